This is an optimization exercise on Yosys and OpenROAD, whose aim is small area, a short achievable clock period and few clock cycles per item, not a production implementation.
Where RTL was checked, it was by simulation tests only, not by an equivalence proof against the original.
Order is by start time. A run may have started before the one above it ended, and the first run may already hold edits.
Not every run is shown, and edits may drop behaviour that the tests do not exercise.
Function not checked in run 2: the RTL went through the layout flow alone.
No activity file was given, so power comes from the tool's default toggle rates.

===== flow/config.mk =====
export PLATFORM = sky130hd
export DESIGN_NAME = outLayerTop
export DESIGN_NICKNAME = outLayerTop
export VERILOG_FILES = /design/flow/design.v
export SDC_FILE = /design/flow/constraint.sdc
export NUM_CORES = 4
export LEC_CHECK = 0
export CAP_MARGIN = 20
export CORE_MARGIN = 2
export CORE_UTILIZATION = 40
export SLEW_MARGIN = 20

===== flow/constraint.sdc =====
create_clock -name core_clock -period 6.0 [get_ports {Clk}]
set_input_delay 1.2000 -clock core_clock [delete_from_list [all_inputs] [get_ports {Clk}]]
set_output_delay 1.2000 -clock core_clock [all_outputs]
set_load 0.01 [all_outputs]

===== flow/design.v =====
`timescale 1ns/1ps
`default_nettype none
package nnTypesPkg;
    localparam int NUM_TAPS    = 30;
    localparam int NUM_NEURONS = 10;
    localparam int DATA_W      = 8;
    localparam int ACC_W       = 24;
    localparam int W_ADDR_W    = 9;
    localparam int TAP_W       = 5;
    localparam int NEURON_W    = 4;
    typedef struct packed {
        logic                     en;
        logic [W_ADDR_W-1:0]      addr;
        logic signed [DATA_W-1:0] data;
    } weightWrT;
    typedef struct packed {
        logic                     en;
        logic [TAP_W-1:0]         idx;
        logic signed [DATA_W-1:0] data;
    } pixelWrT;
    typedef struct packed {
        logic                valid;
        logic                first;
        logic                last;
        logic [W_ADDR_W-1:0] wAddr;
        logic [TAP_W-1:0]    tapIdx;
    } tapT;
    typedef struct packed {
        logic                     valid;
        logic                     first;
        logic                     last;
        logic signed [DATA_W-1:0] weight;
        logic signed [DATA_W-1:0] pixel;
    } tapDataT;
    typedef struct packed {
        logic                    valid;
        logic [NEURON_W-1:0]     idx;
        logic signed [ACC_W-1:0] value;
    } neuronScoreT;
endpackage
`default_nettype wire
`timescale 1ns/1ps
`default_nettype none
package olCtrlPkg;
    typedef enum logic [1:0] {
        aguIdle,
        aguSweep,
        aguHold
    } aguStateT;
    typedef enum logic [1:0] {
        seqIdle,
        seqIssue,
        seqWait,
        seqAck
    } seqStateT;
endpackage
`default_nettype wire
`timescale 1ns/1ps
`default_nettype none
module outLayerAgu (
    input  wire logic                Clk,
    input  wire logic                rstN,
    input  wire logic                aguReq,
    input  wire logic [nnTypesPkg::NEURON_W-1:0] neuronIdx,
    input  wire logic                aguAck,
    output nnTypesPkg::tapT                      tap,
    output logic                     aguDone
);
    olCtrlPkg::aguStateT state;
    always_ff @(posedge Clk) begin
        if (!rstN) begin
            state   <= olCtrlPkg::aguIdle;
            tap     <= '0;
            aguDone <= 1'b0;
        end else begin
            case (state)
                olCtrlPkg::aguIdle: begin
                    if (aguReq) begin
                        state      <= olCtrlPkg::aguSweep;
                        tap.valid  <= 1'b1;
                        tap.first  <= 1'b1;
                        tap.last   <= 1'b0;
                        tap.tapIdx <= '0;
                        tap.wAddr  <= nnTypesPkg::W_ADDR_W'(neuronIdx) * nnTypesPkg::W_ADDR_W'(nnTypesPkg::NUM_TAPS);
                    end
                end
                olCtrlPkg::aguSweep: begin
                    if (tap.last) begin
                        state     <= olCtrlPkg::aguHold;
                        tap.valid <= 1'b0;
                        tap.first <= 1'b0;
                        tap.last  <= 1'b0;
                        aguDone   <= 1'b1;
                    end else begin
                        tap.first  <= 1'b0;
                        tap.last   <= (tap.tapIdx == nnTypesPkg::TAP_W'(nnTypesPkg::NUM_TAPS - 2));
                        tap.tapIdx <= tap.tapIdx + 1'b1;
                        tap.wAddr  <= tap.wAddr + 1'b1;
                    end
                end
                olCtrlPkg::aguHold: begin
                    if (aguAck) begin
                        state   <= olCtrlPkg::aguIdle;
                        aguDone <= 1'b0;
                    end
                end
                default: begin
                    state <= olCtrlPkg::aguIdle;
                end
            endcase
        end
    end
endmodule
`default_nettype wire
`timescale 1ns/1ps
`default_nettype none
module weightMem (
    input  wire logic                Clk,
    input  nnTypesPkg::weightWrT                 weightWr,
    input  nnTypesPkg::tapT                      tap,
    output logic signed [nnTypesPkg::DATA_W-1:0] weight,
    output nnTypesPkg::tapT                      tapOut
);
    logic signed [nnTypesPkg::DATA_W-1:0] mem [nnTypesPkg::NUM_TAPS*nnTypesPkg::NUM_NEURONS];
    always_ff @(posedge Clk) begin
        if (weightWr.en && (weightWr.addr < nnTypesPkg::W_ADDR_W'(nnTypesPkg::NUM_TAPS * nnTypesPkg::NUM_NEURONS))) begin
            mem[weightWr.addr] <= weightWr.data;
        end
    end
    always_ff @(posedge Clk) begin
        weight <= mem[tap.wAddr];
        tapOut <= tap;
    end
endmodule
`default_nettype wire
`timescale 1ns/1ps
`default_nettype none
module pixelBuf (
    input  wire logic                Clk,
    input  nnTypesPkg::pixelWrT                  pixelWr,
    input  nnTypesPkg::tapT                      tap,
    output logic signed [nnTypesPkg::DATA_W-1:0] pixel
);
    logic signed [nnTypesPkg::DATA_W-1:0] pixRegs [nnTypesPkg::NUM_TAPS];
    always_ff @(posedge Clk) begin
        if (pixelWr.en && (pixelWr.idx < nnTypesPkg::TAP_W'(nnTypesPkg::NUM_TAPS))) begin
            pixRegs[pixelWr.idx] <= pixelWr.data;
        end
    end
    always_ff @(posedge Clk) begin
        pixel <= pixRegs[tap.tapIdx];
    end
endmodule
`default_nettype wire
`timescale 1ns/1ps
`default_nettype none
module macUnit (
    input  wire logic Clk,
    input  wire logic rstN,
    input  nnTypesPkg::tapDataT   tapData,
    output nnTypesPkg::neuronScoreT macScore
);
    logic                       prodValid;
    logic                       prodFirst;
    logic                       prodLast;
    logic signed [2*nnTypesPkg::DATA_W-1:0] prod;
    logic signed [nnTypesPkg::ACC_W-1:0]    acc;
    logic                       scoreValid;
    always_ff @(posedge Clk) begin
        if (!rstN) begin
            prodValid <= 1'b0;
            prodFirst <= 1'b0;
            prodLast  <= 1'b0;
        end else begin
            prodValid <= tapData.valid;
            prodFirst <= tapData.first;
            prodLast  <= tapData.last;
        end
        prod <= tapData.weight * tapData.pixel;
    end
    always_ff @(posedge Clk) begin
        if (!rstN) begin
            scoreValid <= 1'b0;
        end else begin
            scoreValid <= prodValid && prodLast;
        end
        if (prodValid) begin
            acc <= prodFirst ? nnTypesPkg::ACC_W'(prod) : acc + nnTypesPkg::ACC_W'(prod);
        end
    end
    assign macScore.valid = scoreValid;
    assign macScore.idx   = '0;
    assign macScore.value = acc;
endmodule
`default_nettype wire
`timescale 1ns/1ps
`default_nettype none
module argmaxSel (
    input  wire logic                Clk,
    input  wire logic                rstN,
    input  wire logic                runStart,
    input  nnTypesPkg::neuronScoreT              score,
    output logic [nnTypesPkg::NEURON_W-1:0]      classIdx,
    output logic signed [nnTypesPkg::ACC_W-1:0]  classScore
);
    logic haveMax;
    logic takeNew;
    assign takeNew = score.valid && (!haveMax || (score.value > classScore));
    always_ff @(posedge Clk) begin
        if (!rstN) begin
            haveMax    <= 1'b0;
            classIdx   <= '0;
            classScore <= '0;
        end else if (runStart) begin
            haveMax <= 1'b0;
        end else if (takeNew) begin
            haveMax    <= 1'b1;
            classIdx   <= score.idx;
            classScore <= score.value;
        end
    end
endmodule
`default_nettype wire
`timescale 1ns/1ps
`default_nettype none
module layerSeq (
    input  wire logic           Clk,
    input  wire logic           rstN,
    input  wire logic           start,
    input  wire logic           aguDone,
    input  nnTypesPkg::neuronScoreT         macScore,
    output logic                aguReq,
    output logic [nnTypesPkg::NEURON_W-1:0] neuronIdx,
    output logic                aguAck,
    output logic                runStart,
    output nnTypesPkg::neuronScoreT         score,
    output logic                busy,
    output logic                done
);
    olCtrlPkg::seqStateT state;
    logic     lastNeuron;
    assign lastNeuron = (neuronIdx == nnTypesPkg::NEURON_W'(nnTypesPkg::NUM_NEURONS - 1));
    assign aguReq = (state == olCtrlPkg::seqIssue);
    assign aguAck = (state == olCtrlPkg::seqAck) && aguDone;
    always_comb begin
        score       = macScore;
        score.valid = macScore.valid && (state == olCtrlPkg::seqWait);
        score.idx   = neuronIdx;
    end
    always_ff @(posedge Clk) begin
        if (!rstN) begin
            state     <= olCtrlPkg::seqIdle;
            neuronIdx <= '0;
            runStart  <= 1'b0;
            busy      <= 1'b0;
            done      <= 1'b0;
        end else begin
            runStart <= 1'b0;
            done     <= 1'b0;
            case (state)
                olCtrlPkg::seqIdle: begin
                    if (start) begin
                        state     <= olCtrlPkg::seqIssue;
                        neuronIdx <= '0;
                        runStart  <= 1'b1;
                        busy      <= 1'b1;
                    end
                end
                olCtrlPkg::seqIssue: begin
                    state <= olCtrlPkg::seqWait;
                end
                olCtrlPkg::seqWait: begin
                    if (score.valid) begin
                        state <= olCtrlPkg::seqAck;
                        done  <= lastNeuron;
                    end
                end
                olCtrlPkg::seqAck: begin
                    if (aguDone) begin
                        if (lastNeuron) begin
                            state <= olCtrlPkg::seqIdle;
                            busy  <= 1'b0;
                        end else begin
                            state     <= olCtrlPkg::seqIssue;
                            neuronIdx <= neuronIdx + 1'b1;
                        end
                    end
                end
                default: begin
                    state <= olCtrlPkg::seqIdle;
                end
            endcase
        end
    end
endmodule
`default_nettype wire
`timescale 1ns/1ps
`default_nettype none
module outLayerTop (
    input  wire logic                                  Clk,
    input  wire logic                                  rstN,
    input  wire logic                                  weightWrEn,
    input  wire logic [nnTypesPkg::W_ADDR_W-1:0]       weightWrAddr,
    input  wire logic signed [nnTypesPkg::DATA_W-1:0]  weightWrData,
    input  wire logic                                  pixelWrEn,
    input  wire logic [nnTypesPkg::TAP_W-1:0]          pixelWrIdx,
    input  wire logic signed [nnTypesPkg::DATA_W-1:0]  pixelWrData,
    input  wire logic                                  start,
    output logic                                       busy,
    output logic                                       done,
    output logic                                       scoreValid,
    output logic [nnTypesPkg::NEURON_W-1:0]            scoreIdx,
    output logic signed [nnTypesPkg::ACC_W-1:0]        scoreValue,
    output logic [nnTypesPkg::NEURON_W-1:0]            classIdx,
    output logic signed [nnTypesPkg::ACC_W-1:0]        classScore
);
    nnTypesPkg::weightWrT    weightWr;
    nnTypesPkg::pixelWrT     pixelWr;
    nnTypesPkg::neuronScoreT score;
    always_comb begin
        weightWr.en   = weightWrEn;
        weightWr.addr = weightWrAddr;
        weightWr.data = weightWrData;
        pixelWr.en    = pixelWrEn;
        pixelWr.idx   = pixelWrIdx;
        pixelWr.data  = pixelWrData;
    end
    assign scoreValid = score.valid;
    assign scoreIdx   = score.idx;
    assign scoreValue = score.value;
    logic                     aguReq;
    logic                     aguAck;
    logic                     aguDone;
    logic                     runStart;
    logic [nnTypesPkg::NEURON_W-1:0]      neuronIdx;
    nnTypesPkg::tapT                      tap;
    nnTypesPkg::tapT                      tapDly;
    logic signed [nnTypesPkg::DATA_W-1:0] weight;
    logic signed [nnTypesPkg::DATA_W-1:0] pixel;
    nnTypesPkg::tapDataT                  tapData;
    nnTypesPkg::neuronScoreT              macScore;
    outLayerAgu uAgu (
        .Clk       (Clk),
        .rstN      (rstN),
        .aguReq    (aguReq),
        .neuronIdx (neuronIdx),
        .aguAck    (aguAck),
        .tap       (tap),
        .aguDone   (aguDone)
    );
    weightMem uWeightMem (
        .Clk      (Clk),
        .weightWr (weightWr),
        .tap      (tap),
        .weight   (weight),
        .tapOut   (tapDly)
    );
    pixelBuf uPixelBuf (
        .Clk     (Clk),
        .pixelWr (pixelWr),
        .tap     (tap),
        .pixel   (pixel)
    );
    always_comb begin
        tapData.valid  = tapDly.valid;
        tapData.first  = tapDly.first;
        tapData.last   = tapDly.last;
        tapData.weight = weight;
        tapData.pixel  = pixel;
    end
    macUnit uMac (
        .Clk      (Clk),
        .rstN     (rstN),
        .tapData  (tapData),
        .macScore (macScore)
    );
    layerSeq uSeq (
        .Clk       (Clk),
        .rstN      (rstN),
        .start     (start),
        .aguDone   (aguDone),
        .macScore  (macScore),
        .aguReq    (aguReq),
        .neuronIdx (neuronIdx),
        .aguAck    (aguAck),
        .runStart  (runStart),
        .score     (score),
        .busy      (busy),
        .done      (done)
    );
    argmaxSel uArgmax (
        .Clk        (Clk),
        .rstN       (rstN),
        .runStart   (runStart),
        .score      (score),
        .classIdx   (classIdx),
        .classScore (classScore)
    );
endmodule
`default_nettype wire

===== flow/run.sh =====
#!/bin/bash
# synth_recipe.tcl (not shown) runs the flow's synth.tcl, then flattens the netlist and writes it again
# the make line also repeats each setting of config.mk as NAME=value (left out here)
make -C /OpenROAD-flow-scripts/flow DESIGN_CONFIG=/design/flow/config.mk WORK_HOME=/design/flow/orfs CLKGATE_MAP_FILE= SYNTH_SCRIPT=/design/flow/synth_recipe.tcl finish

==> impl_metrics.yaml, run 1 <==
pwr:
  power_frac_seq_pct: 39.2
  p_clk_share_pct: 32.0
  p_int_mw: 39.3
  p_comb_share_pct: 28.8
  p_switching_mw: 16.9
  total_power_mw: 56.3
  swShare_pct: 30.1
  leakage_nw: 39.3
  cellPowerDensity_mw_per_mm2: 445
  ir_worst_vdd_v: 0.000653
timing:
  hold_ws_ns: 0.356
  hold_viol: 0
  drv_slew: 0
  setup_slack_ns: 1.35
  maxSlewHeadroom_pct: 24.1
  tightest_slew_ns: 1.13
  min_period_over_period_pct: 77.5
  rsz0062_at_grt: "false"
  clock_skew_ns: 0.0793
  final.min_clock_period_ns: 4.65
  fin_tns_setup_ns: 0
  setup-violations-final: 0
  fmax_ghz: 0.215
placement:
  portBuffers: 93
  gp_congestion: 0.858
  preCtsSetupSlack_ns: 1.16
  hpwl_um: 174000
  placed_area_mm2: 0.117
  post-place-cells: 9375
routing:
  routed_wirelength_um: 288000
  drc: 0
  detail_route.wl_per_cell_um: 29.1
  viasPerCell: 5.69
  postRouteAntennaNets: 0
  vias: 56300
  firstDrtPassIters: 6
  drtIter0Drc: 6170
logic_synthesis:
  seq_area_frac_synth_pct: 73.4
  synth_warnings: 7
  synthTopCellsByArea: "edfxtp_1, mux4_2, mux2i_1"
  synth_cells: 5717
  synthArstFlopShare_pct: 0
  syn_area_per_cell_um2: 19.5
  syn_area_mm2: 0.112
  yosysTopAreaCellShare_pct: 71.7
  synth_nets: 5909
  synth_cell_types: 72
  synth-main-ff-cell: "edfxtp_1"
  synth_area_leader_cell: "edfxtp_1"
  ys_ff_latch: 2761
  synth-edff-count: 2664
run_status:
  status: "no timing/DRC/antenna violations"
global_routing:
  grt_max_degree: 158
  antenna_found_initial: 8
  grt_pass1_vias: 56800
  grtUsageTotal_pct: 20.0
  grt-ovfl-total: 0
  grt_pass1_wl_um: 414000
floorplanning:
  dieArea_mm2: 0.283
  die_w_um: 532
  start_util_pct: 40.3
  die_y_um: 532
  ios: 94
  design.core.area_mm2: 0.277
  num_rows: 193
critical_path:
  path_cells: "and2_1, fa_1, inv_1, fa_1, inv_1, fa_1, inv_1, fa_1, inv_1, ha_1, o21ai_0, a21boi_0, o21ai_0, nand2b_1, a21o_1, a21o_1, o311ai_0"
  slowest_delay_ns: 0.56
  required_ns: 6.67
  slowest_stage: "fa_1"
  path_max_fanout: 8
  timing_worst_setup_path_type: "register to register"
  endpoint_kind: "register"
  cp-start-kind: "register"
  crit_arrival_ns: 5.32
finish:
  final_cell_mix: "edfxtp_1, mux4_2, nor2_1"
  nNetsFinal: 6148
  syn_to_final_growth_pct: 13.3
  final_common_cell: "edfxtp_1"
  layout-drive-gt1-share_pct: 21.6
  utilization_pct: 45.7
  stdcell_count: 9884
  final_area_mm2: 0.126
  fillers: 23000
clock_tree:
  clkLatencyLatePin_ns: 0.88
  cts_made_buffers: 284
  clkTransAtPathRegs_ns: 0.06
  cts_tree: "done"
  htree_levels: 5
  cts_resized: 0
  clock-root-buffer: "clkbuf_16"
  clock_sinks: 2761
  holdBufCountCts: 0
  cts_setup_buffers: 0
  cts_max_path_buffers: 4
worst_hold_path:
  hold_class: "register to register"
flow_run:
  cap_violations: 0
## cell usage after synthesis, types with 6 or more instances
library cell,count
a21oi_1,98
a21boi_0,6
mux2i_1,223
buf_6,33
o221ai_1,12
o2111ai_1,13
ha_1,96
buf_12,8
nand2_1,249
mux2_2,40
nand2b_1,17
a211oi_1,32
and2_1,56
fa_1,61
edfxtp_1,2664
nand3_1,35
inv_1,138
clkbuf_1,136
dfxtp_1,97
buf_1,18
buf_2,76
nor2_1,438
a22oi_1,18
buf_8,12
o22ai_1,36
a221oi_1,47
nor3_1,28
o211ai_1,17
nor2b_1,41
mux4_2,651
o31ai_1,7
nand4_1,12
a2111oi_0,6
xor2_1,18
and3_1,8
xnor2_1,26
buf_4,21
o21ai_0,98
a31oi_1,25
a21o_1,24
## worst max-delay path: cells and delay by family, from the launching register on
| kind | cells | cell delay, ns |
|---|---|---|
| AO/OA/AOI/OAI | 6 | 1.21 |
| adder cells (fa/ha/maj) | 5 | 2.37 |
| buffers and inverters | 4 | 0.22 |
| flip-flops | 1 | 0.37 |
| AND/OR/NAND/NOR | 2 | 0.31 |
## power groups by stage
stage | sequential [mW] | combinational, mW | clock (mW)
floorplan | 22.2 | 11.7 | 0
global placement | 22.4 | 16.2 | 0
detailed placement | 22.5 | 16.4 | 0
CTS | 22.0 | 16.4 | 18.3
global route | 22.1 | 17.7 | 19.0
finish | 22.0 | 16.2 | 18.0
## cell families (layout without fill, tap and decap cells)
group	after synthesis	after routing	share of synthesized area, %
buf+inv	444	903	2.11
mux	914	914	15.5
flops	2761	2761	73.4
fa+ha+maj	157	157	2.17
simple gates	910	910	3.51
xor+xnor	44	44	0.345
other cells	0	3	0
compound gates	487	487	2.92
## registers in the layout, summed over array words and instances (netlist names), 8 cells and up
signal and cells:
uMac.prod 16, uWeightMem.mem 2400, uPixelBuf.pixRegs 240, uArgmax.classScore 24, uPixelBuf.pixel 8, uAgu.tap 17
uWeightMem.weight 8, uMac.acc 24
## per-layer routing
layer  wire length (µm)  vias up  track usage (%)
li1                   -    23600                -
met1             119000    29800             27.9
met2             138000     2433             32.1
met3              22600      453             3.56
met4               8740        2             6.21
met5                 13        -                0
## final timing paths
path                                              end  depth (start not counted)               start  slack, ns
worst max-delay path                    uMac.prod[14]                         17  uPixelBuf.pixel[2]       1.35
worst max register to register          uMac.prod[14]                         17  uPixelBuf.pixel[2]       1.35
worst min register to register  uWeightMem.tapOut[15]                          0        uAgu.tap[15]       0.36
worst min-delay path            uWeightMem.tapOut[15]                          0        uAgu.tap[15]       0.36
## area by class of cell
cell class                 count  area (µm²)  share of cell area (%)
sequential                  2761       82000                    64.8
multi-input combinational   2512       27500                    21.7
clock buffer                 335        7530                    5.95
tap                         3705        4640                    3.67
timing repair buffer         257        2460                    1.94
clock inverter               171        1880                    1.49
inverter                     140         536                   0.423
antenna                        3        7.51                 0.00594
Testbench counts, summed over its fixed seeds: cycles 24,376, items 64.
==> inputs of run 2 (changes only) <==
==> flow/design.v (replaced) <==
`timescale 1ns/1ps
`timescale 1ns/1ps
`timescale 1ns/1ps
`timescale 1ns/1ps
`timescale 1ns/1ps
`timescale 1ns/1ps
`timescale 1ns/1ps
`timescale 1ns/1ps
`timescale 1ns/1ps
`default_nettype none
module outLayerTop (
    input  wire        Clk,
    input  wire        rstN,
    input  wire        weightWrEn,
    input  wire [8:0]  weightWrAddr,
    input  wire [7:0]  weightWrData,
    input  wire        pixelWrEn,
    input  wire [4:0]  pixelWrIdx,
    input  wire [7:0]  pixelWrData,
    input  wire        start,
    output reg         busy,
    output reg         done,
    output reg         scoreValid,
    output reg  [3:0]  scoreIdx,
    output reg  [23:0] scoreValue,
    output reg  [3:0]  classIdx,
    output reg  [23:0] classScore
);
    localparam NT = 30;
    localparam NN = 10;
    reg       rstQ;
    reg       s0_wEn, s0_pEn;
    reg [8:0] s0_wAddr;
    reg [7:0] s0_wData, s0_pData;
    reg [4:0] s0_pIdx;
    always @(posedge Clk) begin
        rstQ     <= ~rstN;
        s0_wEn   <= rstN & weightWrEn;
        s0_pEn   <= rstN & pixelWrEn;
        s0_wAddr <= weightWrAddr;
        s0_wData <= weightWrData;
        s0_pIdx  <= pixelWrIdx;
        s0_pData <= pixelWrData;
    end
    reg [3:0] n0;
    reg [8:0] rowBase;
    always @* begin
        if      (s0_wAddr >= 9'd270) begin n0 = 4'd9; rowBase = 9'd270; end
        else if (s0_wAddr >= 9'd240) begin n0 = 4'd8; rowBase = 9'd240; end
        else if (s0_wAddr >= 9'd210) begin n0 = 4'd7; rowBase = 9'd210; end
        else if (s0_wAddr >= 9'd180) begin n0 = 4'd6; rowBase = 9'd180; end
        else if (s0_wAddr >= 9'd150) begin n0 = 4'd5; rowBase = 9'd150; end
        else if (s0_wAddr >= 9'd120) begin n0 = 4'd4; rowBase = 9'd120; end
        else if (s0_wAddr >= 9'd90)  begin n0 = 4'd3; rowBase = 9'd90;  end
        else if (s0_wAddr >= 9'd60)  begin n0 = 4'd2; rowBase = 9'd60;  end
        else if (s0_wAddr >= 9'd30)  begin n0 = 4'd1; rowBase = 9'd30;  end
        else                         begin n0 = 4'd0; rowBase = 9'd0;   end
    end
    wire [8:0] t0Full = s0_wAddr - rowBase;
    wire [4:0] t0     = t0Full[4:0];
    wire       wV     = s0_wEn & (s0_wAddr < 9'd300);
    wire       pV     = s0_pEn & (s0_pIdx < 5'd30);
    wire       rcSlot;
    wire [4:0] rcCol;
    function automatic [29:0] oh30(input [4:0] i);
        oh30 = 30'd1 << i;
    endfunction
    function automatic [9:0] oh10(input [3:0] i);
        oh10 = 10'd1 << i;
    endfunction
    reg        s1_ww, s1_pw, s1_rc, s1_dual2;
    reg [9:0]  s1_rowOH;
    reg [29:0] s1_wColOH, s1_pColOH, s1_rdColOH;
    reg [7:0]  s1_wData, s1_pData;
    always @(posedge Clk) begin
        if (!rstN) begin
            s1_ww     <= 1'b0;
            s1_pw     <= 1'b0;
            s1_rc     <= 1'b0;
            s1_dual2  <= 1'b0;
            s1_rowOH  <= '0;
            s1_wColOH <= '0;
            s1_pColOH <= '0;
        end else begin
            s1_ww     <= wV;
            s1_pw     <= pV;
            s1_rc     <= rcSlot;
            s1_dual2  <= wV & pV & (t0 != s0_pIdx);
            s1_rowOH  <= wV ? oh10(n0) : 10'd0;
            s1_wColOH <= wV ? oh30(t0) : 30'd0;
            s1_pColOH <= pV ? oh30(s0_pIdx) : 30'd0;
        end
        s1_rdColOH <= rcSlot ? oh30(rcCol) : (pV ? oh30(s0_pIdx) : oh30(t0));
        s1_wData   <= s0_wData;
        s1_pData   <= s0_pData;
    end
    reg [7:0] W [0:NN-1][0:NT-1];
    reg [7:0] P [0:NT-1];
    wire [7:0] wdEff = rstQ ? 8'd0 : s1_wData;
    wire [7:0] pdEff = rstQ ? 8'd0 : s1_pData;
    wire [9:0]  rowE = s1_rowOH | {NN{rstQ}};
    wire [29:0] colE = s1_wColOH | {NT{rstQ}};
    wire [29:0] pixE = s1_pColOH | {NT{rstQ}};
    genvar gn, gt;
    generate
        for (gn = 0; gn < NN; gn = gn + 1) begin : gRow
            for (gt = 0; gt < NT; gt = gt + 1) begin : gCol
                always @(posedge Clk) begin
                    if (rowE[gn] & colE[gt]) W[gn][gt] <= wdEff;
                end
            end
        end
        for (gt = 0; gt < NT; gt = gt + 1) begin : gPix
            always @(posedge Clk) begin
                if (pixE[gt]) P[gt] <= pdEff;
            end
        end
    endgenerate
    reg [7:0] Wcol [0:NN-1];
    reg [7:0] Pc;
    reg [7:0] Wn0;
    integer i, j;
    always @* begin
        for (i = 0; i < NN; i = i + 1) begin
            Wcol[i] = 8'd0;
            for (j = 0; j < NT; j = j + 1)
                Wcol[i] = Wcol[i] | (W[i][j] & {8{s1_rdColOH[j]}});
        end
        Pc = 8'd0;
        for (j = 0; j < NT; j = j + 1)
            Pc = Pc | (P[j] & {8{s1_rdColOH[j]}});
        Wn0 = 8'd0;
        for (i = 0; i < NN; i = i + 1)
            Wn0 = Wn0 | (Wcol[i] & {8{s1_rowOH[i]}});
    end
    wire [8:0] dw    = {s1_wData[7], s1_wData} - {Wn0[7], Wn0};
    wire [8:0] dp    = s1_rc ? {Pc[7], Pc} : ({s1_pData[7], s1_pData} - {Pc[7], Pc});
    wire       wOnly = s1_ww & ~s1_pw;
    wire       dual1 = s1_ww & s1_pw & (Pc != 8'd0) & (dw != 9'd0);
    reg [7:0] s2_A [0:NN-1];
    reg [8:0] s2_B;
    reg       s2_v;
    reg       dirty;
    always @(posedge Clk) begin
        if (!rstN) s2_v <= 1'b0;
        else       s2_v <= s1_ww | s1_pw | s1_rc;
        for (i = 0; i < NN; i = i + 1) begin
            if (wOnly) s2_A[i] <= s1_rowOH[i] ? Pc : 8'd0;
            else       s2_A[i] <= s1_rowOH[i] ? s1_wData : Wcol[i];
        end
        s2_B <= wOnly ? dw : dp;
    end
    reg [16:0] s3_prod [0:NN-1];
    reg        s3_v;
    always @(posedge Clk) begin
        if (!rstN) s3_v <= 1'b0;
        else       s3_v <= s2_v;
        for (i = 0; i < NN; i = i + 1)
            s3_prod[i] <= $signed(s2_A[i]) * $signed(s2_B);
    end
    reg [23:0] S [0:NN-1];
    wire       clrS;
    always @(posedge Clk) begin
        for (i = 0; i < NN; i = i + 1) begin
            if (rstQ | clrS)
                S[i] <= 24'd0;
            else if (s3_v)
                S[i] <= S[i] + {{7{s3_prod[i][16]}}, s3_prod[i]};
        end
    end
    localparam [2:0] ST_IDLE = 3'd0, ST_WAIT = 3'd1, ST_RC = 3'd2, ST_DRAIN = 3'd3,
                     ST_OUT = 3'd4;
    reg [2:0] state;
    reg [1:0] wc;
    reg [4:0] rcCnt;
    reg [9:0] outOH;
    reg [3:0] outCnt;
    assign rcSlot = (state == ST_RC);
    assign rcCol  = rcCnt;
    assign clrS   = (state == ST_RC) && (rcCnt == 5'd0);
    reg [23:0] Ssel;
    always @* begin
        Ssel = 24'd0;
        for (i = 0; i < NN; i = i + 1)
            Ssel = Ssel | (S[i] & {24{outOH[i]}});
    end
    wire takeNew = outOH[0] | ($signed(Ssel) > $signed(classScore));
    always @(posedge Clk) begin
        if (!rstN) begin
            state      <= ST_IDLE;
            busy       <= 1'b0;
            done       <= 1'b0;
            scoreValid <= 1'b0;
            scoreIdx   <= 4'd0;
            classIdx   <= 4'd0;
            classScore <= 24'd0;
            dirty      <= 1'b0;
            wc         <= 2'd0;
            rcCnt      <= 5'd0;
            outOH      <= 10'd0;
            outCnt     <= 4'd0;
        end else begin
            if (s1_dual2 | dual1) dirty <= 1'b1;
            case (state)
                ST_IDLE: begin
                    done       <= 1'b0;
                    scoreValid <= 1'b0;
                    if (start) begin
                        busy  <= 1'b1;
                        state <= ST_WAIT;
                        wc    <= 2'd0;
                    end
                end
                ST_WAIT: begin
                    wc <= wc + 2'd1;
                    if (wc == 2'd1 && dirty) begin
                        dirty <= 1'b0;
                        state <= ST_RC;
                        rcCnt <= 5'd0;
                    end else if (wc == 2'd2) begin
                        state  <= ST_OUT;
                        outOH  <= 10'd1;
                        outCnt <= 4'd0;
                    end
                end
                ST_RC: begin
                    rcCnt <= rcCnt + 5'd1;
                    if (rcCnt == 5'd29) begin
                        state <= ST_DRAIN;
                        wc    <= 2'd0;
                    end
                end
                ST_DRAIN: begin
                    wc <= wc + 2'd1;
                    if (wc == 2'd2) begin
                        state  <= ST_OUT;
                        outOH  <= 10'd1;
                        outCnt <= 4'd0;
                    end
                end
                ST_OUT: begin
                    if (outOH == 10'd0) begin
                        state      <= ST_IDLE;
                        busy       <= 1'b0;
                        done       <= 1'b0;
                        scoreValid <= 1'b0;
                    end else begin
                        scoreValid <= 1'b1;
                        scoreIdx   <= outCnt;
                        outCnt     <= outCnt + 4'd1;
                        outOH      <= {outOH[8:0], 1'b0};
                        done       <= outOH[9];
                        if (takeNew) begin
                            classIdx   <= outCnt;
                            classScore <= Ssel;
                        end
                    end
                end
                default: state <= ST_IDLE;
            endcase
        end
    end
    always @(posedge Clk) begin
        scoreValue <= Ssel;
    end
endmodule
`default_nettype wire
==> run 2 against run 1 <==
  * Still clean
  * Worst setup slack lost 0.67 ns
  * First-iteration DRC count grew 130%
  * Clock-buffer cell count grew 123
  * Combinational power grew to 2.6 times the previous value
  * Non-clock buffer count grew 253
  * Synthesized cell count grew 110%
  * Sequential share of layout area shrank 12 points
  * Clock skew grew 0.0084 ns
  * Sequential power grew 36%
  * Area after synthesis grew 41%
  * Cell count grew 82%
  * Largest cell class unchanged
==> impl_metrics.yaml, run 2 <==
finish:
  syn_to_final_growth_pct: 13.5
  layout-drive-gt1-share_pct: 8.84
  final_cell_mix: "edfxtp_1, a22oi_1, inv_1"
  stdcell_count: 17900
  final_common_cell: "edfxtp_1"
  top_regs: "W x2400, P x240, S x240"
  utilization_pct: 45.6
  nNetsFinal: 13700
  regMostFlops: "W"
  largest_reg_flops: 2400
  fillers: 34800
global_routing:
  antenna_found_initial: 29
  grt_max_degree: 212
  grt-ovfl-total: 0
  grtUsageTotal_pct: 26.3
  grt_pass1_vias: 101000
  grt_pass1_wl_um: 756000
placement:
  gp_congestion: 0.935
  hpwl_um: 361000
  portBuffers: 93
  post-place-cells: 17300
pwr:
  leakage_nw: 67.5
  ir_worst_vdd_v: 0.000701
  cellPowerDensity_mw_per_mm2: 532
critical_path:
  slowest_delay_ns: 0.70
  cp_common_cell: "a21oi_1"
  timing_worst_setup_path_type: "register to register"
  cp-start-kind: "register"
  slowest_stage: "or4_1"
  path_max_fanout: 24
  path_buf_inv: 1
  crit_arrival_ns: 6.12
  required_ns: 6.81
  path_cells: "buf_4, a22oi_1, nand4_1, or4_1, a22o_1, a221oi_1, and3_1, ha_1, nor2b_1, o21ai_0, nand2b_1, a21oi_1, o21bai_1, a21o_1, a21oi_1, xnor2_1, nor4_1, o22ai_1"
  crit_family: "simple AND/OR/NAND/NOR gates"
  endpoint_kind: "register"
worst_hold_path:
  hold_class: "register to register"
timing:
  min_period_over_period_pct: 88.6
  drv_slew: 0
  fmax_ghz: 0.188
  clock_skew_ns: 0.0876
  hold_viol: 0
  final.min_clock_period_ns: 5.31
  tightest_slew_ns: 1.32
  maxSlewHeadroom_pct: 11.6
  setup-violations-final: 0
  rsz0062_at_grt: "false"
  hold_ws_ns: 0.324
logic_synthesis:
  synth-edff-count: 2640
  synth_nets: 13400
  synthArstFlopShare_pct: 0
  synth_common_cells: "edfxtp_1, a22oi_1, nor2_1, inv_1, dfxtp_1"
  synthTopCellsByArea: "edfxtp_1, dfxtp_1, fa_1"
  yosysTopAreaCellShare_pct: 50.4
  synth_cell_types: 91
  synth_warnings: 7
  seq_area_frac_synth_pct: 59.8
  syn_area_mm2: 0.157
  ys_ff_latch: 3378
  syn_area_per_cell_um2: 12.9
  synth-main-ff-cell: "edfxtp_1"
  synth_cells: 12200
  synth_area_leader_cell: "edfxtp_1"
  synth.most_common_cell: "edfxtp_1"
run_status:
  status: "no timing/DRC/antenna violations"
routing:
  routed_wirelength_um: 534000
  drc: 0
  drtIter0Drc: 14400
  firstDrtPassIters: 7
  viasPerCell: 5.88
  postRouteAntennaNets: 0
  detail_route.wl_per_cell_um: 29.8
  vias: 106000
floorplanning:
  dieArea_mm2: 0.398
  num_rows: 230
  start_util_pct: 40.1
  die_w_um: 631
  design.core.area_mm2: 0.392
  die_y_um: 631
  ios: 94
clock_tree:
  holdBufCountCts: 0
  clkTransAtPathRegs_ns: 0.06
  cts_tree: "done"
  clock-root-buffer: "clkbuf_16"
  cts_made_buffers: 347
  cts_resized: 0
  clkLatencyLatePin_ns: 1.02
  cts_setup_buffers: 0
  htree_levels: 5
  clock_sinks: 3378
  cts_max_path_buffers: 4
flow_run:
  cap_violations: 0
==> run 2: changes by cell type in the layout (fill, tap and decap cells not counted), moves of 497 or more <==
cell / previous run / this run
dfxtp_1: 89 / 697
inv_1: 137 / 911
mux4_2: 651 / 0
a22oi_1: 18 / 1230
ha_1: 96 / 593
fa_1: 61 / 623
==> run 2: logic make-up after synthesis <==
family	Yosys count	synth area share (%)
adder cells (fa/ha/maj)	1216	12.7
AND/OR/NAND/NOR	2949	9.22
flip-flops	3378	59.8
multiplexers	106	0.675
XOR/XNOR	370	2.07
buffers and inverters	1540	3.69
AO/OA/AOI/OAI	2621	11.8
==> run 2: worst paths after layout <==
path | slack, ns | startpoint | end | depth (start not counted)
hold reg to reg | 0.32 | s0_pData[7] | s1_pData[7] | 0
hold / removal | 0.32 | s0_pData[7] | s1_pData[7] | 0
setup / recovery | 0.69 | s1_rdColOH[2] | dirty | 18
setup reg to reg | 0.69 | s1_rdColOH[2] | dirty | 18
==> run 2: area by class of cell <==
cell class	count	area (µm²)	area share, %
antenna	16	40.0	0.0224
clock buffer	458	9440	5.29
clock inverter	182	2270	1.27
inverter	914	3430	1.92
multi-input combinational	7262	57900	32.4
sequential	3378	94200	52.8
tap	5220	6530	3.66
timing repair buffer	510	4690	2.63
==> run 2: through the flow <==
step	total power [mW]	setup WS (ns)	area, µm²	TNS, ns
final	94.9	0.687	178000	0
after global routing	101	0.479	178000	0
after CTS	95.0	0.812	178000	0
after detailed placement	72.7	0.848	167000	0
after global placement	72.3	0.864	166000	0
after floorplan	59.9	-3.58	157000	-6356.61
==> run 2: per-layer routing <==
metal	global-route usage [%]	routed length, µm
met4	13.1	30800
met5	0	78
met3	5.47	54300
met1	35.3	212000
met2	40.5	237000
==> run 2: power by group <==
part           internal (mW)  switching (mW)  total (mW)
Clock                   12.9            9.59        22.4
Sequential              27.6            2.27        29.9
Combinational           17.8            24.7        42.5
Total                   58.3            36.6        94.9
==> inputs of run 3 (changes only) <==
==> flow/design.v (replaced) <==
`timescale 1ns/1ps
`timescale 1ns/1ps
`timescale 1ns/1ps
`timescale 1ns/1ps
`timescale 1ns/1ps
`timescale 1ns/1ps
`timescale 1ns/1ps
`timescale 1ns/1ps
`timescale 1ns/1ps
`default_nettype none
module outLayerTop (
    input  wire        Clk,
    input  wire        rstN,
    input  wire        weightWrEn,
    input  wire [8:0]  weightWrAddr,
    input  wire [7:0]  weightWrData,
    input  wire        pixelWrEn,
    input  wire [4:0]  pixelWrIdx,
    input  wire [7:0]  pixelWrData,
    input  wire        start,
    output reg         busy,
    output reg         done,
    output reg         scoreValid,
    output reg  [3:0]  scoreIdx,
    output wire [23:0] scoreValue,
    output reg  [3:0]  classIdx,
    output wire [23:0] classScore
);
    localparam NT = 30;
    localparam NN = 10;
    integer i, j;
    reg rstQ, rstQ2;
    always @(posedge Clk) begin
        rstQ  <= ~rstN;
        rstQ2 <= rstQ;
    end
    wire [8:0] wa = weightWrAddr;
    wire [10:0] ge;
    assign ge[0]  = 1'b1;
    assign ge[1]  = (wa >= 9'd30);
    assign ge[2]  = (wa >= 9'd60);
    assign ge[3]  = (wa >= 9'd90);
    assign ge[4]  = (wa >= 9'd120);
    assign ge[5]  = (wa >= 9'd150);
    assign ge[6]  = (wa >= 9'd180);
    assign ge[7]  = (wa >= 9'd210);
    assign ge[8]  = (wa >= 9'd240);
    assign ge[9]  = (wa >= 9'd270);
    assign ge[10] = (wa >= 9'd300);
    wire [9:0]  rowHit = ge[9:0] & ~ge[10:1];
    wire [31:0] lowEq  = 32'd1 << wa[4:0];
    reg  [29:0] wColHit;
    integer k;
    always @* begin
        for (j = 0; j < NT; j = j + 1) begin
            wColHit[j] = 1'b0;
            for (k = 0; k < NN; k = k + 1)
                wColHit[j] = wColHit[j] | (rowHit[k] & lowEq[(30 * k + j) % 32]);
        end
    end
    wire [31:0] pHit32  = 32'd1 << pixelWrIdx;
    wire [29:0] pColHit = pHit32[29:0];
    wire        wV = weightWrEn & ~ge[10];
    wire        pV = pixelWrEn & (pixelWrIdx < 5'd30);
    wire        rcSlot;
    wire [29:0] rcColOH;
    reg        s1_ww, s1_pw, s1_rc, s1_dual2;
    reg [9:0]  s1_rowOH;
    reg [29:0] s1_wColOH, s1_rdColOH;
    reg [7:0]  s1_wData, s1_pData;
    always @(posedge Clk) begin
        if (!rstN) begin
            s1_ww     <= 1'b0;
            s1_pw     <= 1'b0;
            s1_rc     <= 1'b0;
            s1_dual2  <= 1'b0;
            s1_rowOH  <= '0;
            s1_wColOH <= '0;
        end else begin
            s1_ww     <= wV;
            s1_pw     <= pV;
            s1_rc     <= rcSlot;
            s1_dual2  <= wV & pV & ((wColHit & pColHit) == 30'd0);
            s1_rowOH  <= wV ? rowHit : 10'd0;
            s1_wColOH <= wV ? wColHit : 30'd0;
        end
        s1_rdColOH <= rcSlot ? rcColOH : (pV ? pColHit : wColHit);
        s1_wData   <= weightWrData;
        s1_pData   <= pixelWrData;
    end
    reg [7:0] W [0:NN-1][0:NT-1];
    reg [7:0] P [0:NT-1];
    wire [7:0] wdEff = rstQ ? 8'd0 : s1_wData;
    wire [7:0] pdEff = rstQ ? 8'd0 : s1_pData;
    wire [9:0]  rowE = s1_rowOH | {NN{rstQ}};
    wire [29:0] colE = s1_wColOH | {NT{rstQ}};
    wire [29:0] pixE = (s1_rdColOH & {NT{s1_pw}}) | {NT{rstQ}};
    genvar gn, gt;
    generate
        for (gn = 0; gn < NN; gn = gn + 1) begin : gRow
            for (gt = 0; gt < NT; gt = gt + 1) begin : gCol
                always @(posedge Clk) begin
                    if (rowE[gn] & colE[gt]) W[gn][gt] <= wdEff;
                end
            end
        end
        for (gt = 0; gt < NT; gt = gt + 1) begin : gPix
            always @(posedge Clk) begin
                if (pixE[gt]) P[gt] <= pdEff;
            end
        end
    endgenerate
    reg [7:0] Wcol [0:NN-1];
    reg [7:0] Pc;
    always @* begin
        for (i = 0; i < NN; i = i + 1) begin
            Wcol[i] = 8'd0;
            for (j = 0; j < NT; j = j + 1)
                Wcol[i] = Wcol[i] | (W[i][j] & {8{s1_rdColOH[j]}});
        end
        Pc = 8'd0;
        for (j = 0; j < NT; j = j + 1)
            Pc = Pc | (P[j] & {8{s1_rdColOH[j]}});
    end
    reg        r_ww, r_pw, r_rc;
    reg [9:0]  r_rowOH;
    reg [7:0]  r_wData, r_pData, r_P;
    reg [7:0]  r_W [0:NN-1];
    always @(posedge Clk) begin
        if (!rstN) begin
            r_ww    <= 1'b0;
            r_pw    <= 1'b0;
            r_rc    <= 1'b0;
            r_rowOH <= 10'd0;
        end else begin
            r_ww    <= s1_ww;
            r_pw    <= s1_pw;
            r_rc    <= s1_rc;
            r_rowOH <= s1_rowOH;
        end
        for (i = 0; i < NN; i = i + 1)
            r_W[i] <= Wcol[i];
        r_P     <= Pc;
        r_wData <= s1_wData;
        r_pData <= s1_pData;
    end
    reg [7:0] Wn0;
    always @* begin
        Wn0 = 8'd0;
        for (i = 0; i < NN; i = i + 1)
            Wn0 = Wn0 | (r_W[i] & {8{r_rowOH[i]}});
    end
    wire [8:0] dw    = {r_wData[7], r_wData} - {Wn0[7], Wn0};
    wire [8:0] ndw   = {Wn0[7], Wn0} - {r_wData[7], r_wData};
    wire [8:0] dp    = r_rc ? {r_P[7], r_P} : ({r_pData[7], r_pData} - {r_P[7], r_P});
    wire [8:0] ndp   = r_rc ? (9'd0 - {r_P[7], r_P}) : ({r_P[7], r_P} - {r_pData[7], r_pData});
    wire       wOnly = r_ww & ~r_pw;
    wire       dual1 = r_ww & r_pw & (r_P != 8'd0) & (r_wData != Wn0);
    reg [7:0] s2_A [0:NN-1];
    reg [8:0] s2_B, s2_nB;
    reg       s2_dual1;
    always @(posedge Clk) begin
        if (!rstN) s2_dual1 <= 1'b0;
        else       s2_dual1 <= dual1;
        for (i = 0; i < NN; i = i + 1) begin
            if (r_rowOH[i])
                s2_A[i] <= wOnly ? r_P : r_wData;
            else if (r_pw | r_rc)
                s2_A[i] <= r_W[i];
            else
                s2_A[i] <= 8'd0;
        end
        s2_B  <= wOnly ? dw : dp;
        s2_nB <= wOnly ? ndw : ndp;
    end
    reg [19:0] s3_ps [0:NN-1];
    reg [19:0] s3_pc [0:NN-1];
    function automatic [39:0] boothCsa(input [7:0] a, input [8:0] b, input [8:0] nb);
        reg [8:0]  ax;
        reg [9:0]  pp;
        reg [19:0] r0, r1, r2, r3, x1, y1, x2, y2;
        reg        pos1, pos2, neg1, neg2;
        integer    jj;
        begin
            ax = {a, 1'b0};
            r0 = 20'd0; r1 = 20'd0; r2 = 20'd0; r3 = 20'd0;
            for (jj = 0; jj < 4; jj = jj + 1) begin
                pos1 = ~ax[2*jj+2] & (ax[2*jj+1] ^ ax[2*jj]);
                pos2 = ~ax[2*jj+2] & ax[2*jj+1] & ax[2*jj];
                neg1 =  ax[2*jj+2] & (ax[2*jj+1] ^ ax[2*jj]);
                neg2 =  ax[2*jj+2] & ~ax[2*jj+1] & ~ax[2*jj];
                pp = ({10{pos1}} & {b[8], b})  | ({10{pos2}} & {b, 1'b0}) |
                     ({10{neg1}} & {nb[8], nb}) | ({10{neg2}} & {nb, 1'b0});
                case (jj)
                    0: r0 = {8'd0, ~pp[9], pp[9], pp[9], pp[8:0]};
                    1: r1 = {9'd0, 1'b1, ~pp[9], pp[8:0]} << 2;
                    2: r2 = {9'd0, 1'b1, ~pp[9], pp[8:0]} << 4;
                    default: r3 = {6'd0, 4'hf, ~pp[9], pp[8:0]} << 6;
                endcase
            end
            x1 = r0 ^ r1 ^ r2;
            y1 = ((r0 & r1) | (r0 & r2) | (r1 & r2)) << 1;
            x2 = x1 ^ y1 ^ r3;
            y2 = ((x1 & y1) | (x1 & r3) | (y1 & r3)) << 1;
            boothCsa = {x2, y2};
        end
    endfunction
    always @(posedge Clk) begin
        for (i = 0; i < NN; i = i + 1)
            {s3_ps[i], s3_pc[i]} <= boothCsa(s2_A[i], s2_B, s2_nB);
    end
    reg  [19:0] S [0:NN-1];
    wire        clrS;
    reg  [19:0] Snext [0:NN-1];
    always @* begin
        for (i = 0; i < NN; i = i + 1)
            Snext[i] = S[i] + s3_ps[i] + s3_pc[i];
    end
    always @(posedge Clk) begin
        for (i = 0; i < NN; i = i + 1)
            S[i] <= (rstQ | rstQ2 | clrS) ? 20'd0 : Snext[i];
    end
    localparam [2:0] ST_IDLE = 3'd0, ST_WAIT = 3'd1, ST_RC = 3'd2, ST_DRAIN = 3'd3,
                     ST_OUT = 3'd4;
    reg [2:0]  state;
    reg [1:0]  wc;
    reg [29:0] rcOH;
    reg        dirty;
    reg [9:0]  outOH;
    reg [3:0]  outCnt;
    reg        first;
    reg [19:0] scoreR, classR, nxt;
    assign rcSlot  = (state == ST_RC);
    assign rcColOH = rcOH;
    assign clrS    = (state == ST_RC) && rcOH[0];
    reg [19:0] Snx;
    always @* begin
        Snx = 20'd0;
        for (i = 2; i < NN; i = i + 1)
            Snx = Snx | (S[i] & {20{outOH[i-1]}});
    end
    wire takeNew = {~nxt[19], nxt[18:0]} > {~classR[19], classR[18:0]};
    assign scoreValue = {{4{scoreR[19]}}, scoreR};
    assign classScore = {{4{classR[19]}}, classR};
    always @(posedge Clk) begin
        if (!rstN) begin
            state      <= ST_IDLE;
            busy       <= 1'b0;
            done       <= 1'b0;
            scoreValid <= 1'b0;
            scoreIdx   <= 4'd0;
            classIdx   <= 4'd0;
            classR     <= 20'd0;
            dirty      <= 1'b0;
            wc         <= 2'd0;
            rcOH       <= 30'd0;
            outOH      <= 10'd0;
            outCnt     <= 4'd0;
            first      <= 1'b0;
        end else begin
            if (s1_dual2 | s2_dual1) dirty <= 1'b1;
            case (state)
                ST_IDLE: begin
                    done       <= 1'b0;
                    scoreValid <= 1'b0;
                    if (start) begin
                        busy  <= 1'b1;
                        state <= ST_WAIT;
                        wc    <= 2'd0;
                    end
                end
                ST_WAIT: begin
                    wc <= wc + 2'd1;
                    if (wc == 2'd0) begin
                    end else if (dirty | s2_dual1) begin
                        dirty <= 1'b0;
                        state <= ST_RC;
                        rcOH  <= 30'd1;
                    end else begin
                        state  <= ST_OUT;
                        outOH  <= 10'd1;
                        outCnt <= 4'd0;
                        first  <= 1'b1;
                    end
                end
                ST_RC: begin
                    rcOH <= {rcOH[28:0], 1'b0};
                    if (rcOH[29]) begin
                        state <= ST_DRAIN;
                        wc    <= 2'd0;
                    end
                end
                ST_DRAIN: begin
                    wc <= wc + 2'd1;
                    if (wc == 2'd2) begin
                        state  <= ST_OUT;
                        outOH  <= 10'd1;
                        outCnt <= 4'd0;
                        first  <= 1'b1;
                    end
                end
                ST_OUT: begin
                    first <= 1'b0;
                    if (done) begin
                        state      <= ST_IDLE;
                        busy       <= 1'b0;
                        done       <= 1'b0;
                        scoreValid <= 1'b0;
                    end else begin
                        scoreValid <= 1'b1;
                        scoreIdx   <= outCnt;
                        outCnt     <= outCnt + 4'd1;
                        outOH      <= {outOH[8:0], 1'b0};
                        done       <= outOH[9];
                        if (first) begin
                            classIdx <= 4'd0;
                            classR   <= Snext[0];
                        end else if (takeNew) begin
                            classIdx <= outCnt;
                            classR   <= nxt;
                        end
                    end
                end
                default: state <= ST_IDLE;
            endcase
        end
    end
    always @(posedge Clk) begin
        scoreR <= first ? Snext[0] : nxt;
        nxt    <= first ? Snext[1] : Snx;
    end
endmodule
`default_nettype wire
--- a/flow/config.mk
+++ b/flow/config.mk
@@ -6,6 +6,8 @@
 export NUM_CORES = 4
 export LEC_CHECK = 0
+export ABC_AREA = 1
 export CAP_MARGIN = 20
 export CORE_MARGIN = 2
-export CORE_UTILIZATION = 40
+export CORE_UTILIZATION = 55
+export SETUP_SLACK_MARGIN = 3.5
 export SLEW_MARGIN = 20
==> run 3 against run 2 <==
  * Still clean
  * Synthesized cell count is 9.7% higher
  * Fmax is 97% higher
  * Global-route usage is 12 points higher
  * First-iteration DRC count is 6.5% higher
  * Critical path depth is 11 lower
  * Cell area is 0.43% lower
  * Clock power is 2% higher
  * Via count is 6.8% higher
  * Sequential share of layout area is 2.3 points higher
  * Critical endpoint is now r_W[9][1]
  * Highest routed layer unchanged
==> impl_metrics.yaml, run 3 <==
global_routing:
  grt_max_degree: 200
  grt_pass1_wl_um: 767000
  grt_pass1_vias: 105000
  antenna_found_initial: 27
  grtUsageTotal_pct: 38.4
  grt-ovfl-total: 0
logic_synthesis:
  synth_common_cells: "nand2_1, edfxtp_1, nor2_1, dfxtp_1, a21oi_1"
  syn_area_mm2: 0.151
  synth_area_leader_cell: "edfxtp_1"
  synth_cell_types: 62
  yosysTopAreaCellShare_pct: 52.6
  ys_ff_latch: 3549
  synth.most_common_cell: "nand2_1"
  synth_cells: 13400
  synthArstFlopShare_pct: 0
  seq_area_frac_synth_pct: 64.7
  synth-main-ff-cell: "edfxtp_1"
  synth_warnings: 10
  syn_area_per_cell_um2: 11.3
  synth_nets: 14000
  synthTopCellsByArea: "edfxtp_1, dfxtp_1, nand2_1"
  synth-edff-count: 2640
floorplanning:
  ios: 94
  dieArea_mm2: 0.278
  start_util_pct: 55.2
  die_y_um: 527
  num_rows: 192
  die_w_um: 527
  design.core.area_mm2: 0.273
clock_tree:
  clkTransAtPathRegs_ns: 0.06
  clock_sinks: 3549
  clock-root-buffer: "clkbuf_16"
  cts_made_buffers: 369
  cts_tree: "done"
  clkLatencyLatePin_ns: 0.99
  htree_levels: 5
  holdBufCountCts: 0
  cts_max_path_buffers: 4
finish:
  syn_to_final_growth_pct: 18.0
  largest_reg_flops: 2400
  regMostFlops: "W"
  final_common_cell: "nand2_1"
  nNetsFinal: 14400
  fillers: 20500
  layout-drive-gt1-share_pct: 17.1
  final_cell_mix: "nand2_1, edfxtp_1, dfxtp_1"
  utilization_pct: 65.1
  top_regs: "W x2400, P x240, S x200"
  stdcell_count: 17700
  final_area_mm2: 0.178
critical_path:
  slowest_stage: "nand4_1"
  cp-start-kind: "register"
  path_cells: "buf_12, nand2_2, nand4_1, a21oi_2, nand4_1, nor4_4, nand4_1"
  crit_arrival_ns: 3.27
  required_ns: 6.58
  path_max_fanout: 9
  path_buf_inv: 1
  endpoint_kind: "register"
  cp_common_cell: "nand4_1"
  crit_family: "simple AND/OR/NAND/NOR gates"
  slowest_delay_ns: 0.59
  timing_worst_setup_path_type: "register to register"
worst_hold_path:
  hold_class: "register to register"
timing:
  fin_tns_setup_ns: 0
  fmax_ghz: 0.371
  setup-violations-final: 0
  tightest_slew_ns: 1.22
  rsz0062_at_grt: "true"
  maxSlewHeadroom_pct: 18.7
  hold_viol: 0
  drv_slew: 0
  clock_skew_ns: 0.112
  final.min_clock_period_ns: 2.69
  min_period_over_period_pct: 44.9
routing:
  routed_wirelength_um: 557000
  postRouteAntennaNets: 0
  firstDrtPassIters: 9
  drc: 0
  drtIter0Drc: 15300
  detail_route.wl_per_cell_um: 31.6
  viasPerCell: 6.38
  vias: 113000
pwr:
  leakage_nw: 65.0
  cellPowerDensity_mw_per_mm2: 462
  ir_worst_vdd_v: 0.000327
flow_run:
  cap_violations: 0
placement:
  hpwl_um: 339000
  portBuffers: 93
  gp_congestion: 0.979
  placed_area_mm2: 0.156
  post-place-cells: 16600
run_status:
  status: "no timing/DRC/antenna violations"
==> run 3: cell count changes in the layout (fill, tap and decap cells not counted), sizes merged, moves of 171 or more <==
cell / previous run / this run
and2: 439 / 10
fa: 623 / 294
inv: 923 / 726
xnor2: 268 / 31
dfxtp: 738 / 909
a22oi: 1230 / 1
ha: 593 / 326
a21oi: 336 / 724
nand3: 234 / 646
o21ai: 284 / 677
nand2: 573 / 3122
==> run 3: path summary, 6_finish.rpt <==
kind	startpoint	to	slack (ns)	cells past startpoint
worst max register to register	s1_rdColOH[9]	r_W[9][1]	3.31	7
worst min register to register	s1_wData[7]	r_wData[7]	0.36	0
worst max-delay path	s1_rdColOH[9]	r_W[9][1]	3.31	7
worst min-delay path	s1_wData[7]	r_wData[7]	0.36	0
==> run 3: kinds of logic (layout without fill, tap and decap cells) <==
kind of cell	Yosys count	after routing	synth area share [%]
XOR/XNOR	64	64	0.372
AND/OR/NAND/NOR	5335	5339	14.7
adder cells (fa/ha/maj)	620	620	6.62
AO/OA/AOI/OAI	2414	2414	10.1
flip-flops	3549	3549	64.7
buffers and inverters	1383	2068	3.50
other	0	17	0
==> run 3: report_power, final <==
part	leakage, nW	total (mW)	internal, mW	switching (mW)
clock network	5.87	22.9	13.1	9.84
registers	31.0	31.8	29.6	2.15
logic	28.2	27.3	9.38	17.9
total	65.0	82.0	52.1	29.9
==> run 3: through the flow <==
step	hold slack (ns)	setup WS, ns	total power, mW
after floorplan	0.331	2.13	45.0
after global placement	0.343	1.39	53.2
after detailed placement	0.344	1.52	53.5
after CTS	0.355	3.26	78.9
after global routing	0.369	3.31	85.0
final	0.356	3.31	82.0
==> run 3: cell type report <==
| class | instances | area [µm²] | area share [%] |
|---|---|---|---|
| Sequential cell | 3549 | 97900 | 55.1 |
| Tap cell | 3589 | 4490 | 2.53 |
| Timing Repair Buffer | 649 | 7440 | 4.19 |
| Clock inverter | 199 | 2010 | 1.13 |
| Clock buffer | 476 | 10000 | 5.65 |
| Inverter | 743 | 2910 | 1.64 |
| Antenna cell | 17 | 42.5 | 0.0239 |
| Multi-Input combinational cell | 8437 | 52900 | 29.8 |
| Timing Repair inverter | 1 | 7.51 | 0.00423 |
==> run 3: repair_timing <==
item,4_1_cts,5_1_grt
endpoints found under the setup margin,3168,1737
setup buffers,151,135
cloned,28,21
pin swaps,90,175
resized for setup,1404,617
==> run 3: metal layers <==
metal / routed length (µm) / vias up / GRT usage (%)
li1: - / 48500 / -
met1: 209000 / 55100 / 52.4
met2: 243000 / 7434 / 57.7
met3: 66600 / 1566 / 8.28
met4: 39400 / 12 / 20.8
met5: 80 / - / 0
Testbench counts for the RTL of run 3, summed over its fixed seeds: cycles 2,808, items 64.
==> inputs of run 4 (changes only) <==
--- a/flow/design.v
+++ b/flow/design.v
@@ -67,5 +67,6 @@
     reg        s1_ww, s1_pw, s1_rc, s1_dual2;
     reg [9:0]  s1_rowOH;
-    reg [29:0] s1_wColOH, s1_rdColOH;
+    reg [29:0] s1_rdColOH;
+    reg [4:0]  s1_pIdx;
     reg [7:0]  s1_wData, s1_pData;
     always @(posedge Clk) begin
@@ -76,5 +77,4 @@
             s1_dual2  <= 1'b0;
             s1_rowOH  <= '0;
-            s1_wColOH <= '0;
         end else begin
             s1_ww     <= wV;
@@ -83,7 +83,7 @@
             s1_dual2  <= wV & pV & ((wColHit & pColHit) == 30'd0);
             s1_rowOH  <= wV ? rowHit : 10'd0;
-            s1_wColOH <= wV ? wColHit : 30'd0;
         end
-        s1_rdColOH <= rcSlot ? rcColOH : (pV ? pColHit : wColHit);
+        s1_rdColOH <= rcSlot ? rcColOH : (wV ? wColHit : pColHit);
+        s1_pIdx    <= pixelWrIdx;
         s1_wData   <= weightWrData;
         s1_pData   <= pixelWrData;
@@ -91,9 +91,9 @@
     reg [7:0] W [0:NN-1][0:NT-1];
     reg [7:0] P [0:NT-1];
-    wire [7:0] wdEff = rstQ ? 8'd0 : s1_wData;
     wire [7:0] pdEff = rstQ ? 8'd0 : s1_pData;
     wire [9:0]  rowE = s1_rowOH | {NN{rstQ}};
-    wire [29:0] colE = s1_wColOH | {NT{rstQ}};
-    wire [29:0] pixE = (s1_rdColOH & {NT{s1_pw}}) | {NT{rstQ}};
+    wire [29:0] colE = s1_rdColOH | {NT{rstQ}};
+    wire [31:0] pIdxOH = 32'd1 << s1_pIdx;
+    wire [29:0] pixE = (pIdxOH[29:0] & {NT{s1_pw}}) | {NT{rstQ}};
     genvar gn, gt;
     generate
@@ -101,5 +101,5 @@
             for (gt = 0; gt < NT; gt = gt + 1) begin : gCol
                 always @(posedge Clk) begin
-                    if (rowE[gn] & colE[gt]) W[gn][gt] <= wdEff;
+                    if (rowE[gn] & colE[gt]) W[gn][gt] <= s1_wData & {8{s1_rowOH[gn]}};
                 end
             end
@@ -225,5 +225,5 @@
     reg [2:0]  state;
     reg [1:0]  wc;
-    reg [29:0] rcOH;
+    reg [4:0]  rcCnt;
     reg        dirty;
     reg [9:0]  outOH;
@@ -232,6 +232,6 @@
     reg [19:0] scoreR, classR, nxt;
     assign rcSlot  = (state == ST_RC);
-    assign rcColOH = rcOH;
-    assign clrS    = (state == ST_RC) && rcOH[0];
+    assign rcColOH = 30'd1 << rcCnt;
+    assign clrS    = (state == ST_RC) && (rcCnt == 5'd0);
     reg [19:0] Snx;
     always @* begin
@@ -254,5 +254,5 @@
             dirty      <= 1'b0;
             wc         <= 2'd0;
-            rcOH       <= 30'd0;
+            rcCnt      <= 5'd0;
             outOH      <= 10'd0;
             outCnt     <= 4'd0;
@@ -276,5 +276,5 @@
                         dirty <= 1'b0;
                         state <= ST_RC;
-                        rcOH  <= 30'd1;
+                        rcCnt <= 5'd0;
                     end else begin
                         state  <= ST_OUT;
@@ -285,6 +285,6 @@
                 end
                 ST_RC: begin
-                    rcOH <= {rcOH[28:0], 1'b0};
-                    if (rcOH[29]) begin
+                    rcCnt <= rcCnt + 5'd1;
+                    if (rcCnt == 5'd29) begin
                         state <= ST_DRAIN;
                         wc    <= 2'd0;
--- a/flow/config.mk
+++ b/flow/config.mk
@@ -10,4 +10,6 @@
 export CORE_MARGIN = 2
 export CORE_UTILIZATION = 55
+export CTS_CLUSTER_DIAMETER = 80
+export CTS_CLUSTER_SIZE = 25
 export SETUP_SLACK_MARGIN = 3.5
 export SLEW_MARGIN = 20
==> run 4 against run 3 <==
  * Critical path depth is 5 lower
  * Fmax is 0.59% higher
  * Core utilization is 2.5 points lower
  * Worst setup slack better by 0.016 ns
  * Cell area is 4.5% lower
  * Via count is 1.8% lower
  * First-iteration DRC count is 5.8% lower
  * Largest cell class unchanged
  * Highest routed layer unchanged
  * Sequential share of layout area is 2.0 points higher
  * Non-clock buffer count is 48 lower
==> impl_metrics.yaml, run 4 <==
finish:
  syn_to_final_growth_pct: 13.1
  top_regs: "W x2400, P x240, S x200"
  largest_reg_flops: 2400
  fillers: 21100
  stdcell_count: 17200
  nNetsFinal: 14200
  regMostFlops: "W"
  layout-drive-gt1-share_pct: 14.8
  final_cell_mix: "nand2_1, edfxtp_1, nor2_1"
  final_common_cell: "nand2_1"
floorplanning:
  num_rows: 191
  start_util_pct: 55.4
  die_w_um: 526
  design.core.area_mm2: 0.271
  ios: 94
  dieArea_mm2: 0.277
  die_y_um: 526
timing:
  rsz0062_at_grt: "true"
  tightest_slew_ns: 1.29
  drv_slew: 0
  hold_ws_ns: 0.403
  min_period_over_period_pct: 44.6
  fin_tns_setup_ns: 0
  hold_viol: 0
  setup-violations-final: 0
  maxSlewHeadroom_pct: 13.7
  final.min_clock_period_ns: 2.68
  clock_skew_ns: 0.0842
  fmax_ghz: 0.373
worst_hold_path:
  holdPathStages: 0
  hold_class: "register to register"
  hold_start: "s1_pData[6]"
  holdPathEnd: "r_pData[6]"
logic_synthesis:
  synth-edff-count: 2640
  synth_warnings: 10
  synthArstFlopShare_pct: 0
  synth.most_common_cell: "nand2_1"
  synth_area_leader_cell: "edfxtp_1"
  synth_common_cells: "nand2_1, edfxtp_1, nor2_1, dfxtp_1, inv_1"
  syn_area_per_cell_um2: 11.2
  syn_area_mm2: 0.150
  synth_cell_types: 62
  synthTopCellsByArea: "edfxtp_1, dfxtp_1, nand2_1"
  synth_nets: 14000
  ys_ff_latch: 3499
  synth_cells: 13400
  yosysTopAreaCellShare_pct: 52.8
  synth-main-ff-cell: "edfxtp_1"
  seq_area_frac_synth_pct: 64.3
clock_tree:
  cts_tree: "done"
  clock_sinks: 3499
  clkLatencyLatePin_ns: 0.95
  clkTransAtPathRegs_ns: 0.09
  cts_max_path_buffers: 4
  clock-root-buffer: "clkbuf_16"
  htree_levels: 4
  cts_made_buffers: 180
placement:
  hpwl_um: 350000
  portBuffers: 93
  gp_congestion: 0.971
  post-place-cells: 16600
critical_path:
  r2r-start: "s1_rdColOH[9]"
  crit_arrival_ns: 1.48
  reg2reg_depth: 7
  r2r_setup_slack_ns: 3.33
  path_buf_inv: 2
  endpoint_kind: "primary output"
  slowest_delay_ns: 0.38
  slowest_stage: "dfxtp_4"
  cp_common_cell: "buf_6"
  cp-start-kind: "register"
  rr_endpoint: "r_W[5][1]"
  required_ns: 4.80
  timing_worst_setup_path_type: "register to primary output"
  path_max_fanout: 5
  crit_family: "flip-flops"
  path_cells: "buf_6, buf_6"
run_status:
  status: "no timing/DRC/antenna violations"
routing:
  maxUsedRoutingLayer: "met5"
  drc: 0
  detail_route.wl_per_cell_um: 31.4
  vias: 111000
  routed_wirelength_um: 542000
  drt-met1-wl_um: 203000
  wl_met2_um: 240000
  firstDrtPassIters: 7
  postRouteAntennaNets: 0
  wl_met3_um: 60500
  viasPerCell: 6.43
  drtIter0Drc: 14400
global_routing:
  grt_pass1_vias: 103000
  antenna_found_initial: 17
  grt_pass1_wl_um: 749000
  grt_max_degree: 81
  grtUsageTotal_pct: 37.6
  grt-ovfl-total: 0
pwr:
  leakage_nw: 64.0
  ir_worst_vdd_v: 0.000364
  cellPowerDensity_mw_per_mm2: 441
flow_run:
  cap_violations: 0
## run 4: cell count changes in the layout (fill, tap and decap cells not counted), sizes merged, moves of 50 or more
cell,change
dfxtp,-50
nor2,+106
nand3,+63
inv,+115
clkinv,-131
clkbuf,-232
nand2,-258
## run 4: what timing repair did
| action | in CTS | in global routing |
|---|---|---|
| pin swaps | 114 | 193 |
| hold buffers | 0 | 0 |
| setup buffers | 139 | 116 |
| setup endpoints to repair | 2609 | 1007 |
| resized for setup | 1258 | 677 |
| cloned | 26 | 13 |
| endpoints found under the hold margin | 0 | 0 |
## run 4: logic make-up after synthesis
| kind of cell | Yosys count | synth area share [%] |
|---|---|---|
| buf+inv | 1507 | 3.84 |
| flops | 3499 | 64.3 |
| simple gates | 5244 | 14.5 |
| compound gates | 2417 | 10.2 |
| mux | 2 | 0.0133 |
| xor+xnor | 77 | 0.449 |
| fa+ha+maj | 626 | 6.69 |
## run 4: final cells by class
cell class	count	area, µm²	area share, %
timing repair buffer	601	6500	3.83
antenna	20	50.0	0.0295
multi-input combinational	8370	52900	31.1
timing repair inverter	9	65.1	0.0383
sequential	3499	96900	57.1
clock buffer	264	4970	2.93
tap	3570	4470	2.63
inverter	844	3320	1.96
clock inverter	45	609	0.359
## run 4: worst max path at each step
stage,from,to,slack (ns),cells past startpoint
finish,scoreR[19],scoreValue[20],3.32,2
global route,weightWrAddr[0],s1_dual2,3.26,15
CTS,scoreR[19],scoreValue[23],3.25,2
detailed placement,weightWrAddr[4],s1_dual2,1.35,16
global placement,weightWrAddr[4],s1_dual2,1.31,16
floorplan,weightWrAddr[4],s1_dual2,3.38,18
## run 4: per-stage QoR
step	worst slack (ns)	utilization, %	cell area, µm²	total power, mW
after floorplan	3.38	-	150000	45.4
after global placement	1.31	57.3	155000	54.4
after detailed placement	1.35	57.3	155000	54.8
after CTS	3.25	61.3	166000	71.3
after global routing	3.26	62.6	170000	77.8
final	3.32	62.6	170000	74.9
## run 4: metal layers
metal	global-route usage [%]	vias to the layer above
li1	-	47800
met1	50.8	54300
met2	57.5	7053
met3	7.24	1513
met4	20.7	10
met5	0	-
## run 4: where the power goes
group,switching (mW),leakage (nW),internal [mW]
clock network,8.07,2.68,6.03
logic,18.8,28.2,10.1
registers,2.59,33.1,29.3
total,29.5,64.0,45.5
Testbench counts for the RTL of run 4, summed over its fixed seeds: cycles 2,808, items 64.
==> inputs of run 5 (changes only) <==
--- a/flow/config.mk
+++ b/flow/config.mk
@@ -12,4 +12,4 @@
 export CTS_CLUSTER_DIAMETER = 80
 export CTS_CLUSTER_SIZE = 25
-export SETUP_SLACK_MARGIN = 3.5
+export SETUP_SLACK_MARGIN = 3.7
 export SLEW_MARGIN = 20
==> run 5 against run 4 <==
  * Clock-buffer cell count increased by 1
  * Sequential share of layout area down 3.9 points
  * Fmax fell by 1.4%
  * Largest cell class unchanged
  * Non-clock buffer count is 519 higher
  * Still clean
  * Critical endpoint is now s2_dual1
  * Core utilization increased by 4.8 points
==> impl_metrics.yaml, run 5 <==
run_status:
  status: "no timing/DRC/antenna violations"
worst_hold_path:
  hold_class: "register to register"
routing:
  routed_wirelength_um: 602000
  drtIter0Drc: 17200
  firstDrtPassIters: 9
  viasPerCell: 6.59
  vias: 117000
  drc: 0
  detail_route.wl_per_cell_um: 33.9
  postRouteAntennaNets: 0
logic_synthesis:
  yosysTopAreaCellShare_pct: 52.8
  synth_xor_area_share_pct: 0.449
  synth_nets: 14000
  syn_area_mm2: 0.150
  synthAdderAreaFrac_pct: 6.69
  synth.most_common_cell: "nand2_1"
  synth.area.mux_share_pct: 0.0133
  synth_common_cells: "nand2_1, edfxtp_1, nor2_1, dfxtp_1, inv_1"
  synth_warnings: 10
  yosys.area_share.simple_pct: 14.5
  synth-edff-count: 2640
  synthTopCellsByArea: "edfxtp_1, dfxtp_1, nand2_1"
  ys_ff_latch: 3499
  synth_cells: 13400
  synth-main-ff-cell: "edfxtp_1"
  syn_area_per_cell_um2: 11.2
  synth_compound_area_share_pct: 10.2
  synthArstFlopShare_pct: 0
  seq_area_frac_synth_pct: 64.3
  synth_comb_area_leader: "simple AND/OR/NAND/NOR gates"
  synth_cell_types: 62
  synth_area_leader_cell: "edfxtp_1"
timing:
  clock_skew_ns: 0.0801
  fmax_ghz: 0.368
  min_period_over_period_pct: 45.3
  drv_slew: 0
  hold_ws_ns: 0.374
  final.min_clock_period_ns: 2.72
  tightest_slew_ns: 1.12
  rsz0062_at_grt: "true"
  setup-violations-final: 0
  hold_viol: 0
  maxSlewHeadroom_pct: 25.5
  fin_tns_setup_ns: 0
floorplanning:
  die_w_um: 526
  ios: 94
  dieArea_mm2: 0.277
  design.core.area_mm2: 0.271
  die_y_um: 526
  start_util_pct: 55.4
  num_rows: 191
finish:
  largest_reg_flops: 2400
  top_regs: "W x2400, P x240, S x200"
  nNetsFinal: 14700
  final_common_cell: "nand2_1"
  fillers: 19600
  final_cell_mix: "nand2_1, edfxtp_1, inv_1"
  layout-drive-gt1-share_pct: 25.1
  syn_to_final_growth_pct: 21.7
  utilization_pct: 67.4
  regMostFlops: "W"
global_routing:
  grt_pass1_wl_um: 806000
  grtUsageTotal_pct: 41.1
  antenna_found_initial: 48
  grt_max_degree: 81
  grt_pass1_vias: 107000
  grt-ovfl-total: 0
placement:
  gp_congestion: 0.997
  portBuffers: 93
  hpwl_um: 347000
critical_path:
  cp-start-kind: "register"
  timing_worst_setup_path_type: "register to register"
  required_ns: 6.73
  endpoint_kind: "register"
  path_max_fanout: 8
  crit_arrival_ns: 3.45
clock_tree:
  htree_levels: 4
  cts_tree: "done"
  clkLatencyLatePin_ns: 0.96
  clkTransAtPathRegs_ns: 0.10
  cts_made_buffers: 182
  clock-root-buffer: "clkbuf_16"
  cts_max_path_buffers: 4
  clock_sinks: 3499
pwr:
  leakage_nw: 69.0
  ir_worst_vdd_v: 0.000540
  cellPowerDensity_mw_per_mm2: 457
flow_run:
  cap_violations: 0
## run 5: cell counts after synthesis
No cell type changed its count.
## run 5: final timing paths
check,from,endpoint,slack (ns),cells after the start
max,r_W[4][6],s2_dual1,3.28,9
min,s1_pData[4],r_pData[4],0.37,0
max reg2reg,r_W[4][6],s2_dual1,3.28,9
min reg2reg,s1_pData[4],r_pData[4],0.37,0
## run 5: metrics by stage
stage | cell area [µm²] | std cells | power (mW) | setup slack [ns]
2_1_floorplan | 150000 | 13400 | 45.5 | 3.38
3_5_place_dp | 155000 | 16600 | 54.7 | 1.42
4_1_cts | 173000 | 17400 | 75.8 | 3.35
5_1_grt | 183000 | 17700 | 86.0 | 3.31
3_3_place_gp | 155000 | 16600 | 54.4 | 1.34
6_report | 183000 | 17800 | 83.5 | 3.28
## run 5: critical path, cell delays in order, from the launching register on
cell      delay, ns
dfxtp_2        0.42
nand2_2        0.16
nand4_1        0.17
nor4_4         0.37
inv_1          0.13
ha_4           0.26
inv_6          0.10
nor3_4         0.05
buf_6          0.12
a311oi_4       0.71
## run 5: power by group
| part | total, mW | internal [mW] | switching, mW |
|---|---|---|---|
| combinational | 37.1 | 14.1 | 22.9 |
| clock | 14.5 | 6.28 | 8.27 |
| sequential | 31.9 | 29.4 | 2.53 |
## run 5: cells by family after synthesis
kind of cell             count (synthesis)
AO/OA/AOI/OAI                         2417
XOR/XNOR                                77
adder cells (fa/ha/maj)                626
buffers and inverters                 1507
flip-flops                            3499
multiplexers                             2
AND/OR/NAND/NOR                       5244
## run 5: timing repair
item,CTS,global route
gates resized for setup,2151,1505
hold buffers,0,0
setup buffers,375,362
gates cloned,74,24
setup endpoints to repair,3314,1568
pin swaps,291,639
## run 5: per-layer routing
layer | track usage [%] | routed length [µm]
met1 | 54.7 | 215000
met2 | 60.8 | 258000
met5 | 0 | 264
met4 | 24.9 | 48600
met3 | 10.2 | 79200
## run 5: cell type report
type	count	area, µm²	area share, %
multi-input combinational	8374	58500	32.0
sequential	3499	97100	53.2
tap	3570	4470	2.45
timing repair buffer	1120	13200	7.21
antenna	30	75.1	0.0411
inverter	844	3470	1.90
timing repair inverter	9	75.1	0.0411
clock inverter	58	808	0.442
clock buffer	265	4970	2.72
==> inputs of run 6 (changes only) <==
--- a/flow/config.mk
+++ b/flow/config.mk
@@ -12,4 +12,4 @@
 export CTS_CLUSTER_DIAMETER = 80
 export CTS_CLUSTER_SIZE = 25
-export SETUP_SLACK_MARGIN = 3.7
+export SETUP_SLACK_MARGIN = 3.3
 export SLEW_MARGIN = 20
==> run 6 against run 5 <==
  * Flip-flop and latch count unchanged
  * Die area unchanged
  * Combinational power decreased by 31%
  * Synthesized cell count unchanged
  * Still clean on timing, DRC and antenna
  * Wire length decreased by 13%
  * Cell count decreased by 4.1%
  * Power decreased by 14%
  * Critical endpoint is now r_W[6][1]
  * Clock power about the same
  * Register-to-register slack got worse by 0.09 ns
  * Area after synthesis unchanged
  * Worst setup slack got worse by 0.088 ns
  * Clock-buffer cell count decreased by 31
==> impl_metrics.yaml, run 6 <==
routing:
  firstDrtPassIters: 7
  detail_route.wl_per_cell_um: 30.6
  drc: 0
  drtIter0Drc: 14500
  vias: 109000
  postRouteAntennaNets: 0
  viasPerCell: 6.39
  routed_wirelength_um: 522000
placement:
  hpwl_um: 346000
  gp_congestion: 0.959
  portBuffers: 93
global_routing:
  grt_pass1_vias: 102000
  grt-ovfl-total: 0
  grt_busiest_layer: "met2"
  use_met3_pct: 6.74
  grt_use_met2_pct: 56.3
  grt_pass1_wl_um: 736000
  grt_max_degree: 81
  met1_usage_pct: 50.6
  antenna_found_initial: 23
  grtUsageTotal_pct: 36.7
finish:
  nNetsFinal: 14000
  final_common_cell: "nand2_1"
  syn_to_final_growth_pct: 9.78
  fillers: 21700
  final_cell_mix: "nand2_1, edfxtp_1, nor2_1"
  layout-drive-gt1-share_pct: 9.24
  largest_reg_flops: 2400
  ff_latch_area_mm2: 0.0967
  top_regs: "W x2400, P x240, S x200"
  multi_input_area_mm2: 0.0502
  regMostFlops: "W"
clock_tree:
  cts_made_buffers: 183
  cts_tree: "done"
  holdBufCountCts: 0
  clkLatencyLatePin_ns: 0.96
  clkTransAtPathRegs_ns: 0.10
  clock-root-buffer: "clkbuf_16"
  cts_max_path_buffers: 4
  clock_sinks: 3499
  htree_levels: 4
timing:
  fmax_ghz: 0.357
  setup-violations-final: 0
  fin_tns_setup_ns: 0
  maxSlewHeadroom_pct: 20.4
  final.min_clock_period_ns: 2.80
  clock_skew_ns: 0.0962
  tightest_slew_ns: 1.19
  rsz0062_at_grt: "true"
  min_period_over_period_pct: 46.7
  drv_slew: 0
  hold_viol: 0
logic_synthesis:
  syn_area_mm2: 0.150
  synth_cells: 13400
  synth_area_leader_cell: "edfxtp_1"
  synth-main-ff-cell: "edfxtp_1"
  synth_warnings: 10
  synth_common_cells: "nand2_1, edfxtp_1, nor2_1, dfxtp_1, inv_1"
  synth.most_common_cell: "nand2_1"
  seq_area_frac_synth_pct: 64.3
  synth_cell_types: 62
  yosysTopAreaCellShare_pct: 52.8
  synth-edff-count: 2640
  syn_area_per_cell_um2: 11.2
  synthTopCellsByArea: "edfxtp_1, dfxtp_1, nand2_1"
  ys_ff_latch: 3499
  synthArstFlopShare_pct: 0
  synth_nets: 14000
critical_path:
  slowest_delay_ns: 0.65
  slowest_stage: "nand4_1"
  cp-start-kind: "register"
  path_max_fanout: 46
  r2r_setup_slack_ns: 3.20
  endpoint_kind: "register"
  crit_start: "s1_rdColOH[4]"
  crit_family: "simple AND/OR/NAND/NOR gates"
  r2r-start: "s1_rdColOH[4]"
  required_ns: 6.50
  path_cells: "buf_12, a221oi_1, nand4_1, nor3_4, nand4_1"
  cp.depth: 5
  cp_common_cell: "nand4_1"
  cp-endpoint: "r_W[6][1]"
  rr_endpoint: "r_W[6][1]"
  path_buf_inv: 1
  timing_worst_setup_path_type: "register to register"
  crit_arrival_ns: 3.31
  reg2reg_depth: 5
pwr:
  swShare_pct: 39.1
  p_clk_share_pct: 19.9
  p_int_mw: 43.6
  power_frac_seq_pct: 44.5
  total_power_mw: 71.6
  cellPowerDensity_mw_per_mm2: 435
  ir_worst_vdd_v: 0.000390
  p_comb_share_pct: 35.6
  leakage_nw: 62.5
  p_switching_mw: 28.0
floorplanning:
  die_w_um: 526
  start_util_pct: 55.4
  design.core.area_mm2: 0.271
  die_y_um: 526
  num_rows: 191
  ios: 94
  dieArea_mm2: 0.277
worst_hold_path:
  hold_class: "register to register"
flow_run:
  cap_violations: 0
run_status:
  status: "no timing/DRC/antenna violations"
## run 6: metal layers
layer / share of wire [%] / wire (µm) / vias up
li1: - / - / 47400
met3: 10 / 53900 / 1219
met5: 0.028 / 146 / -
met4: 5.8 / 30400 / 24
met2: 45 / 234000 / 6362
met1: 39 / 203000 / 53900
## run 6: worst min path at each step
stage,startpoint,to,slack (ns),cells past startpoint
final,s1_pData[5],r_pData[5],0.43,0
after global routing,s1_pData[5],r_pData[5],0.42,0
after floorplan,s1_wData[0],r_wData[0],0.33,0
after global placement,s1_pData[5],r_pData[5],0.41,0
after CTS,s1_pData[5],r_pData[5],0.43,0
after detailed placement,s1_pData[5],r_pData[5],0.41,0
## run 6: cell type report
type	count	area share [%]
diodes	23	0.0349
clock buffers	234	2.97
clock inverters	58	0.482
inverters	844	1.99
multi-input cells	8372	30.4
flip-flops and latches	3499	58.7
well taps	3570	2.71
repair buffers	437	2.65
repair inverters	5	0.0182
## run 6: power groups by stage
| stage | combinational [mW] | sequential (mW) | clock (mW) |
|---|---|---|---|
| global placement | 22.2 | 32.2 | 0 |
| global route | 27.5 | 32.0 | 15.1 |
| CTS | 23.7 | 31.8 | 14.3 |
| detailed placement | 22.5 | 32.3 | 0 |
| floorplan | 14.6 | 30.8 | 0 |
| finish | 25.5 | 31.8 | 14.2 |
## run 6: what timing repair did
action | in CTS | in global routing
resized for setup | 659 | 328
setup buffers | 64 | 37
pin swaps | 42 | 60
setup endpoints to repair | 2375 | 395
gates cloned | 11 | 8
## run 6: through the flow
step                      hold slack (ns)  utilization (%)  area [µm²]  worst slack [ns]  std cells
final                               0.426             60.8      165000              3.20      17000
after global routing                0.421             60.8      165000              3.12      17000
after detailed placement            0.411             57.3      155000              1.29      16600
after floorplan                     0.329                -      150000              3.30      13400
after global placement              0.412             57.2      155000              1.14      16600
after CTS                           0.427             60.2      163000              3.21      17000
## run 6: kinds of logic after synthesis
group	after synthesis	synth area share [%]
DFF	3499	64.3
and+or+nand+nor	5244	14.5
xor gates and xnor gates	77	0.449
buffers and inverters	1507	3.84
muxes	2	0.0133
AOI/OAI and AO/OA	2417	10.2
adders and majority gates	626	6.69

## afterwards: timing with drivers on the ports
How much do the figures lean on ideal ports? The routed layouts below were timed once more, with nothing changed but the port constraints.
Step 1 sets driving cells, clkbuf_16 on the clock port and buf_2 on the other inputs (assumed; they add their load-dependent delay and slew).
Step 2 also shifts input and output timing later by t, the mid clock arrival at the registers, as if the neighbouring blocks saw the same clock.
Slacks: ideal ports / drivers / drivers and shift; pairs: ideal ports / drivers.
run	shift t [ns]	setup slack, ns	worst setup path after step 2	latest minus earliest clock arrival (ns)	cell pins on the clock port's net
run 1	0.935	1.353 / 1.353 / 1.159	input to register	0.100 / 0.100	1
run 2	1.074	0.687 / 0.687 / 0.687	register to register	0.096 / 0.096	1
run 3	1.034	3.306 / 3.236 / 2.648	input to register	0.114 / 0.115	1
run 4	1.008	3.322 / 3.220 / 2.479	input to register	0.093 / 0.093	1
run 5	1.030	3.284 / 3.271 / 2.749	input to register	0.082 / 0.082	1
run 6	1.010	3.196 / 3.196 / 2.304	input to register	0.108 / 0.108	1
After both steps every run listed still meets setup and hold. For run 6, which loses most, drivers alone change the setup slack by 0.000 ns; drivers and shift together by -0.892 ns.
